Source: an optimization exercise on an open RTL-to-GDS flow (aim: small area and a short achievable clock period). Production flows keep margins and buffers that such runs may drop.
In this exercise RTL edits were held to simulation tests only and were not proved equivalent to the original.
Runs are listed by start time; runs that overlapped did not see each other's results, and the first one shown may already differ from the original design.
Not every run is shown, and edits may drop behaviour that the tests do not exercise.
Power figures rest on the tool's default switching activity, not on a simulated workload.

File: flow/config.mk
export PLATFORM = sky130hd
export DESIGN_NAME = armCore
export DESIGN_NICKNAME = armCore
export VERILOG_FILES = /design/flow/design.v
export SDC_FILE = /design/flow/constraint.sdc
export NUM_CORES = 4
export LEC_CHECK = 0
export CAP_MARGIN = 20
export CORE_MARGIN = 2
export CORE_UTILIZATION = 40
export SLEW_MARGIN = 20
File: flow/constraint.sdc
create_clock -name core_clock -period 6.3 [get_ports {Clk}]
set_input_delay 1.2600 -clock core_clock [delete_from_list [all_inputs] [get_ports {Clk}]]
set_output_delay 1.2600 -clock core_clock [all_outputs]
set_load 0.01 [all_outputs]
File: flow/design.v
package armPkg;
  typedef logic [31:0] dataT;      
  typedef logic [3:0]  regAddrT;   
  typedef logic [3:0]  flagsT;     
  typedef enum logic [3:0] {
    aluAnd = 4'h0,
    aluEor = 4'h1,
    aluSub = 4'h2,
    aluRsb = 4'h3,
    aluAdd = 4'h4,
    aluAdc = 4'h5,
    aluSbc = 4'h6,
    aluRsc = 4'h7,
    aluTst = 4'h8,
    aluTeq = 4'h9,
    aluCmp = 4'ha,
    aluCmn = 4'hb,
    aluOrr = 4'hc,
    aluMov = 4'hd,
    aluBic = 4'he,
    aluMvn = 4'hf
  } aluOpT;
  typedef enum logic [1:0] {
    shLsl = 2'b00,
    shLsr = 2'b01,
    shAsr = 2'b10,
    shRor = 2'b11
  } shiftTypeT;
  typedef enum logic {
    modeImm = 1'b0,   
    modeReg = 1'b1    
  } operandModeT;
  localparam regAddrT PcReg    = 4'd15;   
  localparam dataT    NopInstr = '0;      
  localparam int FlagN = 3;
  localparam int FlagZ = 2;
  localparam int FlagC = 1;
  localparam int FlagV = 0;
endpackage
module barrelShifter
(
  input  armPkg::dataT        Rm,
  input  logic [11:0] Imm,
  input  armPkg::operandModeT Mode,
  input  armPkg::shiftTypeT   ShiftType,
  output armPkg::dataT        Operand
);
  function automatic logic [31:0] rotateRight(logic [31:0] value, logic [4:0] amount);
    logic [63:0] doubled;
    doubled = {value, value} >> amount;
    rotateRight = doubled[31:0];
  endfunction
  logic [4:0] immRotate;
  logic [4:0] shiftAmount;
  assign immRotate   = {Imm[11:8], 1'b0};   
  assign shiftAmount = Imm[11:7];
  always_comb begin
    if (Mode == armPkg::modeImm) begin
      Operand = rotateRight({24'b0, Imm[7:0]}, immRotate);
    end else begin
      unique case (ShiftType)
        armPkg::shLsl:   Operand = Rm << shiftAmount;
        armPkg::shLsr:   Operand = Rm >> shiftAmount;
        armPkg::shAsr:   Operand = armPkg::dataT'($signed(Rm) >>> shiftAmount);   
        default: Operand = rotateRight(Rm, shiftAmount);
      endcase
    end
  end
endmodule
module aluFlags
(
  input  logic  Clk,
  input  logic  Reset,
  input  armPkg::dataT  A,
  input  armPkg::dataT  B,
  input  armPkg::aluOpT AluOp,
  input  logic  SetFlags,
  output armPkg::dataT  Result,
  output armPkg::flagsT Flags
);
  armPkg::dataT        addX;
  armPkg::dataT        addY;
  logic        addCin;
  logic        isArith;
  logic [32:0] sum;
  armPkg::dataT        logicResult;
  logic        overflow;
  always_comb begin
    addX    = A;
    addY    = B;
    addCin  = 1'b0;
    isArith = 1'b1;
    unique case (AluOp)
      armPkg::aluAdd, armPkg::aluCmn: addCin = 1'b0;
      armPkg::aluAdc:         addCin = Flags[armPkg::FlagC];
      armPkg::aluSub, armPkg::aluCmp: begin
        addY   = ~B;                
        addCin = 1'b1;
      end
      armPkg::aluSbc: begin
        addY   = ~B;
        addCin = Flags[armPkg::FlagC];
      end
      armPkg::aluRsb: begin
        addX   = B;
        addY   = ~A;
        addCin = 1'b1;
      end
      armPkg::aluRsc: begin
        addX   = B;
        addY   = ~A;
        addCin = Flags[armPkg::FlagC];
      end
      default: isArith = 1'b0;
    endcase
  end
  always_comb begin
    unique case (AluOp)
      armPkg::aluAnd, armPkg::aluTst: logicResult = A & B;
      armPkg::aluEor, armPkg::aluTeq: logicResult = A ^ B;
      armPkg::aluOrr:         logicResult = A | B;
      armPkg::aluMov:         logicResult = B;
      armPkg::aluBic:         logicResult = A & ~B;
      armPkg::aluMvn:         logicResult = ~B;
      default:        logicResult = '0;   
    endcase
  end
  assign sum      = {1'b0, addX} + {1'b0, addY} + {32'b0, addCin};
  assign overflow = (addX[31] == addY[31]) && (sum[31] != addX[31]);
  assign Result   = isArith ? sum[31:0] : logicResult;
  always_ff @(posedge Clk or posedge Reset) begin
    if (Reset) begin
      Flags <= '0;
    end else if (SetFlags) begin
      Flags[armPkg::FlagN] <= Result[31];
      Flags[armPkg::FlagZ] <= (Result == '0);
      if (isArith) begin
        Flags[armPkg::FlagC] <= sum[32];
        Flags[armPkg::FlagV] <= overflow;
      end                                
    end
  end
endmodule
module executeStage
(
  input  logic        Clk,
  input  logic        Reset,
  input  armPkg::dataT        ExOperandA,
  input  armPkg::dataT        ExRm,
  input  logic [11:0] ExImm,
  input  armPkg::operandModeT ExMode,
  input  armPkg::shiftTypeT   ExShiftType,
  input  armPkg::aluOpT       ExAluOp,
  input  armPkg::regAddrT     ExRd,
  input  logic        ExWrite,
  input  logic        ExSetFlags,
  output logic        WbEnable,
  output armPkg::regAddrT     WbReg,
  output armPkg::dataT        WbData,
  output armPkg::flagsT       Flags
);
  armPkg::dataT    operandB;
  armPkg::dataT    aluResult;
  logic    memWrite;
  armPkg::regAddrT memRd;
  armPkg::dataT    memData;
  barrelShifter barrelShifter_i (
    .Rm       (ExRm),
    .Imm      (ExImm),
    .Mode     (ExMode),
    .ShiftType(ExShiftType),
    .Operand  (operandB)
  );
  aluFlags aluFlags_i (
    .Clk     (Clk),
    .Reset   (Reset),
    .A       (ExOperandA),
    .B       (operandB),
    .AluOp   (ExAluOp),
    .SetFlags(ExSetFlags),
    .Result  (aluResult),
    .Flags   (Flags)
  );
  always_ff @(posedge Clk or posedge Reset) begin
    if (Reset) begin
      memWrite <= 1'b0;
      memRd    <= '0;
      memData  <= '0;
      WbEnable <= 1'b0;
      WbReg    <= '0;
      WbData   <= '0;
    end else begin
      memWrite <= ExWrite;
      memRd    <= ExRd;
      memData  <= aluResult;
      WbEnable <= memWrite;    
      WbReg    <= memRd;
      WbData   <= memData;
    end
  end
endmodule
module controlDecoder
(
  input  armPkg::dataT        Instr,
  output armPkg::aluOpT       AluOp,
  output armPkg::operandModeT Mode,
  output logic        Write,
  output logic        SetFlags,
  output armPkg::regAddrT     Rd
);
  logic isImmForm;
  logic isRegForm;
  logic supported;
  logic isCompare;
  assign isImmForm = (Instr[27:25] == 3'b001);
  assign isRegForm = (Instr[27:25] == 3'b000) && !Instr[4];
  assign supported = (isImmForm || isRegForm) && (Instr != armPkg::NopInstr);
  assign AluOp = armPkg::aluOpT'(Instr[24:21]);
  assign Mode  = isImmForm ? armPkg::modeImm : armPkg::modeReg;
  assign Rd    = Instr[15:12];
  always_comb begin
    unique case (AluOp)
      armPkg::aluTst, armPkg::aluTeq, armPkg::aluCmp, armPkg::aluCmn: isCompare = 1'b1;   
      default:                        isCompare = 1'b0;
    endcase
  end
  assign Write    = supported && !isCompare && (Rd != armPkg::PcReg);
  assign SetFlags = supported && Instr[20];   
endmodule
module registerFile
(
  input  logic    Clk,
  input  logic    Reset,
  input  armPkg::regAddrT ReadA,
  input  armPkg::regAddrT ReadB,
  input  armPkg::dataT    Pc,
  output armPkg::dataT    DataA,
  output armPkg::dataT    DataB,
  input  logic    WriteEnable,
  input  armPkg::regAddrT WriteReg,
  input  armPkg::dataT    WriteData
);
  armPkg::dataT regs [16];
  armPkg::dataT pcView;
  assign pcView = Pc + 32'd8;   
  always_ff @(posedge Clk or posedge Reset) begin
    if (Reset) begin
      for (int i = 0; i < 16; i++) begin
        regs[i] <= '0;
      end
    end else if (WriteEnable && (WriteReg != armPkg::PcReg)) begin
      regs[WriteReg] <= WriteData;
    end
  end
  assign DataA = (ReadA == armPkg::PcReg) ? pcView : regs[ReadA];
  assign DataB = (ReadB == armPkg::PcReg) ? pcView : regs[ReadB];
endmodule
module decodeStage
(
  input  logic        Clk,
  input  logic        Reset,
  input  logic        Hold,
  input  armPkg::dataT        IdInstr,
  input  armPkg::dataT        IdPc,
  input  logic        WbEnable,
  input  armPkg::regAddrT     WbReg,
  input  armPkg::dataT        WbData,
  output armPkg::dataT        ExOperandA,
  output armPkg::dataT        ExRm,
  output logic [11:0] ExImm,
  output armPkg::operandModeT ExMode,
  output armPkg::shiftTypeT   ExShiftType,
  output armPkg::aluOpT       ExAluOp,
  output armPkg::regAddrT     ExRd,
  output logic        ExWrite,
  output logic        ExSetFlags
);
  armPkg::aluOpT       idAluOp;
  armPkg::operandModeT idMode;
  logic        idWrite;
  logic        idSetFlags;
  armPkg::regAddrT     idRd;
  armPkg::dataT        rnData;
  armPkg::dataT        rmData;
  controlDecoder controlDecoder_i (
    .Instr   (IdInstr),
    .AluOp   (idAluOp),
    .Mode    (idMode),
    .Write   (idWrite),
    .SetFlags(idSetFlags),
    .Rd      (idRd)
  );
  registerFile registerFile_i (
    .Clk        (Clk),
    .Reset      (Reset),
    .ReadA      (IdInstr[19:16]),   
    .ReadB      (IdInstr[3:0]),     
    .Pc         (IdPc),
    .DataA      (rnData),
    .DataB      (rmData),
    .WriteEnable(WbEnable),
    .WriteReg   (WbReg),
    .WriteData  (WbData)
  );
  always_ff @(posedge Clk or posedge Reset) begin
    if (Reset) begin
      ExOperandA  <= '0;
      ExRm        <= '0;
      ExImm       <= '0;
      ExMode      <= armPkg::modeImm;
      ExShiftType <= armPkg::shLsl;
      ExAluOp     <= armPkg::aluAnd;
      ExRd        <= '0;
      ExWrite     <= 1'b0;
      ExSetFlags  <= 1'b0;
    end else begin
      ExOperandA  <= rnData;
      ExRm        <= rmData;
      ExImm       <= IdInstr[11:0];
      ExMode      <= idMode;
      ExShiftType <= armPkg::shiftTypeT'(IdInstr[6:5]);
      ExAluOp     <= idAluOp;
      ExRd        <= idRd;
      ExWrite     <= idWrite && !Hold;      
      ExSetFlags  <= idSetFlags && !Hold;
    end
  end
endmodule
module fetchStage
#(
  parameter armPkg::dataT ResetAddr = '0
) (
  input  logic Clk,
  input  logic Reset,
  input  logic Hold,
  input  armPkg::dataT Instr,
  output armPkg::dataT InstrAddr,
  output armPkg::dataT IdInstr,
  output armPkg::dataT IdPc
);
  always_ff @(posedge Clk or posedge Reset) begin
    if (Reset) begin
      InstrAddr <= ResetAddr;
      IdInstr   <= armPkg::NopInstr;       
      IdPc      <= '0;
    end else if (!Hold) begin
      InstrAddr <= InstrAddr + 32'd4;
      IdInstr   <= Instr;          
      IdPc      <= InstrAddr;      
    end
  end
endmodule
module armCore
#(
  parameter armPkg::dataT ResetAddr = '0
) (
  input  logic    Clk,
  input  logic    Reset,
  input  logic    Hold,
  output armPkg::dataT    InstrAddr,
  input  armPkg::dataT    Instr,
  output logic    WbEnable,
  output armPkg::regAddrT WbReg,
  output armPkg::dataT    WbData,
  output armPkg::flagsT   Flags
);
  armPkg::dataT        idInstr;
  armPkg::dataT        idPc;
  armPkg::dataT        exOperandA;
  armPkg::dataT        exRm;
  logic [11:0] exImm;
  armPkg::operandModeT exMode;
  armPkg::shiftTypeT   exShiftType;
  armPkg::aluOpT       exAluOp;
  armPkg::regAddrT     exRd;
  logic        exWrite;
  logic        exSetFlags;
  fetchStage #(
    .ResetAddr(ResetAddr)
  ) fetchStage_i (
    .Clk      (Clk),
    .Reset    (Reset),
    .Hold     (Hold),
    .Instr    (Instr),
    .InstrAddr(InstrAddr),
    .IdInstr  (idInstr),
    .IdPc     (idPc)
  );
  decodeStage decodeStage_i (
    .Clk        (Clk),
    .Reset      (Reset),
    .Hold       (Hold),
    .IdInstr    (idInstr),
    .IdPc       (idPc),
    .WbEnable   (WbEnable),    
    .WbReg      (WbReg),
    .WbData     (WbData),
    .ExOperandA (exOperandA),
    .ExRm       (exRm),
    .ExImm      (exImm),
    .ExMode     (exMode),
    .ExShiftType(exShiftType),
    .ExAluOp    (exAluOp),
    .ExRd       (exRd),
    .ExWrite    (exWrite),
    .ExSetFlags (exSetFlags)
  );
  executeStage executeStage_i (
    .Clk        (Clk),
    .Reset      (Reset),
    .ExOperandA (exOperandA),
    .ExRm       (exRm),
    .ExImm      (exImm),
    .ExMode     (exMode),
    .ExShiftType(exShiftType),
    .ExAluOp    (exAluOp),
    .ExRd       (exRd),
    .ExWrite    (exWrite),
    .ExSetFlags (exSetFlags),
    .WbEnable   (WbEnable),
    .WbReg      (WbReg),
    .WbData     (WbData),
    .Flags      (Flags)
  );
endmodule
File: flow/run.sh
#!/bin/bash
# synth_recipe.tcl (not shown) runs the flow's synth.tcl, then flattens the netlist and writes it again
# the make line also repeats each setting of config.mk as NAME=value (left out here)
make -C /OpenROAD-flow-scripts/flow DESIGN_CONFIG=/design/flow/config.mk WORK_HOME=/design/flow/orfs CLKGATE_MAP_FILE= SYNTH_SCRIPT=/design/flow/synth_recipe.tcl finish
==> results.yml, run 1 <==
hold_path:
  min_to: "executeStage_i.memRd[3]"
  worstHoldPathType: "reg2reg"
  whs_path_depth: 0
  worstHoldStart: "decodeStage_i.ExRd[3]"
finish:
  final_cells: 5634
  synthToLayoutAreaGrowth_pct: 15.8
  drive_gt1_share_pct: 28.9
  fin_area_um2: 50500
  layout.nets: 4261
synthesis:
  syn_area_um2: 43600
  yosys_most_used_dff: "dfrtp_1"
  synth_warnings: 8
  ys_ff_latch: 737
  netlist_instances: 4032
  synth_edf_count: 0
  syn_area_per_cell_um2: 10.8
  yosysUniqueCellTypes: 102
  async_flop_share_pct: 100
  synth-seq-area-share_pct: 42.3
clock_tree:
  cts_buffers: 78
  clock_latency_ns: 0.67
  root_buffer: "clkbuf_16"
  cts_tree: "built"
  hold_buffers: 0
  cts_buffer_depth: 3
  path_clk_slew_ns: 0.07
  clkSinkCount: 737
  htreeDepth: 3
setup_path:
  cpPeakStageDelay_ns: 0.55
  worstPathRequired_ns: 6.88
  slowest_stage: "mux4_2"
  cp.arrival_ns: 6.68
  worstSetupStartpointType: "flop"
  cp_cell_sequence: "buf_12, buf_12, mux4_2, mux4_2, o211ai_1, a2bb2oi_1, mux2i_1, o21ai_0, ha_1, or3_1, o211ai_1, and2_1, xor2_1, o221ai_1, a211o_1, or4_1, nor4_2, buf_4, and4_1, a32o_1"
  worstReg2RegEnd: "executeStage_i.aluFlags_i.Flags[2]"
  reg2reg_depth: 20
  cp_top_family: "simple AND/OR/NAND/NOR gates"
  worstSetupEndpointType: "flop"
  crit_buf_inv: 3
  critPathMaxFanout: 14
  reg2reg_from: "decodeStage_i.ExImm[7]"
  criticalPathCategory: "reg2reg"
  rrSetupSlack_ns: 0.20
global_routing:
  globalRouteMet3Util_pct: 9.19
  use_met1_pct: 45.3
  antenna_found_initial: 3
  grt_pass1_vias: 37100
  track_usage_pct: 33.2
  grt_pass1_wl_um: 271000
  overflow: 0
  top_usage_layer: "met2"
  gr-usage-met2_pct: 48.2
  grt_max_degree: 119
floorplan:
  initial_core_util_pct: 40.2
  die_y_um: 334
  die_w_um: 334
  core_um2: 108000
  io_pins: 108
  dieArea_um2: 112000
  row_count: 121
sta:
  layout_setup_ws_ns: 0.199
  setup_tns_ns: 0
  worst_pin_slew_ns: 1.08
  relSlewSlack_pct: 27.9
  drv_slew: 0
  period_share_pct: 96.8
  max_freq_mhz: 164
  hold_viol: 0
  fin_skew_ns: 0.0521
  period_needed_ns: 6.10
  setup_viol: 0
power:
  power.leakage_uw: 0.0220
  p_total_uw: 17900
  power_density_nw_per_um2: 354
  vdd_drop_max_mv: 0.230
run:
  maxCapViolations: 0
placed_design:
  gp_congestion: 1.04
  post_dp_cell_area_um2: 47600
  hpwl_um: 125000
  placedCellCount: 5491
  pre_cts_slack_ns: 0.221
  portBuffers: 105
route:
  wirelength_um: 189000
  detail_route.wl_per_cell_um: 33.5
  drt_pass1_iterations: 9
  via_per_inst: 6.85
  num_vias: 38600
  drtIter0Drc: 5511
  post-route-drc-count: 0
  detail-route-antenna-nets: 0
run_status:
  status: "complete, no violations"
## cell usage in the layout, fill, tap and decap left out, types with 64 or more instances in the layout
cell / synthesis / layout
dfrtp_1: 737 / 733
mux2_2: 579 / 579
a22oi_1: 326 / 326
buf_4: 7 / 295
nand2_1: 194 / 192
a21oi_1: 187 / 186
o21ai_0: 180 / 180
nor2_1: 159 / 130
nand3_1: 125 / 125
mux2i_1: 116 / 115
clkdlybuf4s50_1: 0 / 104
mux4_2: 85 / 85
o22ai_1: 81 / 81
clkbuf_16: 0 / 80
nand4_1: 78 / 78
ha_1: 65 / 65
inv_1: 66 / 64
## power breakdown
group,internal (uW),switching (uW),total (uW)
clock network,2850,2010,4850
registers,5740,1530,7260
logic,2530,3210,5740
## cell usage after synthesis, drive strengths merged (14+ instances only)
cell type	n	share of area, %
a211o	14	0.28
a211oi	21	0.37
a21o	19	0.33
a21oi	189	2.2
a221oi	14	0.32
a222oi	63	1.4
a22oi	326	5.6
a31oi	24	0.43
and2	16	0.23
and3	24	0.34
buf	89	1.2
clkbuf	284	2.4
dfrtp	737	42
ha	65	1.9
inv	67	0.58
mux2	599	16
mux2i	116	2.7
mux4	85	4.4
nand2	194	1.7
nand2b	31	0.45
nand3	125	1.4
nand4	78	1.1
nor2	160	1.4
nor2b	19	0.27
nor3	39	0.45
o211ai	34	0.59
o21ai	195	2.2
o221a	15	0.39
o22ai	81	1.2
xnor2	47	0.94
xor2	38	0.76
## registers in the layout, indices dropped and copies added, names as in the netlist, 4 cells and up
register,cells
executeStage_i.WbReg,4
executeStage_i.aluFlags_i.Flags,4
decodeStage_i.registerFile_i.regs,480
fetchStage_i.IdInstr,32
decodeStage_i.ExAluOp,4
decodeStage_i.ExImm,11
decodeStage_i.ExOperandA,32
executeStage_i.memData,32
executeStage_i.memRd,4
fetchStage_i.InstrAddr,30
decodeStage_i.ExRm,32
executeStage_i.WbData,32
fetchStage_i.IdPc,30
decodeStage_i.ExRd,4
## how the worst max path moves through the flow
stage / cells after the start / startpoint / end
2_1_floorplan: 1 / Reset / decodeStage_i.ExAluOp[0]
3_3_place_gp: 22 / decodeStage_i.ExImm[7] / executeStage_i.aluFlags_i.Flags[2]
3_5_place_dp: 22 / decodeStage_i.ExImm[7] / executeStage_i.aluFlags_i.Flags[2]
4_1_cts: 22 / decodeStage_i.ExImm[7] / executeStage_i.aluFlags_i.Flags[2]
5_1_grt: 21 / decodeStage_i.ExImm[7] / executeStage_i.aluFlags_i.Flags[2]
6_report: 20 / decodeStage_i.ExImm[7] / executeStage_i.aluFlags_i.Flags[2]
## repair_timing
item,4_1_cts,5_1_grt
resized for setup,0,18
endpoints found under the setup margin,0,3
setup buffers,0,2
endpoints found under the hold margin,0,0
## cells by family (layout without fill, tap and decap cells)
family                     after synthesis  in the layout  share of synthesized area (%)
adders and majority gates               67             67                           1.96
xor gates and xnor gates                85             85                           1.71
buffers and inverters                  442            628                           4.27
and+or+nand+nor                        749            749                           8.42
AOI/OAI and AO/OA                     1151           1151                           18.7
muxes                                  800            800                           22.6
other                                    1              3                        0.00861
DFF                                    737            737                           42.3
## metal layers
layer | vias to the layer above | routed length (um) | share of wire, %
li1 | 15800 | - | -
met2 | 2687 | 80200 | 42
met3 | 622 | 22600 | 12
met1 | 19500 | 74800 | 40
met4 | 0 | 11300 | 6.0
met5 | - | 0 | 0
## final cells by class
class | instances | area (um^2)
fillers | 10100 | 57900
multi-input cells | 2854 | 23600
flip-flops and latches | 737 | 18500
repair buffers | 419 | 3640
clock buffers | 113 | 2350
well taps | 1414 | 1770
clock inverters | 27 | 368
inverters | 69 | 263
diodes | 1 | 2.50
## metrics by stage
| step | hold WS, ns | util, % |
|---|---|---|
| floorplan | 0.331 | - |
| global placement | 0.333 | 44.0 |
| detailed placement | 0.336 | 44.0 |
| CTS | 0.349 | 46.5 |
| global route | 0.353 | 46.6 |
| finish | 0.347 | 46.6 |
==> inputs of run 2 (changes only) <==
==> flow/design.v (replaced) <==
package armPkg;
  typedef logic [31:0] dataT;      
  typedef logic [3:0]  regAddrT;   
  typedef logic [3:0]  flagsT;     
  typedef enum logic [3:0] {
    aluAnd = 4'h0,
    aluEor = 4'h1,
    aluSub = 4'h2,
    aluRsb = 4'h3,
    aluAdd = 4'h4,
    aluAdc = 4'h5,
    aluSbc = 4'h6,
    aluRsc = 4'h7,
    aluTst = 4'h8,
    aluTeq = 4'h9,
    aluCmp = 4'ha,
    aluCmn = 4'hb,
    aluOrr = 4'hc,
    aluMov = 4'hd,
    aluBic = 4'he,
    aluMvn = 4'hf
  } aluOpT;
  typedef enum logic [1:0] {
    shLsl = 2'b00,
    shLsr = 2'b01,
    shAsr = 2'b10,
    shRor = 2'b11
  } shiftTypeT;
  typedef enum logic {
    modeImm = 1'b0,   
    modeReg = 1'b1    
  } operandModeT;
  localparam regAddrT PcReg    = 4'd15;   
  localparam dataT    NopInstr = '0;      
  localparam int FlagN = 3;
  localparam int FlagZ = 2;
  localparam int FlagC = 1;
  localparam int FlagV = 0;
endpackage
module armCore
#(
  parameter armPkg::dataT ResetAddr = '0
) (
  input  logic            Clk,
  input  logic            Reset,
  input  logic            Hold,
  output armPkg::dataT    InstrAddr,
  input  armPkg::dataT    Instr,
  output logic            WbEnable,
  output armPkg::regAddrT WbReg,
  output armPkg::dataT    WbData,
  output armPkg::flagsT   Flags
);
  logic [31:2] pc;                       
  assign InstrAddr = {pc, ResetAddr[1:0]};
  logic fImm, fReg, fSup, fCmp, fWrite, fSet;
  assign fImm   = (Instr[27:25] == 3'b001);
  assign fReg   = (Instr[27:25] == 3'b000) && !Instr[4];
  assign fSup   = (fImm || fReg) && (Instr != 32'd0);
  assign fCmp   = (Instr[24:23] == 2'b10);           
  assign fWrite = fSup && !fCmp && (Instr[15:12] != 4'hf);
  assign fSet   = fSup && Instr[20];
  logic        idWrite, idSet;
  logic        idImm;
  logic [3:0]  idOp;
  logic [3:0]  idRd;
  logic [3:0]  idRn;
  logic [11:0] idLo;
  always_ff @(posedge Clk or posedge Reset) begin
    if (Reset) begin
      pc      <= ResetAddr[31:2];
      idWrite <= 1'b0;
      idSet   <= 1'b0;
    end else if (!Hold) begin
      pc      <= pc + 30'd1;
      idWrite <= fWrite;
      idSet   <= fSet;
    end
  end
  always_ff @(posedge Clk) begin
    if (!Hold) begin
      idImm <= fImm;
      idOp  <= Instr[24:21];
      idRd  <= Instr[15:12];
      idRn  <= Instr[19:16];
      idLo  <= Instr[11:0];
    end
  end
  logic [31:0] regs [15];
  logic [14:0] valid;
  always_ff @(posedge Clk or posedge Reset) begin
    if (Reset) begin
      valid <= '0;
    end else if (WbEnable) begin
      valid[WbReg] <= 1'b1;             
    end
  end
  always_ff @(posedge Clk) begin
    for (int i = 0; i < 15; i++) begin
      if (WbEnable && (WbReg == 4'(i))) regs[i] <= WbData;
    end
  end
  logic [31:0] pcRead;
  assign pcRead = {pc + 30'd1, ResetAddr[1:0]};
  logic [3:0] idRm;
  assign idRm = idLo[3:0];
  logic [31:0] rnVal, rmVal;
  always_comb begin
    rnVal = (idRn == 4'hf) ? pcRead : 32'd0;
    rmVal = (!idImm && idRm == 4'hf) ? pcRead : 32'd0;
    if (idImm) rmVal[7:0] = idLo[7:0];    
    for (int i = 0; i < 15; i++) begin
      rnVal = rnVal | ({32{(idRn == 4'(i)) && valid[i]}} & regs[i]);
      rmVal = rmVal | ({32{!idImm && (idRm == 4'(i)) && valid[i]}} & regs[i]);
    end
  end
  logic [1:0]  shType;
  logic [4:0]  shAmt;
  logic [4:0]  rotAmt;
  logic [31:0] shMask;
  logic        shFill;
  assign shType = idLo[6:5];
  assign shAmt  = idLo[11:7];
  always_comb begin
    if (idImm)                 rotAmt = {idLo[11:8], 1'b0};
    else if (shType == 2'b00)  rotAmt = 5'd0 - shAmt;    
    else                       rotAmt = shAmt;
    for (int i = 0; i < 32; i++) begin
      if (idImm || shType == 2'b11)  shMask[i] = 1'b1;
      else if (shType == 2'b00)      shMask[i] = (5'(i) >= shAmt);
      else                           shMask[i] = ({1'b0, 5'(i)} + {1'b0, shAmt}) <= 6'd31;
    end
  end
  assign shFill = !idImm && (shType == 2'b10) && rmVal[31];
  logic [31:0] rot0, rot1, rot2, rot3, rot4, opB;
  assign rot0 = rotAmt[0] ? {rmVal[0],    rmVal[31:1]}  : rmVal;
  assign rot1 = rotAmt[1] ? {rot0[1:0],   rot0[31:2]}   : rot0;
  assign rot2 = rotAmt[2] ? {rot1[3:0],   rot1[31:4]}   : rot1;
  assign rot3 = rotAmt[3] ? {rot2[7:0],   rot2[31:8]}   : rot2;
  assign rot4 = rotAmt[4] ? {rot3[15:0],  rot3[31:16]}  : rot3;
  assign opB  = (rot4 & shMask) | (~shMask & {32{shFill}});
  logic dArith, dInvA, dInvB, dCinOne, dCinC;
  logic [1:0] dLogic;
  always_comb begin
    dArith  = 1'b1;
    dInvA   = 1'b0;
    dInvB   = 1'b0;
    dCinOne = 1'b0;
    dCinC   = 1'b0;
    dLogic  = 2'd0;
    case (idOp)
      4'h0, 4'h8: begin dArith = 1'b0; dLogic = 2'd0; end             
      4'h1, 4'h9: begin dArith = 1'b0; dLogic = 2'd1; end             
      4'hc:       begin dArith = 1'b0; dLogic = 2'd2; end             
      4'hd:       begin dArith = 1'b0; dLogic = 2'd3; end             
      4'he:       begin dArith = 1'b0; dLogic = 2'd0; dInvB = 1'b1; end   
      4'hf:       begin dArith = 1'b0; dLogic = 2'd3; dInvB = 1'b1; end   
      4'h2, 4'ha: begin dInvB = 1'b1; dCinOne = 1'b1; end             
      4'h3:       begin dInvA = 1'b1; dCinOne = 1'b1; end             
      4'h4, 4'hb: ;                                                   
      4'h5:       dCinC = 1'b1;                                       
      4'h6:       begin dInvB = 1'b1; dCinC = 1'b1; end               
      default:    begin dInvA = 1'b1; dCinC = 1'b1; end               
    endcase
  end
  logic        exWrite, exSet;
  logic [31:0] exA, exB;
  logic        exArith, exInvB, exCinOne, exCinC;
  logic [1:0]  exLogic;
  logic [3:0]  exRd;
  always_ff @(posedge Clk or posedge Reset) begin
    if (Reset) begin
      exWrite <= 1'b0;
      exSet   <= 1'b0;
    end else begin
      exWrite <= idWrite && !Hold;       
      exSet   <= idSet && !Hold;
    end
  end
  always_ff @(posedge Clk) begin
    exA      <= rnVal ^ {32{dInvA}};
    exB      <= opB;
    exArith  <= dArith;
    exInvB   <= dInvB;
    exCinOne <= dCinOne;
    exCinC   <= dCinC;
    exLogic  <= dLogic;
    exRd     <= idRd;
  end
  logic [31:0] x, y;
  logic        cin;
  logic [33:0] sumExt;
  logic [32:0] sum;
  logic [31:0] logicRes, result;
  logic        zArith, zLogic, zero, ovf;
  assign x   = exA;
  assign y   = exB ^ {32{exInvB}};
  assign cin = exCinOne || (exCinC && Flags[armPkg::FlagC]);
  assign sumExt = {1'b0, x, 1'b1} + {1'b0, y, cin};
  assign sum    = sumExt[33:1];
  always_comb begin
    case (exLogic)
      2'd0:    logicRes = x & y;
      2'd1:    logicRes = x ^ y;
      2'd2:    logicRes = x | y;
      default: logicRes = y;
    endcase
  end
  logic [31:0] kin;
  assign kin    = {x[30:0] | y[30:0], cin};
  assign zArith = &(~(x ^ y ^ kin));
  assign zLogic = (logicRes == 32'd0);
  assign zero   = exArith ? zArith : zLogic;
  assign ovf    = (x[31] == y[31]) && (sum[31] != x[31]);
  assign result = exArith ? sum[31:0] : logicRes;
  always_ff @(posedge Clk or posedge Reset) begin
    if (Reset) begin
      Flags <= '0;
    end else if (exSet) begin
      Flags[armPkg::FlagN] <= result[31];
      Flags[armPkg::FlagZ] <= zero;
      if (exArith) begin
        Flags[armPkg::FlagC] <= sum[32];
        Flags[armPkg::FlagV] <= ovf;
      end
    end
  end
  logic        memWrite;
  logic [3:0]  memRd;
  logic [31:0] memData;
  always_ff @(posedge Clk or posedge Reset) begin
    if (Reset) begin
      memWrite <= 1'b0;
      WbEnable <= 1'b0;
    end else begin
      memWrite <= exWrite;
      WbEnable <= memWrite;
    end
  end
  always_ff @(posedge Clk) begin
    memRd   <= exRd;
    memData <= result;
    WbReg   <= memRd;
    WbData  <= memData;
  end
endmodule
==> run 2 against run 1 <==
Effect of this change: sequential power is 7.0% lower; fmax increased by 17%; hold slack worse by 0.026 ns; routed wire length down 19%; core utilization is 0.51 points lower; sequential cell count down 24; critical path depth is 10 lower; setup slack improved by 0.89 ns; clock power is 1% lower; total power decreased by 17%; non-clock buffer count is 221 lower; global-route usage decreased by 0.43 points; largest cell class is now sequential cells.
==> results.yml, run 2 <==
power:
  pwr-share-seq_pct: 45.4
  power_density_nw_per_um2: 365
  power_frac_clock_pct: 32.1
  p_int_uw: 9850
  vdd_drop_max_mv: 0.241
  power.leakage_uw: 0.0145
  power_frac_comb_pct: 22.5
  switching_share_pct: 33.8
  p_switching_uw: 5040
synthesis:
  yosys_most_used_dff: "edfxtp_1"
  synth_warnings: 2
  syn_area_um2: 35800
  synthTopCellsByCount: "505 x edfxtp_1, 252 x a22oi_1, 189 x clkbuf_1, 169 x nand2_1, 153 x dfxtp_1"
  yosysTopAreaCellShare_pct: 42.4
  yosysMostFrequentCell: "edfxtp_1"
  yosysUniqueCellTypes: 87
  synth_area_leader_cell: "edfxtp_1"
  syn_area_per_cell_um2: 11.7
  netlist_instances: 3057
  ys_ff_latch: 713
  async_flop_share_pct: 7.71
  synth_edf_count: 505
  synth-seq-area-share_pct: 54.8
  synth.area.top_cells: "edfxtp_1 42%, dfxtp_1 8.6%, a22oi_1 5.3%, dfrtp_1 3.8%, mux4_2 3.3%"
global_routing:
  overflow: 0
  grt_max_degree: 56
  grt_pass1_wl_um: 214000
  antenna_found_initial: 4
  track_usage_pct: 32.8
  grt_pass1_vias: 28800
floorplan:
  die_w_um: 303
  row_count: 109
  core_um2: 88500
  io_pins: 108
  initial_core_util_pct: 40.4
  dieArea_um2: 91800
  die_y_um: 303
sta:
  setup_tns_ns: 0
  drv_slew: 0
  worst_pin_slew_ns: 1.28
  period_needed_ns: 5.21
  relSlewSlack_pct: 14.3
  fin_skew_ns: 0.0552
  rsz0062_at_grt: "no"
  setup_viol: 0
  period_share_pct: 82.8
  hold_viol: 0
  max_freq_mhz: 192
setup_path:
  cp_cell_sequence: "nor2_1, and3_1, buf_4, a222oi_1, and3_1, and3_1, mux4_2, mux4_2, and2_1, o31ai_1"
  crit_buf_inv: 1
  critPathMaxFanout: 18
  cp_top_family: "simple AND/OR/NAND/NOR gates"
  path_common_cell: "and3_1"
  slowest_stage: "and3_1"
  criticalPathCategory: "reg2reg"
  cp.arrival_ns: 5.75
  worstSetupEndpointType: "flop"
  reg2reg_depth: 10
  cpPeakStageDelay_ns: 0.98
  worstSetupStartpointType: "flop"
  worstPathRequired_ns: 6.84
  cp_num_cells: 10
run:
  maxCapViolations: 0
hold_path:
  whs_path_depth: 0
  worstHoldPathType: "reg2reg"
finish:
  drive_gt1_share_pct: 10.6
  synthToLayoutAreaGrowth_pct: 13.9
  top_register: "regs"
  utilization_pct: 46.0
  final_common_cell: "edfxtp_1"
  largest_register_ffs: 480
  layout.nets: 3193
  layout_common_cells: "505 x edfxtp_1, 252 x a22oi_1, 169 x nand2_1, 149 x dfxtp_1, 114 x inv_1"
placed_design:
  gp_congestion: 0.999
  portBuffers: 105
  hpwl_um: 101000
route:
  num_vias: 30100
  drt_pass1_iterations: 9
  wirelength_um: 153000
  drtIter0Drc: 5874
  via_per_inst: 6.97
  detail_route.wl_per_cell_um: 35.6
  detail-route-antenna-nets: 0
  post-route-drc-count: 0
clock_tree:
  clkSinkCount: 713
  cts_resized: 0
  clock_latency_ns: 0.68
  cts_tree: "built"
  hold_buffers: 0
  cts_buffer_depth: 3
  cts_buffers: 79
  cts_setup_buffers: 0
  path_clk_slew_ns: 0.06
  htreeDepth: 3
  root_buffer: "clkbuf_16"
run_status:
  status: "complete, no violations"
-- run 2: cell types whose count changed in the layout (fill, tap and decap cells not counted), moves of 50 or more --
cell and delta:
dfrtp_1 -678, mux2_2 -564, edfxtp_1 +505, buf_4 -203
dfxtp_1 +149, o21ai_0 -113, mux2i_1 -107, a21oi_1 -80
and3_1 +80, a22oi_1 -74, o22ai_1 -74, and4_1 +56
xor2_1 +54, inv_1 +50
-- run 2: layer usage --
metal / share of wire (%) / routed length (um) / global-route usage (%) / vias to the layer above
met5: 0.026 / 40 / 0 / -
met4: 7.8 / 11900 / 21.1 / 6
met3: 14 / 21500 / 11.3 / 655
met2: 42 / 63900 / 47.2 / 2676
met1: 36 / 56000 / 42.0 / 14700
li1: - / - / - / 12100
-- run 2: power groups by stage --
stage          sequential (uW)  clock, uW  combinational (uW)
6_report                  6750       4780                3350
5_1_grt                   6800       4990                3550
4_1_cts                   6700       4830                3280
3_5_place_dp              6790          0                3260
3_3_place_gp              6760          0                3220
2_1_floorplan             6370          0                1950
-- run 2: worst reg2reg max path, stage by stage, from the launching register on --
cell and delay [ns]:
edfxtp_1 0.65, nor2_1 0.86, and3_1 0.98, buf_4 0.52, a222oi_1 0.18, and3_1 0.27
and3_1 0.21, mux4_2 0.52, mux4_2 0.51, and2_1 0.17, o31ai_1 0.22
-- run 2: final timing paths --
check                       startpoint          to  slack, ns
setup reg to reg               idLo[0]     exB[14]       1.09
min in group asynchronous        Reset    valid[3]       1.15
hold / removal             memData[28]  WbData[28]       0.32
hold reg to reg            memData[28]  WbData[28]       0.32
setup / recovery               idLo[0]     exB[14]       1.09
max in group asynchronous        Reset    Flags[1]       4.51
-- run 2: kinds of logic after synthesis --
kind of cell / count (synthesis) / share of synthesized area, %
xor+xnor: 182 / 4.46
other cells: 1 / 0.0105
mux: 78 / 4.14
flops: 713 / 54.8
simple gates: 797 / 12.3
fa+ha+maj: 80 / 2.81
compound gates: 832 / 17.4
buf+inv: 374 / 4.11
-- run 2: metrics by stage --
step	setup WS (ns)	instances	hold slack [ns]	total power [uW]	cell area [um^2]
after floorplan	2.18	3058	0.310	8320	35800
after global placement	1.27	4163	0.311	9990	38000
after detailed placement	1.33	4163	0.312	10000	38000
after CTS	1.26	4310	0.314	14800	40700
after global routing	1.09	4310	0.325	15300	40700
final	1.09	4312	0.320	14900	40800
-- run 2: layout make-up --
cell class	instances	area [um^2]
inverters	116	435
well taps	1165	1460
diodes	2	5.00
fillers	7902	47800
multi-input cells	1971	14800
repair buffers	198	1760
clock buffers	96	2080
flip-flops and latches	713	19600
clock inverters	51	609
==> inputs of run 3 (changes only) <==
--- a/flow/design.v
+++ b/flow/design.v
@@ -67,4 +67,13 @@
   logic [3:0]  idRn;
   logic [11:0] idLo;
+  logic [15:0] idRmOH;                   
+  logic [3:0]  idRotHi;                  
+  logic [7:0]  idRotLo;                  
+  logic [4:0] fRot;
+  always_comb begin
+    if (fImm)                       fRot = {Instr[11:8], 1'b0};
+    else if (Instr[6:5] == 2'b00)   fRot = 5'd0 - Instr[11:7];
+    else                            fRot = Instr[11:7];
+  end
   always_ff @(posedge Clk or posedge Reset) begin
     if (Reset) begin
@@ -85,4 +94,7 @@
       idRn  <= Instr[19:16];
       idLo  <= Instr[11:0];
+      idRmOH <= fImm ? 16'd0 : (16'd1 << Instr[3:0]);
+      idRotHi <= 4'd1 << fRot[4:3];
+      idRotLo <= 8'd1 << fRot[2:0];
     end
   end
@@ -103,19 +115,18 @@
   logic [31:0] pcRead;
   assign pcRead = {pc + 30'd1, ResetAddr[1:0]};
-  logic [3:0] idRm;
-  assign idRm = idLo[3:0];
   logic [31:0] rnVal, rmVal;
+  logic        rmValid;
   always_comb begin
     rnVal = (idRn == 4'hf) ? pcRead : 32'd0;
-    rmVal = (!idImm && idRm == 4'hf) ? pcRead : 32'd0;
+    rmVal = idRmOH[15] ? pcRead : 32'd0;
     if (idImm) rmVal[7:0] = idLo[7:0];    
     for (int i = 0; i < 15; i++) begin
       rnVal = rnVal | ({32{(idRn == 4'(i)) && valid[i]}} & regs[i]);
-      rmVal = rmVal | ({32{!idImm && (idRm == 4'(i)) && valid[i]}} & regs[i]);
-    end
-  end
+      rmVal = rmVal | ({32{idRmOH[i]}} & regs[i]);
+    end
+  end
+  assign rmValid = idImm || idRmOH[15] || |(idRmOH[14:0] & valid);
   logic [1:0]  shType;
   logic [4:0]  shAmt;
-  logic [4:0]  rotAmt;
   logic [31:0] shMask;
   logic        shFill;
@@ -123,21 +134,26 @@
   assign shAmt  = idLo[11:7];
   always_comb begin
-    if (idImm)                 rotAmt = {idLo[11:8], 1'b0};
-    else if (shType == 2'b00)  rotAmt = 5'd0 - shAmt;    
-    else                       rotAmt = shAmt;
     for (int i = 0; i < 32; i++) begin
-      if (idImm || shType == 2'b11)  shMask[i] = 1'b1;
-      else if (shType == 2'b00)      shMask[i] = (5'(i) >= shAmt);
-      else                           shMask[i] = ({1'b0, 5'(i)} + {1'b0, shAmt}) <= 6'd31;
-    end
-  end
-  assign shFill = !idImm && (shType == 2'b10) && rmVal[31];
-  logic [31:0] rot0, rot1, rot2, rot3, rot4, opB;
-  assign rot0 = rotAmt[0] ? {rmVal[0],    rmVal[31:1]}  : rmVal;
-  assign rot1 = rotAmt[1] ? {rot0[1:0],   rot0[31:2]}   : rot0;
-  assign rot2 = rotAmt[2] ? {rot1[3:0],   rot1[31:4]}   : rot1;
-  assign rot3 = rotAmt[3] ? {rot2[7:0],   rot2[31:8]}   : rot2;
-  assign rot4 = rotAmt[4] ? {rot3[15:0],  rot3[31:16]}  : rot3;
-  assign opB  = (rot4 & shMask) | (~shMask & {32{shFill}});
+      if (idImm || shType == 2'b11)  shMask[i] = rmValid;
+      else if (shType == 2'b00)      shMask[i] = rmValid && (5'(i) >= shAmt);
+      else                           shMask[i] = rmValid && (({1'b0, 5'(i)} + {1'b0, shAmt}) <= 6'd31);
+    end
+  end
+  assign shFill = !idImm && (shType == 2'b10) && rmValid && rmVal[31];
+  logic [3:0]  rotHi;
+  logic [7:0]  rotLo;
+  logic [31:0] rotMid, rotOut, opB;
+  assign rotHi = idRotHi;
+  assign rotLo = idRotLo;
+  always_comb begin
+    for (int i = 0; i < 32; i++) begin
+      rotMid[i] = 1'b0;
+      for (int k = 0; k < 4; k++) rotMid[i] = rotMid[i] | (rotHi[k] & rmVal[(i + 8 * k) % 32]);
+    end
+    for (int i = 0; i < 32; i++) begin
+      rotOut[i] = 1'b0;
+      for (int j = 0; j < 8; j++) rotOut[i] = rotOut[i] | (rotLo[j] & rotMid[(i + j) % 32]);
+    end
+  end
   logic dArith, dInvA, dInvB, dCinOne, dCinC;
   logic [1:0] dLogic;
@@ -164,7 +180,8 @@
     endcase
   end
+  assign opB = ((rotOut & shMask) | (~shMask & {32{shFill}})) ^ {32{dInvB}};
   logic        exWrite, exSet;
   logic [31:0] exA, exB;
-  logic        exArith, exInvB, exCinOne, exCinC;
+  logic        exArith, exCinOne, exCinC;
   logic [1:0]  exLogic;
   logic [3:0]  exRd;
@@ -182,5 +199,4 @@
     exB      <= opB;
     exArith  <= dArith;
-    exInvB   <= dInvB;
     exCinOne <= dCinOne;
     exCinC   <= dCinC;
@@ -190,13 +206,29 @@
   logic [31:0] x, y;
   logic        cin;
-  logic [33:0] sumExt;
   logic [32:0] sum;
   logic [31:0] logicRes, result;
   logic        zArith, zLogic, zero, ovf;
   assign x   = exA;
-  assign y   = exB ^ {32{exInvB}};
+  assign y   = exB;                    
   assign cin = exCinOne || (exCinC && Flags[armPkg::FlagC]);
-  assign sumExt = {1'b0, x, 1'b1} + {1'b0, y, cin};
-  assign sum    = sumExt[33:1];
+  logic [31:0] pp, gk, pk, gg, pg;
+  logic [32:0] carry;
+  always_comb begin
+    pp = x ^ y;
+    gk = x & y;
+    pk = pp;
+    for (int d = 1; d < 32; d = d * 2) begin
+      gg = gk;
+      pg = pk;
+      for (int i = d; i < 32; i++) begin
+        gg[i] = gk[i] | (pk[i] & gk[i - d]);
+        pg[i] = pk[i] & pk[i - d];
+      end
+      gk = gg;
+      pk = pg;
+    end
+    carry = {gk | (pk & {32{cin}}), cin};
+  end
+  assign sum = {carry[32], pp ^ carry[31:0]};
   always_comb begin
     case (exLogic)
@@ -212,5 +244,5 @@
   assign zLogic = (logicRes == 32'd0);
   assign zero   = exArith ? zArith : zLogic;
-  assign ovf    = (x[31] == y[31]) && (sum[31] != x[31]);
+  assign ovf    = carry[32] ^ carry[31];
   assign result = exArith ? sum[31:0] : logicRes;
   always_ff @(posedge Clk or posedge Reset) begin
--- a/flow/config.mk
+++ b/flow/config.mk
@@ -9,3 +9,4 @@
 export CORE_MARGIN = 2
 export CORE_UTILIZATION = 40
+export SETUP_SLACK_MARGIN = 3.5
 export SLEW_MARGIN = 20
==> run 3 against run 2 <==
Effect of this change: hold slack worse by 0.00097 ns; final cell count rose by 8.5%; register-to-register slack gained 1.8 ns; sequential power increased by 3.1%; fmax increased by 53%; synthesized area is 2.6% higher; synthesized cell count is 2.4% higher; core utilization up 4.8 points; combinational power grew 26%; sequential cell count grew 27; setup slack better by 1.8 ns; critical path type unchanged; non-clock buffer count rose by 266.
==> results.yml, run 3 <==
floorplan:
  core_um2: 91200
  io_pins: 108
  row_count: 111
  dieArea_um2: 94200
  initial_core_util_pct: 40.2
  die_y_um: 307
  die_w_um: 307
sta:
  setup_tns_ns: 0
  rsz0062_at_grt: "yes"
  period_share_pct: 54.3
  setup_viol: 0
  drv_slew: 0
  relSlewSlack_pct: 28.3
  fin_skew_ns: 0.0268
  layout_setup_ws_ns: 2.88
  worst_pin_slew_ns: 1.08
  max_freq_mhz: 292
  hold_viol: 0
  period_needed_ns: 3.42
route:
  detail-route-antenna-nets: 0
  num_vias: 32600
  wirelength_um: 168000
  post-route-drc-count: 0
  drt_pass1_iterations: 11
  detail_route.wl_per_cell_um: 35.9
  drtIter0Drc: 6646
  via_per_inst: 6.97
clock_tree:
  htreeDepth: 3
  cts_tree: "built"
  cts_buffer_depth: 3
  root_buffer: "clkbuf_16"
  cts_buffers: 79
  path_clk_slew_ns: 0.06
  clock_latency_ns: 0.67
  clkSinkCount: 740
synthesis:
  synth_warnings: 2
  yosysTopAreaCellShare_pct: 43.6
  syn_area_um2: 36700
  synth-seq-area-share_pct: 55.6
  synthTopCellsByCount: "533 x edfxtp_1, 300 x a22oi_1, 195 x clkbuf_1, 153 x nand2_1, 152 x dfxtp_1"
  synth.area.top_cells: "edfxtp_1 44%, dfxtp_1 8.3%, a22oi_1 6.1%, dfrtp_1 3.7%, ha_1 2.7%"
  syn_area_per_cell_um2: 11.7
  yosys_most_used_dff: "edfxtp_1"
  yosysMostFrequentCell: "edfxtp_1"
  synth_edf_count: 533
  ys_ff_latch: 740
  synth_area_leader_cell: "edfxtp_1"
  async_flop_share_pct: 7.43
  yosysUniqueCellTypes: 85
  netlist_instances: 3131
finish:
  final_common_cell: "edfxtp_1"
  antenna_cells: 0
  synthToLayoutAreaGrowth_pct: 26.3
  largest_register_ffs: 480
  layout_common_cells: "533 x edfxtp_1, 282 x a22oi_1, 264 x buf_4, 143 x nand2_1, 131 x nor2_1"
  layout.nets: 3540
  drive_gt1_share_pct: 27.1
  top_register: "regs"
global_routing:
  grt_pass1_vias: 31100
  grt_pass1_wl_um: 231000
  antenna_found_initial: 8
  track_usage_pct: 34.5
  overflow: 0
  grt_max_degree: 56
setup_path:
  worstSetupEndpointType: "flop"
  criticalPathCategory: "reg2reg"
  worstSetupStartpointType: "flop"
  worstPathRequired_ns: 6.80
  cp.arrival_ns: 3.92
  critPathMaxFanout: 33
  reg2reg_depth: 10
hold_path:
  worstHoldPathType: "reg2reg"
  whs_path_depth: 0
placed_design:
  hpwl_um: 98500
  pre_cts_slack_ns: 2.05
  portBuffers: 105
  gp_congestion: 0.955
run_status:
  status: "complete, no violations"
power:
  vdd_drop_max_mv: 0.265
  p_total_uw: 16000
  power.leakage_uw: 0.0167
  power_density_nw_per_um2: 345
run:
  maxCapViolations: 0
==> run 3: cell types whose count changed after synthesis, sizes merged, moves of 19 or more <==
cell / delta
a2111oi: -21
a222oi: +26
mux4: -22
a22o: +42
edfxtp: +28
a221oi: +42
and3: -69
and4: -53
a22oi: +48
nand4: +19
nor3: -21
nor2: +44
o21ai: +32
==> run 3: routing by layer <==
layer	wire, um	vias to the layer above	GRT usage, %	part of all wire [%]
li1	-	13000	-	-
met2	70900	2968	50.8	42
met1	58800	15800	43.1	35
met4	14500	2	23.6	8.6
met5	14	-	0	0.0083
met3	23900	784	11.3	14
==> run 3: stage by stage <==
step | util, % | cells | hold WS [ns] | cell area [um^2]
3_3_place_gp | 43.0 | 4242 | 0.312 | 39200
4_1_cts | 49.5 | 4615 | 0.320 | 45200
5_1_grt | 50.8 | 4678 | 0.326 | 46400
3_5_place_dp | 43.0 | 4242 | 0.312 | 39200
2_1_floorplan | - | 3132 | 0.310 | 37300
6_report | 50.8 | 4678 | 0.319 | 46400
==> run 3: final timing paths <==
check                                 start         end  slack (ns)
worst min register to register  memData[23]  WbData[23]        0.32
worst min-delay path            memData[23]  WbData[23]        0.32
worst max register to register    idRmOH[3]      exB[1]        2.88
max in group asynchronous             Reset      pc[23]        4.49
min in group asynchronous             Reset     idWrite        1.18
worst max-delay path              idRmOH[3]      exB[1]        2.88
==> run 3: area by class of cell <==
type	count	area (um^2)
Inverter	134	515
Sequential cell	740	20600
Tap cell	1186	1480
Multi-Input combinational cell	2007	16500
Clock inverter	44	508
Timing Repair Buffer	464	4530
Fill cell	7691	44900
Clock buffer	103	2150
==> run 3: logic make-up (layout without fill, tap and decap cells) <==
logic type	count (synthesis)	count (layout)	synth area share [%]
compound gates	989	989	20.6
xor+xnor	180	180	4.30
fa+ha+maj	79	79	2.71
buf+inv	386	745	4.17
flops	740	740	55.6
mux	61	61	2.83
other cells	1	2	0.0102
simple gates	695	696	9.72
==> run 3: repair_timing <==
| action | 4_1_cts | 5_1_grt |
|---|---|---|
| resized for setup | 448 | 177 |
| hold buffers | 0 | 0 |
| cloned | 8 | 2 |
| setup buffers | 218 | 61 |
| pin swaps | 95 | 110 |
| setup endpoints to repair | 159 | 81 |
==> run 3: where the power goes <==
group | leakage [uW] | switching (uW) | internal (uW)
logic | 0.00859 | 2520 | 1710
registers | 0.00682 | 767 | 6190
clock network | 0.00129 | 2050 | 2760
==> run 3: critical path: stages (launching register included) <==
cell and delay, ns:
edfxtp_1 0.41, buf_12 0.23, a22oi_1 0.31, nand4_1 0.18, or3_4 0.46, and2_1 0.19
or4_4 0.64, a221o_1 0.37, a221oi_2 0.18, a31oi_1 0.12, xor2_1 0.14
==> inputs of run 4 (changes only) <==
==> flow/design.v (replaced) <==
package armPkg;
  typedef logic [31:0] dataT;      
  typedef logic [3:0]  regAddrT;   
  typedef logic [3:0]  flagsT;     
  typedef enum logic [3:0] {
    aluAnd = 4'h0,
    aluEor = 4'h1,
    aluSub = 4'h2,
    aluRsb = 4'h3,
    aluAdd = 4'h4,
    aluAdc = 4'h5,
    aluSbc = 4'h6,
    aluRsc = 4'h7,
    aluTst = 4'h8,
    aluTeq = 4'h9,
    aluCmp = 4'ha,
    aluCmn = 4'hb,
    aluOrr = 4'hc,
    aluMov = 4'hd,
    aluBic = 4'he,
    aluMvn = 4'hf
  } aluOpT;
  typedef enum logic [1:0] {
    shLsl = 2'b00,
    shLsr = 2'b01,
    shAsr = 2'b10,
    shRor = 2'b11
  } shiftTypeT;
  typedef enum logic {
    modeImm = 1'b0,   
    modeReg = 1'b1    
  } operandModeT;
  localparam regAddrT PcReg    = 4'd15;   
  localparam dataT    NopInstr = '0;      
  localparam int FlagN = 3;
  localparam int FlagZ = 2;
  localparam int FlagC = 1;
  localparam int FlagV = 0;
endpackage
module armCore
#(
  parameter armPkg::dataT ResetAddr = '0
) (
  input  logic            Clk,
  input  logic            Reset,
  input  logic            Hold,
  output armPkg::dataT    InstrAddr,
  input  armPkg::dataT    Instr,
  output logic            WbEnable,
  output armPkg::regAddrT WbReg,
  output armPkg::dataT    WbData,
  output armPkg::flagsT   Flags
);
  logic [31:0] regs [15];
  logic [14:0] valid;                    
  always_ff @(posedge Clk or posedge Reset) begin
    if (Reset) begin
      valid <= '0;
    end else if (WbEnable) begin
      valid[WbReg] <= 1'b1;             
    end
  end
  always_ff @(posedge Clk) begin
    for (int i = 0; i < 15; i++) begin
      if (WbEnable && (WbReg == 4'(i))) regs[i] <= WbData;
    end
  end
  logic [31:2] pc;                       
  logic [31:2] pcInc1, pcInc2;
  assign InstrAddr = {pc, ResetAddr[1:0]};
  assign pcInc1[2] = ~pc[2];
  assign pcInc2[2] = pc[2];
  assign pcInc2[3] = ~pc[3];
  for (genvar i = 3; i < 32; i++) begin : g_inc1
    assign pcInc1[i] = pc[i] ^ (&pc[i-1:2]);
  end
  for (genvar i = 4; i < 32; i++) begin : g_inc2
    assign pcInc2[i] = pc[i] ^ (&pc[i-1:3]);
  end
  logic fImm, fReg, fSup, fCmp, fWrite, fSet, fMovLike;
  assign fImm     = (Instr[27:25] == 3'b001);
  assign fReg     = (Instr[27:25] == 3'b000) && !Instr[4];
  assign fSup     = (fImm || fReg) && (Instr != 32'd0);
  assign fCmp     = (Instr[24:23] == 2'b10);         
  assign fWrite   = fSup && !fCmp && (Instr[15:12] != 4'hf);
  assign fSet     = fSup && Instr[20];
  assign fMovLike = Instr[24] && Instr[23] && Instr[21];   
  logic [4:0] fRot;
  always_comb begin
    if (fImm)                       fRot = {Instr[11:8], 1'b0};
    else if (Instr[6:5] == 2'b00)   fRot = 5'd0 - Instr[11:7];
    else                            fRot = Instr[11:7];
  end
  logic [3:0]  fRm;
  logic [31:0] fRead, fRmVal;
  assign fRm = Instr[3:0];
  always_comb begin
    fRead = (fRm == 4'hf) ? {pcInc2, ResetAddr[1:0]} : 32'd0;
    for (int i = 0; i < 15; i++) begin
      fRead = fRead | ({32{(fRm == 4'(i)) && valid[i]}} & regs[i]);
    end
    if (fImm)                                  fRmVal = {24'd0, Instr[7:0]};
    else if (WbEnable && (WbReg == fRm))       fRmVal = WbData;
    else                                       fRmVal = fRead;
  end
  logic        idWrite, idSet;
  logic        idImm;
  logic [3:0]  idOp;
  logic [3:0]  idRd;
  logic [11:4] idLo;                     
  logic [15:0] idRnOH;                   
  logic [14:0] idRmOH;                   
  logic [3:0]  idRotHi;                  
  logic [7:0]  idRotLo;                  
  logic [31:0] idRmVal;
  always_ff @(posedge Clk or posedge Reset) begin
    if (Reset) begin
      pc      <= ResetAddr[31:2];
      idWrite <= 1'b0;
      idSet   <= 1'b0;
    end else if (!Hold) begin
      pc      <= pcInc1;
      idWrite <= fWrite;
      idSet   <= fSet;
    end
  end
  always_ff @(posedge Clk) begin
    if (!Hold) begin
      idImm   <= fImm;
      idOp    <= Instr[24:21];
      idRd    <= Instr[15:12];
      idLo    <= Instr[11:4];
      idRnOH  <= fMovLike ? 16'd0 : (16'd1 << Instr[19:16]);
      idRmOH  <= fImm ? 15'd0 : 15'((16'd1 << fRm));
      idRotHi <= 4'd1 << fRot[4:3];
      idRotLo <= 8'd1 << fRot[2:0];
    end
  end
  always_ff @(posedge Clk) begin
    if (!Hold)                                         idRmVal <= fRmVal;
    else if (WbEnable && (WbReg != 4'hf) && idRmOH[WbReg]) idRmVal <= WbData;
  end
  logic [31:0] rnVal;
  always_comb begin
    rnVal = idRnOH[15] ? {pcInc1, ResetAddr[1:0]} : 32'd0;
    for (int i = 0; i < 15; i++) begin
      rnVal = rnVal | ({32{idRnOH[i] && valid[i]}} & regs[i]);
    end
  end
  logic [1:0]  shType;
  logic [4:0]  shAmt;
  logic [31:0] shMask;
  logic        shFill;
  assign shType = idLo[6:5];
  assign shAmt  = idLo[11:7];
  always_comb begin
    for (int i = 0; i < 32; i++) begin
      if (idImm || shType == 2'b11)  shMask[i] = 1'b1;
      else if (shType == 2'b00)      shMask[i] = (5'(i) >= shAmt);
      else                           shMask[i] = ({1'b0, 5'(i)} + {1'b0, shAmt}) <= 6'd31;
    end
  end
  assign shFill = !idImm && (shType == 2'b10) && idRmVal[31];
  logic [31:0] rotMid, rotOut, opB;
  always_comb begin
    for (int i = 0; i < 32; i++) begin
      rotMid[i] = 1'b0;
      for (int k = 0; k < 4; k++) rotMid[i] = rotMid[i] | (idRotHi[k] & idRmVal[(i + 8 * k) % 32]);
    end
    for (int i = 0; i < 32; i++) begin
      rotOut[i] = 1'b0;
      for (int j = 0; j < 8; j++) rotOut[i] = rotOut[i] | (idRotLo[j] & rotMid[(i + j) % 32]);
    end
  end
  assign opB = (rotOut & shMask) | (~shMask & {32{shFill}});
  logic dArith, dInvA, dInvB, dCinOne, dCinC, dSelP, dSelG;
  always_comb begin
    dArith  = 1'b1;
    dInvA   = 1'b0;
    dInvB   = 1'b0;
    dCinOne = 1'b0;
    dCinC   = 1'b0;
    dSelP   = 1'b0;
    dSelG   = 1'b0;
    case (idOp)
      4'h0, 4'h8: begin dArith = 1'b0; dSelG = 1'b1; end                  
      4'h1, 4'h9: begin dArith = 1'b0; dSelP = 1'b1; end                  
      4'hc:       begin dArith = 1'b0; dSelP = 1'b1; dSelG = 1'b1; end    
      4'hd:       begin dArith = 1'b0; dSelP = 1'b1; end                  
      4'he:       begin dArith = 1'b0; dSelG = 1'b1; dInvB = 1'b1; end    
      4'hf:       begin dArith = 1'b0; dSelP = 1'b1; dInvB = 1'b1; end    
      4'h2, 4'ha: begin dInvB = 1'b1; dCinOne = 1'b1; end                 
      4'h3:       begin dInvA = 1'b1; dCinOne = 1'b1; end                 
      4'h4, 4'hb: ;                                                       
      4'h5:       dCinC = 1'b1;                                           
      4'h6:       begin dInvB = 1'b1; dCinC = 1'b1; end                   
      default:    begin dInvA = 1'b1; dCinC = 1'b1; end                   
    endcase
  end
  logic [31:0] opX, opY;
  assign opX = rnVal ^ {32{dInvA}};
  assign opY = opB ^ {32{dInvB}};
  logic        exWrite, exSet;
  logic [31:0] exP, exG;
  logic        exArith, exCinOne, exCinC, exSelP, exSelG;
  logic [3:0]  exRd;
  always_ff @(posedge Clk or posedge Reset) begin
    if (Reset) begin
      exWrite <= 1'b0;
      exSet   <= 1'b0;
    end else begin
      exWrite <= idWrite && !Hold;       
      exSet   <= idSet && !Hold;
    end
  end
  always_ff @(posedge Clk) begin
    exP      <= opX ^ opY;
    exG      <= opX & opY;
    exArith  <= dArith;
    exCinOne <= dCinOne;
    exCinC   <= dCinC;
    exSelP   <= dSelP;
    exSelG   <= dSelG;
    exRd     <= idRd;
  end
  logic        cin;
  assign cin = exCinOne || (exCinC && Flags[armPkg::FlagC]);
  logic [31:0] gk, pk, gg, pg;
  logic [32:0] carry;
  always_comb begin
    gk = exG;
    pk = exP;
    for (int d = 1; d < 32; d = d * 2) begin
      gg = gk;
      pg = pk;
      for (int i = d; i < 32; i++) begin
        gg[i] = gk[i] | (pk[i] & gk[i - d]);
        pg[i] = pk[i] & pk[i - d];
      end
      gk = gg;
      pk = pg;
    end
    carry = {gk | (pk & {32{cin}}), cin};
  end
  logic [31:0] sum, logicRes, result;
  logic [31:0] kin;
  logic        zero;
  assign sum      = exP ^ carry[31:0];
  assign logicRes = ({32{exSelP}} & exP) | ({32{exSelG}} & exG);
  assign result   = exArith ? sum : logicRes;
  assign kin  = {exP[30:0] | exG[30:0], cin};
  assign zero = exArith ? &(~(exP ^ kin)) : (logicRes == 32'd0);
  always_ff @(posedge Clk or posedge Reset) begin
    if (Reset) begin
      Flags <= '0;
    end else if (exSet) begin
      Flags[armPkg::FlagN] <= result[31];
      Flags[armPkg::FlagZ] <= zero;
      if (exArith) begin
        Flags[armPkg::FlagC] <= carry[32];
        Flags[armPkg::FlagV] <= carry[32] ^ carry[31];
      end
    end
  end
  logic        memWrite;
  logic [3:0]  memRd;
  logic [31:0] memData;
  always_ff @(posedge Clk or posedge Reset) begin
    if (Reset) begin
      memWrite <= 1'b0;
      WbEnable <= 1'b0;
    end else begin
      memWrite <= exWrite;
      WbEnable <= memWrite;
    end
  end
  always_ff @(posedge Clk) begin
    memRd   <= exRd;
    memData <= result;
    WbReg   <= memRd;
    WbData  <= memData;
  end
endmodule
==> run 4 against run 3 <==
Effect of this change: still clean; final area decreased by 5.5%; global-route usage decreased by 1.6 points; total power increased by 7.3%; first-iteration DRC count increased by 5.4%; clock power increased by 2%; sequential share of layout area increased by 5.1 points; clock-buffer cell count increased by 2.
==> results.yml, run 4 <==
run_status:
  status: "complete, no violations"
synthesis:
  yosysUniqueCellTypes: 86
  synth_area_leader_cell: "edfxtp_1"
  synthTopCellsByCount: "571 x edfxtp_1, 486 x a22oi_1, 199 x clkbuf_1, 173 x nand2_1, 152 x dfxtp_1"
  yosysTopAreaCellShare_pct: 46.5
  netlist_instances: 3122
  syn_area_um2: 36900
  synth.area.top_cells: "edfxtp_1 46%, a22oi_1 9.9%, dfxtp_1 8.3%, dfrtp_1 3.7%, xnor2_1 2.7%"
  synth-seq-area-share_pct: 58.5
  ys_ff_latch: 778
  async_flop_share_pct: 7.07
  synth_edf_count: 571
  yosys_most_used_dff: "edfxtp_1"
  syn_area_per_cell_um2: 11.8
  yosysMostFrequentCell: "edfxtp_1"
  synth_warnings: 2
setup_path:
  cp_top_family: "adder cells"
  critPathMaxFanout: 3
  worstSetupStartpointType: "flop"
  crit_buf_inv: 2
  worstPathRequired_ns: 6.82
  path_common_cell: "ha_1"
  cp_cell_sequence: "buf_12, ha_4, buf_4, and3_1, ha_1, a22o_1, a221oi_2, nand4_1, xor2_2, ha_1"
  cp.arrival_ns: 3.41
  slowest_stage: "dfrtp_2"
  cpPeakStageDelay_ns: 0.44
  criticalPathCategory: "reg2reg"
  worstSetupEndpointType: "flop"
run:
  maxCapViolations: 0
placed_design:
  placedCellCount: 4216
  hpwl_um: 92000
  portBuffers: 105
  gp_congestion: 0.987
  post_dp_cell_area_um2: 39200
  pre_cts_slack_ns: 1.96
sta:
  hold_viol: 0
  layout_setup_ws_ns: 3.41
  setup_viol: 0
  relSlewSlack_pct: 22.9
  setup_tns_ns: 0
  period_share_pct: 45.9
  period_needed_ns: 2.89
  worst_pin_slew_ns: 1.16
  rsz0062_at_grt: "yes"
  max_freq_mhz: 346
  fin_skew_ns: 0.0417
  drv_slew: 0
route:
  detail_route.wl_per_cell_um: 35.6
  wl_met1_um: 56000
  post-route-drc-count: 0
  via_per_inst: 7.10
  met3WireLength_um: 23900
  met2_length_um: 68800
  drt_pass1_iterations: 9
  routed.top_layer: "met5"
  detail-route-antenna-nets: 0
  wirelength_um: 160000
  drtIter0Drc: 7006
  num_vias: 31900
clock_tree:
  clkSinkCount: 778
  clock_latency_ns: 0.67
  cts_buffers: 80
  path_clk_slew_ns: 0.07
  cts_buffer_depth: 3
  cts_tree: "built"
  htreeDepth: 3
  root_buffer: "clkbuf_16"
floorplan:
  die_w_um: 308
  initial_core_util_pct: 40.3
  core_um2: 91500
  dieArea_um2: 94600
  io_pins: 108
  row_count: 111
  die_y_um: 308
finish:
  drive_gt1_share_pct: 17.7
  synthToLayoutAreaGrowth_pct: 18.8
  multiInputGateArea_um2: 15100
  layout_common_cells: "571 x edfxtp_1, 475 x a22oi_1, 170 x nand2_1, 153 x buf_4, 115 x nor2_1"
  utilization_pct: 47.9
  n_fill_cell: 7939
  largest_register_ffs: 480
  top_register: "regs"
  seq_area_um2: 21700
  fin_area_um2: 43800
  final_common_cell: "edfxtp_1"
  layout.nets: 3328
  final_cells: 4493
power:
  power.leakage_uw: 0.0154
  power_density_nw_per_um2: 392
  vdd_drop_max_mv: 0.210
global_routing:
  grt_pass1_wl_um: 224000
  grt_pass1_vias: 30700
  antenna_found_initial: 7
  overflow: 0
  track_usage_pct: 32.9
  grt_max_degree: 77
hold_path:
  worstHoldPathType: "reg2reg"
run 4: changes by cell type in the layout (fill, tap and decap cells not counted), sizes merged, moves of 27 or more:
cell,change
inv,-95
a222oi,-35
mux4,-32
edfxtp,+38
a221oi,-27
a22oi,+186
xor2,-45
buf,-170
a22o,-29
run 4: stage by stage:
step                      power (uW)  hold slack [ns]
final                          17200            0.320
after global routing           17700            0.327
after CTS                      16900            0.324
after detailed placement       11700            0.312
after global placement         11600            0.314
after floorplan                 9660            0.310
run 4: cells by family (layout without fill, tap and decap cells):
family	count (synthesis)	in the layout	share of synthesized area [%]
flip-flops	778	778	58.5
multiplexers	38	38	1.07
AO/OA/AOI/OAI	1092	1092	22.0
buffers and inverters	306	482	3.28
adder cells (fa/ha/maj)	57	57	1.93
other	1	5	0.0102
XOR/XNOR	157	157	3.73
AND/OR/NAND/NOR	693	698	9.53
run 4: area by class of cell:
class	instances	share of cell area (%)
flip-flops and latches	778	49.6
inverters	39	0.366
repair inverters	1	0.0114
diodes	3	0.0171
clock buffers	105	4.95
clock inverters	45	1.27
well taps	1186	3.39
multi-input cells	2044	34.4
repair buffers	292	6.00
run 4: path summary, 6_finish.rpt:
kind / from / endpoint / slack, ns / cells past startpoint
worst min register to register: memData[16] / WbData[16] / 0.32 / 0
worst max register to register: pc[2] / exP[6] / 3.41 / 10
max in group asynchronous: Reset / pc[26] / 4.22 / 3
worst min-delay path: memData[16] / WbData[16] / 0.32 / 0
min in group asynchronous: Reset / valid[8] / 0.95 / 2
worst max-delay path: pc[2] / exP[6] / 3.41 / 10
run 4: timing repair:
item                                   in CTS  in global routing
endpoints found under the hold margin       0                  0
setup buffers                              96                 21
setup endpoints to repair                 223                107
gates cloned                                6                  1
hold buffers                                0                  0
pin swaps                                  21                 28
gates resized for setup                   302                 69
run 4: worst register-to-register path, delay by kind of cell (launching register included):
kind / cells / cell delay [ns]
AOI/OAI and AO/OA: 2 / 0.44
DFF: 1 / 0.44
and+or+nand+nor: 2 / 0.41
adders and majority gates: 3 / 0.82
xor gates and xnor gates: 1 / 0.37
buffers and inverters: 2 / 0.29
run 4: power by group:
part	switching (uW)	internal [uW]	total, uW	leakage, uW
combinational	2920	1660	4570	0.00684
sequential	1080	6580	7650	0.00721
clock	2100	2830	4930	0.00132
run 4: layer usage:
layer  global-route usage, %  vias up
li1                        -    12700
met1                    41.0    15400
met2                    48.8     3062
met3                    11.7      750
met4                    20.6        4
met5                       0        -
==> inputs of run 5 (changes only) <==
--- a/flow/design.v
+++ b/flow/design.v
@@ -54,28 +54,21 @@
   logic [31:0] regs [15];
   logic [14:0] valid;                    
+  logic [14:0] wbSel;
+  logic [31:0] wbVal;
   always_ff @(posedge Clk or posedge Reset) begin
     if (Reset) begin
       valid <= '0;
-    end else if (WbEnable) begin
-      valid[WbReg] <= 1'b1;             
+    end else begin
+      valid <= valid | wbSel;
     end
   end
   always_ff @(posedge Clk) begin
     for (int i = 0; i < 15; i++) begin
-      if (WbEnable && (WbReg == 4'(i))) regs[i] <= WbData;
+      if (wbSel[i]) regs[i] <= wbVal;
     end
   end
   logic [31:2] pc;                       
-  logic [31:2] pcInc1, pcInc2;
+  logic [31:2] pcNext;                   
   assign InstrAddr = {pc, ResetAddr[1:0]};
-  assign pcInc1[2] = ~pc[2];
-  assign pcInc2[2] = pc[2];
-  assign pcInc2[3] = ~pc[3];
-  for (genvar i = 3; i < 32; i++) begin : g_inc1
-    assign pcInc1[i] = pc[i] ^ (&pc[i-1:2]);
-  end
-  for (genvar i = 4; i < 32; i++) begin : g_inc2
-    assign pcInc2[i] = pc[i] ^ (&pc[i-1:3]);
-  end
   logic fImm, fReg, fSup, fCmp, fWrite, fSet, fMovLike;
   assign fImm     = (Instr[27:25] == 3'b001);
@@ -94,13 +87,16 @@
   logic [3:0]  fRm;
   logic [31:0] fRead, fRmVal;
+  logic        fRmHit, fRmValid;
   assign fRm = Instr[3:0];
   always_comb begin
-    fRead = (fRm == 4'hf) ? {pcInc2, ResetAddr[1:0]} : 32'd0;
+    fRead = 32'd0;                       
     for (int i = 0; i < 15; i++) begin
-      fRead = fRead | ({32{(fRm == 4'(i)) && valid[i]}} & regs[i]);
-    end
-    if (fImm)                                  fRmVal = {24'd0, Instr[7:0]};
-    else if (WbEnable && (WbReg == fRm))       fRmVal = WbData;
-    else                                       fRmVal = fRead;
+      fRead = fRead | ({32{fRm == 4'(i)}} & regs[i]);    
+    end
+    fRmHit   = |(wbSel & 15'((16'd1 << fRm)));
+    fRmValid = fImm || (fRm == 4'hf) || fRmHit || |(valid & 15'((16'd1 << fRm)));
+    if (fImm)         fRmVal = {24'd0, Instr[7:0]};
+    else if (fRmHit)  fRmVal = wbVal;
+    else              fRmVal = fRead;
   end
   logic        idWrite, idSet;
@@ -110,15 +106,18 @@
   logic [11:4] idLo;                     
   logic [15:0] idRnOH;                   
-  logic [14:0] idRmOH;                   
+  logic [15:0] idRmOH;                   
   logic [3:0]  idRotHi;                  
   logic [7:0]  idRotLo;                  
   logic [31:0] idRmVal;
+  logic        idRmValid;                
   always_ff @(posedge Clk or posedge Reset) begin
     if (Reset) begin
       pc      <= ResetAddr[31:2];
+      pcNext  <= ResetAddr[31:2] + 30'd1;
       idWrite <= 1'b0;
       idSet   <= 1'b0;
     end else if (!Hold) begin
-      pc      <= pcInc1;
+      pc      <= pcNext;
+      pcNext  <= pcNext + 30'd1;
       idWrite <= fWrite;
       idSet   <= fSet;
@@ -132,5 +131,5 @@
       idLo    <= Instr[11:4];
       idRnOH  <= fMovLike ? 16'd0 : (16'd1 << Instr[19:16]);
-      idRmOH  <= fImm ? 15'd0 : 15'((16'd1 << fRm));
+      idRmOH  <= fImm ? 16'd0 : (16'd1 << fRm);
       idRotHi <= 4'd1 << fRot[4:3];
       idRotLo <= 8'd1 << fRot[2:0];
@@ -138,10 +137,15 @@
   end
   always_ff @(posedge Clk) begin
-    if (!Hold)                                         idRmVal <= fRmVal;
-    else if (WbEnable && (WbReg != 4'hf) && idRmOH[WbReg]) idRmVal <= WbData;
+    if (!Hold) begin
+      idRmVal   <= fRmVal;
+      idRmValid <= fRmValid;
+    end else if (|(wbSel & idRmOH[14:0])) begin
+      idRmVal   <= wbVal;
+      idRmValid <= 1'b1;
+    end
   end
   logic [31:0] rnVal;
   always_comb begin
-    rnVal = idRnOH[15] ? {pcInc1, ResetAddr[1:0]} : 32'd0;
+    rnVal = idRnOH[15] ? {pcNext, ResetAddr[1:0]} : 32'd0;
     for (int i = 0; i < 15; i++) begin
       rnVal = rnVal | ({32{idRnOH[i] && valid[i]}} & regs[i]);
@@ -156,15 +160,18 @@
   always_comb begin
     for (int i = 0; i < 32; i++) begin
-      if (idImm || shType == 2'b11)  shMask[i] = 1'b1;
+      if (!idRmValid)                shMask[i] = 1'b0;    
+      else if (idImm || shType == 2'b11)  shMask[i] = 1'b1;
       else if (shType == 2'b00)      shMask[i] = (5'(i) >= shAmt);
       else                           shMask[i] = ({1'b0, 5'(i)} + {1'b0, shAmt}) <= 6'd31;
     end
   end
-  assign shFill = !idImm && (shType == 2'b10) && idRmVal[31];
+  logic [31:0] rmVal;
+  assign rmVal  = idRmVal | ({32{idRmOH[15]}} & {pcNext, ResetAddr[1:0]});
+  assign shFill = !idImm && idRmValid && (shType == 2'b10) && rmVal[31];
   logic [31:0] rotMid, rotOut, opB;
   always_comb begin
     for (int i = 0; i < 32; i++) begin
       rotMid[i] = 1'b0;
-      for (int k = 0; k < 4; k++) rotMid[i] = rotMid[i] | (idRotHi[k] & idRmVal[(i + 8 * k) % 32]);
+      for (int k = 0; k < 4; k++) rotMid[i] = rotMid[i] | (idRotHi[k] & rmVal[(i + 8 * k) % 32]);
     end
     for (int i = 0; i < 32; i++) begin
@@ -202,5 +209,5 @@
   assign opY = opB ^ {32{dInvB}};
   logic        exWrite, exSet;
-  logic [31:0] exP, exG;
+  logic [31:0] exX, exP, exG;
   logic        exArith, exCinOne, exCinC, exSelP, exSelG;
   logic [3:0]  exRd;
@@ -215,6 +222,6 @@
   end
   always_ff @(posedge Clk) begin
+    exX      <= opX;
     exP      <= opX ^ opY;
-    exG      <= opX & opY;
     exArith  <= dArith;
     exCinOne <= dCinOne;
@@ -226,4 +233,5 @@
   logic        cin;
   assign cin = exCinOne || (exCinC && Flags[armPkg::FlagC]);
+  assign exG = exX & ~exP;               
   logic [31:0] gk, pk, gg, pg;
   logic [32:0] carry;
@@ -270,7 +278,9 @@
       memWrite <= 1'b0;
       WbEnable <= 1'b0;
+      wbSel    <= '0;
     end else begin
       memWrite <= exWrite;
       WbEnable <= memWrite;
+      wbSel    <= memWrite ? 15'((16'd1 << memRd)) : 15'd0;   
     end
   end
@@ -278,6 +288,9 @@
     memRd   <= exRd;
     memData <= result;
-    WbReg   <= memRd;
-    WbData  <= memData;
+    wbVal   <= memData;
+    if (memWrite) begin                  
+      WbReg  <= memRd;
+      WbData <= memData;
+    end
   end
 endmodule
--- a/flow/config.mk
+++ b/flow/config.mk
@@ -9,4 +9,4 @@
 export CORE_MARGIN = 2
 export CORE_UTILIZATION = 40
-export SETUP_SLACK_MARGIN = 3.5
+export SETUP_SLACK_MARGIN = 3.85
 export SLEW_MARGIN = 20
==> run 5 against run 4 <==
Effect of this change: clock power up 7.3%; die area up 5.1%; critical endpoint is now idRmVal[27]; largest power group unchanged; via count up 3.4%; core utilization up 3.2 points; sequential cell count up 79; sequential power up 14%.
==> results.yml, run 5 <==
run_status:
  status: "complete, no violations"
run:
  maxCapViolations: 0
synthesis:
  yosysTopAreaCellShare_pct: 47.2
  synthTopCellsByCount: "609 x edfxtp_1, 339 x a22oi_1, 168 x a221oi_1, 167 x a22o_1, 166 x clkbuf_1"
  async_flop_share_pct: 11.7
  synth-seq-area-share_pct: 61.3
  synth_area_leader_cell: "edfxtp_1"
  yosys_most_used_dff: "edfxtp_1"
  netlist_instances: 3147
  yosysMostFrequentCell: "edfxtp_1"
  synth_edf_count: 609
  synth_warnings: 2
  yosysUniqueCellTypes: 91
  syn_area_um2: 38800
  ys_ff_latch: 857
  syn_area_per_cell_um2: 12.3
  synth.area.top_cells: "edfxtp_1 47%, dfxtp_1 7.6%, a22oi_1 6.6%, dfrtp_1 6.4%, a221oi_1 3.8%"
route:
  via_per_inst: 6.88
  detail_route.wl_per_cell_um: 35.3
  wirelength_um: 169000
  drtIter0Drc: 6172
  post-route-drc-count: 0
  num_vias: 33000
  detail-route-antenna-nets: 0
  drt_pass1_iterations: 14
placed_design:
  gp_congestion: 0.909
  portBuffers: 105
  hpwl_um: 91700
  post_dp_cell_area_um2: 41200
setup_path:
  rrSetupSlack_ns: 3.67
  worstPathRequired_ns: 6.81
  worstSetupEndpointType: "flop"
  worstSetupStartpointType: "input pin"
  critPathMaxFanout: 10
  criticalPathCategory: "in2reg"
  cp.arrival_ns: 3.23
power:
  switching_share_pct: 35.2
  p_switching_uw: 6650
  pwr-share-seq_pct: 46.0
  power.leakage_uw: 0.0177
  p_int_uw: 12300
  power_frac_comb_pct: 26.1
  power_frac_clock_pct: 27.9
  p_total_uw: 18900
  power_density_nw_per_um2: 384
  vdd_drop_max_mv: 0.215
clock_tree:
  root_buffer: "clkbuf_16"
  htreeDepth: 3
  cts_tree: "built"
  clkSinkCount: 857
  clock_latency_ns: 0.69
  cts_buffers: 89
  path_clk_slew_ns: 0.06
  cts_buffer_depth: 3
global_routing:
  overflow: 0
  grt_pass1_vias: 30000
  grt_max_degree: 53
  antenna_found_initial: 10
  track_usage_pct: 31.7
  grt_pass1_wl_um: 225000
finish:
  drive_gt1_share_pct: 29.8
  largest_register_ffs: 480
  top_register: "regs"
  final_common_cell: "edfxtp_1"
  fin_area_um2: 49300
  synthToLayoutAreaGrowth_pct: 27.1
  layout.nets: 3474
  layout_common_cells: "609 x edfxtp_1, 306 x a22oi_1, 202 x buf_4, 167 x a22o_1, 119 x nor2_1"
floorplan:
  io_pins: 108
  core_um2: 96400
  die_w_um: 315
  dieArea_um2: 99400
  initial_core_util_pct: 40.2
  row_count: 114
  die_y_um: 315
sta:
  setup_tns_ns: 0
  setup_viol: 0
  rsz0062_at_grt: "yes"
  relSlewSlack_pct: 36.4
  max_freq_mhz: 367
  worst_pin_slew_ns: 0.953
  period_needed_ns: 2.72
  hold_viol: 0
  drv_slew: 0
  period_share_pct: 43.2
  fin_skew_ns: 0.0350
hold_path:
  worstHoldPathType: "reg2reg"
run 5: changes by cell type in the layout (fill, tap and decap cells not counted), sizes merged, moves of 29 or more:
cell | before | now
ha | 57 | 9
a22oi | 486 | 339
a211oi | 50 | 17
buf | 187 | 383
a22o | 67 | 167
dlygate4sd2 | 61 | 1
dfrtp | 55 | 99
xnor2 | 112 | 65
xor2 | 45 | 77
edfxtp | 571 | 609
a221oi | 72 | 168
nand4 | 100 | 71
run 5: kinds of logic (layout without fill, tap and decap cells):
| group | Yosys count | count (layout) | synth area share [%] |
|---|---|---|---|
| buffers and inverters | 277 | 633 | 3.08 |
| XOR/XNOR | 142 | 142 | 3.21 |
| AO/OA/AOI/OAI | 1118 | 1119 | 21.8 |
| flip-flops | 857 | 857 | 61.3 |
| other | 1 | 13 | 0.00967 |
| adder cells (fa/ha/maj) | 9 | 9 | 0.290 |
| multiplexers | 44 | 44 | 1.24 |
| AND/OR/NAND/NOR | 699 | 699 | 9.08 |
run 5: critical path, stage by stage:
cell and delay [ns]:
buf_12 0.13, nand2_2 0.16, nor2_4 0.42, a22oi_1 0.19, nand4_1 0.16, nor2_2 0.06, buf_6 0.14, o21ai_4 0.30
clkbuf_16 0.24, nand2_2 0.05, o21ai_1 0.09
run 5: layout make-up:
type	count	area, um^2
diodes	11	27.5
clock buffers	116	2490
clock inverters	50	430
fillers	8164	47100
inverters	29	153
multi-input cells	2015	16000
flip-flops and latches	857	23800
well taps	1276	1600
repair buffers	436	4790
repair inverters	2	16.3
run 5: what timing repair did:
action                                  in CTS  in global routing
hold buffers                                 0                  0
setup buffers                               95                129
pin swaps                                   64                188
endpoints found under the setup margin     246                187
resized for setup                          566                367
cloned                                      17                 19
run 5: final timing paths:
check	to	from	cells past startpoint
max	idRmVal[27]	Instr[3]	11
min	exSelG	dSelG	0
max reg2reg	exP[22]	valid[3]	8
min reg2reg	exSelG	dSelG	0
max in group asynchronous	wbSel[9]	Reset	3
min in group asynchronous	memWrite	Reset	2
run 5: layer usage:
metal | track usage [%] | wire [um] | up-vias
li1 | - | - | 13200
met2 | 47.8 | 72300 | 2936
met4 | 23.9 | 15900 | 2
met1 | 39.2 | 57600 | 16100
met5 | 0 | 13 | -
met3 | 8.42 | 23500 | 720
run 5: through the flow:
stage               hold WS (ns)  instances  utilization, %  setup WS, ns
floorplan                  0.310       3148               -          2.99
global placement           0.312       4354            42.7          1.51
detailed placement         0.314       4354            42.7          1.49
CTS                        0.327       4632            47.7          3.72
global route               0.330       4789            51.1          3.55
finish                     0.325       4792            51.1          3.58
run 5: power by group through the flow:
stage	Sequential [uW]	Clock, uW	Combinational (uW)
after floorplan	7800	0	2820
after global placement	8680	0	3640
after detailed placement	8680	0	3660
after global routing	8760	5550	5180
after CTS	8580	5320	4070
final	8710	5290	4940
==> inputs of run 6 (changes only) <==
--- a/flow/config.mk
+++ b/flow/config.mk
@@ -9,4 +9,7 @@
 export CORE_MARGIN = 2
 export CORE_UTILIZATION = 40
+export CTS_CLUSTER_DIAMETER = 80
+export CTS_CLUSTER_SIZE = 20
 export SETUP_SLACK_MARGIN = 3.85
 export SLEW_MARGIN = 20
+export TNS_END_PERCENT = 0
==> run 6 against run 5 <==
Effect of this change: still clean; sequential cell count unchanged; clock skew increased by 0.016 ns; die area unchanged; fmax grew 0.65%; critical path type is now reg2reg; largest power group unchanged; highest routed layer unchanged.
==> results.yml, run 6 <==
synthesis:
  synth_area_leader_cell: "edfxtp_1"
  ys_ff_latch: 857
  synth-seq-area-share_pct: 61.3
  yosysMostFrequentCell: "edfxtp_1"
  yosysUniqueCellTypes: 91
  syn_area_per_cell_um2: 12.3
  yosys_most_used_dff: "edfxtp_1"
  syn_area_um2: 38800
  netlist_instances: 3147
  async_flop_share_pct: 11.7
  synth_warnings: 2
  synthTopCellsByCount: "609 x edfxtp_1, 339 x a22oi_1, 168 x a221oi_1, 167 x a22o_1, 166 x clkbuf_1"
  synth_edf_count: 609
  yosysTopAreaCellShare_pct: 47.2
  synth.area.top_cells: "edfxtp_1 47%, dfxtp_1 7.6%, a22oi_1 6.6%, dfrtp_1 6.4%, a221oi_1 3.8%"
setup_path:
  cp.arrival_ns: 3.24
  worstReg2RegEnd: "exP[25]"
  reg2reg_depth: 8
  worstSetupEndpointType: "flop"
  rrSetupSlack_ns: 3.60
  cp-startpoint: "valid[7]"
  reg2reg_from: "valid[7]"
  critPathMaxFanout: 10
  worstSetupStartpointType: "flop"
  worstPathRequired_ns: 6.83
  criticalPathCategory: "reg2reg"
global_routing:
  grt_pass1_wl_um: 225000
  gr-usage-met2_pct: 47.6
  grt_max_degree: 57
  top_usage_layer: "met2"
  globalRouteMet3Util_pct: 9.43
  overflow: 0
  antenna_found_initial: 10
  track_usage_pct: 32.0
  grt_pass1_vias: 29400
  use_met1_pct: 39.9
route:
  detail_route.wl_per_cell_um: 35.7
  detail-route-antenna-nets: 0
  via_per_inst: 6.99
  drt_pass1_iterations: 7
  drtIter0Drc: 6872
  post-route-drc-count: 0
  num_vias: 32000
  wirelength_um: 163000
clock_tree:
  cts_tree: "built"
  path_clk_slew_ns: 0.09
  cts_buffers: 52
  clock_latency_ns: 0.68
  htreeDepth: 2
  clkSinkCount: 857
  hold_buffers: 0
  root_buffer: "clkbuf_16"
  cts_buffer_depth: 3
finish:
  synthToLayoutAreaGrowth_pct: 16.2
  seq_area_um2: 23800
  final_common_cell: "edfxtp_1"
  top_register: "regs"
  layout_common_cells: "609 x edfxtp_1, 338 x a22oi_1, 167 x a22o_1, 143 x a221oi_1, 138 x nand2_1"
  largest_register_ffs: 480
  multiInputGateArea_um2: 14600
  drive_gt1_share_pct: 17.6
  utilization_pct: 46.7
  layout.nets: 3294
  n_fill_cell: 8604
power:
  power.leakage_uw: 0.0159
  pwr-share-seq_pct: 52.6
  switching_share_pct: 36.8
  power_frac_comb_pct: 25.7
  p_int_uw: 10500
  vdd_drop_max_mv: 0.254
  power_frac_clock_pct: 21.8
  power_density_nw_per_um2: 370
  p_switching_uw: 6130
sta:
  setup_tns_ns: 0
  period_needed_ns: 2.70
  setup_viol: 0
  drv_slew: 0
  layout_setup_ws_ns: 3.60
  max_freq_mhz: 370
  fin_skew_ns: 0.0508
  period_share_pct: 42.9
  rsz0062_at_grt: "yes"
  relSlewSlack_pct: 24.5
  worst_pin_slew_ns: 1.13
  hold_viol: 0
hold_path:
  whs_path_depth: 0
  min_to: "exCinOne"
  worstHoldStart: "dCinOne"
  worstHoldPathType: "reg2reg"
placed_design:
  hpwl_um: 92900
  pre_cts_slack_ns: 1.51
  gp_congestion: 0.954
  portBuffers: 105
floorplan:
  dieArea_um2: 99400
  die_y_um: 315
  die_w_um: 315
  core_um2: 96400
  initial_core_util_pct: 40.2
  io_pins: 108
  row_count: 114
run:
  maxCapViolations: 0
run_status:
  status: "complete, no violations"
-- run 6: cell count changes in the layout (fill, tap and decap cells not counted), sizes merged, moves of 6 or more --
cell,before,now
clkdlybuf4s15,0,27
clkbuf,134,88
clkinv,36,4
bufbuf,6,13
buf,383,224
diode,11,5
-- run 6: power by group through the flow --
stage               combinational [uW]  sequential, uW  clock [uW]
floorplan                         2780            7800           0
global placement                  3640            8790           0
detailed placement                3650            8770           0
CTS                               4030            8660        3640
global route                      4500            8800        3840
finish                            4280            8770        3630
-- run 6: worst max-delay path: stages (launching register included) --
cell and delay (ns):
dfrtp_1 0.39, and2_4 0.22, buf_12 0.17, a22o_1 0.23, a221oi_1 0.22, nand4_1 0.60, xor2_2 0.36, xor2_1 0.20
xnor2_1 0.18
-- run 6: metal layers --
metal  up-vias  wire (um)
li1      12800          -
met1     15500      56900
met2      2840      70600
met3       731      22000
met4         6      14100
met5         -         34
-- run 6: layout make-up --
cell class | count | share of cell area (%)
timing repair buffer | 294 | 7.27
clock inverter | 11 | 0.289
clock buffer | 87 | 3.32
antenna | 5 | 0.0278
tap | 1276 | 3.54
multi-input combinational | 2015 | 32.4
timing repair inverter | 1 | 0.0111
sequential | 857 | 52.9
inverter | 29 | 0.283
-- run 6: worst max path at each step --
stage	to	slack (ns)	depth (start not counted)
2_1_floorplan	idRmVal[0]	2.44	5
3_3_place_gp	idRmValid	1.51	10
3_5_place_dp	idRmValid	1.51	10
4_1_cts	exP[2]	3.76	8
5_1_grt	exP[28]	3.59	9
6_report	exP[25]	3.60	8
-- run 6: cell families (layout without fill, tap and decap cells) --
kind of cell               after synthesis  count (layout)  share of synthesized area [%]
AOI/OAI and AO/OA                     1118            1119                           21.8
xor gates and xnor gates               142             142                           3.21
adders and majority gates                9               9                          0.290
buffers and inverters                  277             422                           3.08
DFF                                    857             857                           61.3
muxes                                   44              44                           1.24
other                                    1               7                        0.00967
and+or+nand+nor                        699             699                           9.08
-- run 6: timing repair --
action / CTS / global route
cloned: 17 / 1
setup buffers: 71 / 24
pin swaps: 33 / 38
setup endpoints to repair: 227 / 212
gates resized for setup: 480 / 69
-- run 6: stage by stage --
stage / cells / total power (uW) / hold slack, ns / area, um^2
floorplan: 3148 / 10600 / 0.310 / 38800
global placement: 4357 / 12400 / 0.312 / 41100
detailed placement: 4358 / 12400 / 0.312 / 41100
CTS: 4544 / 16300 / 0.334 / 44500
global route: 4571 / 17100 / 0.344 / 45000
finish: 4575 / 16700 / 0.333 / 45000
==> inputs of run 7 (changes only) <==
--- a/flow/config.mk
+++ b/flow/config.mk
@@ -11,5 +11,5 @@
 export CTS_CLUSTER_DIAMETER = 80
 export CTS_CLUSTER_SIZE = 20
-export SETUP_SLACK_MARGIN = 3.85
+export SETUP_SLACK_MARGIN = 4.0
 export SLEW_MARGIN = 20
 export TNS_END_PERCENT = 0
==> run 7 against run 6 <==
Effect of this change: still clean on timing, DRC and antenna; non-clock buffer count fell by 27; die area did not move; critical path depth stayed put; critical path type unchanged.
==> results.yml, run 7 <==
sta:
  period_share_pct: 42.5
  hold_viol: 0
  relSlewSlack_pct: 29.2
  worst_pin_slew_ns: 1.06
  drv_slew: 0
  setup_viol: 0
  hold_ws_ns: 0.339
  period_needed_ns: 2.68
  setup_tns_ns: 0
  max_freq_mhz: 373
  rsz0062_at_grt: "yes"
  fin_skew_ns: 0.0281
route:
  detail_route.wl_per_cell_um: 34.6
  post-route-drc-count: 0
  via_per_inst: 6.87
  detail-route-antenna-nets: 0
  routed.top_layer: "met5"
  met3WireLength_um: 20800
  met2_length_um: 68500
  drtIter0Drc: 6576
  wl_met1_um: 55600
  num_vias: 31300
  drt_pass1_iterations: 8
  wirelength_um: 158000
setup_path:
  cp_num_cells: 8
  cp.arrival_ns: 3.19
  reg2reg_depth: 8
  worstPathRequired_ns: 6.81
  worstSetupStartpointType: "flop"
  crit_buf_inv: 1
  criticalPathCategory: "reg2reg"
  slowest_stage: "a21o_1"
  worstSetupEndpointType: "flop"
  cp_top_family: "compound AO/OA/AOI/OAI gates"
  cpPeakStageDelay_ns: 0.40
  critPathMaxFanout: 30
  path_common_cell: "a22oi_1"
  cp_cell_sequence: "buf_6, a21o_1, a22oi_1, nand2_1, a22oi_1, a41oi_1, a21oi_1, xnor2_1"
placed_design:
  portBuffers: 105
  gp_congestion: 0.962
  hpwl_um: 91400
  post_dp_cell_area_um2: 41100
synthesis:
  yosysMostFrequentCell: "edfxtp_1"
  yosysUniqueCellTypes: 91
  synth_comb_area_leader: "compound AO/OA/AOI/OAI gates"
  ys_ff_latch: 857
  synth_mux_area_share_pct: 1.24
  synth_adder_area_share_pct: 0.290
  synth-seq-area-share_pct: 61.3
  synthXorXnorAreaFrac_pct: 3.21
  syn_area_per_cell_um2: 12.3
  synth-simple-area-share_pct: 9.08
  synth_warnings: 2
  async_flop_share_pct: 11.7
  netlist_instances: 3147
  synth_edf_count: 609
  synthTopCellsByCount: "609 x edfxtp_1, 339 x a22oi_1, 168 x a221oi_1, 167 x a22o_1, 166 x clkbuf_1"
  yosys_most_used_dff: "edfxtp_1"
  synth_compound_area_share_pct: 21.8
  synth_area_leader_cell: "edfxtp_1"
  synth.area.top_cells: "edfxtp_1 47%, dfxtp_1 7.6%, a22oi_1 6.6%, dfrtp_1 6.4%, a221oi_1 3.8%"
  syn_area_um2: 38800
  yosysTopAreaCellShare_pct: 47.2
finish:
  layout_common_cells: "609 x edfxtp_1, 336 x a22oi_1, 167 x a22o_1, 158 x a221oi_1, 141 x nand2_1"
  drive_gt1_share_pct: 14.2
  largest_register_ffs: 480
  seq_area_um2: 23800
  final_common_cell: "edfxtp_1"
  layout.nets: 3266
  n_fill_cell: 8684
  top_register: "regs"
  fin_area_um2: 44200
  synthToLayoutAreaGrowth_pct: 14.1
  multiInputGateArea_um2: 14400
  utilization_pct: 45.9
floorplan:
  dieArea_um2: 99400
  die_w_um: 315
  core_um2: 96400
  io_pins: 108
  initial_core_util_pct: 40.2
  die_y_um: 315
  row_count: 114
global_routing:
  overflow: 0
  grt_max_degree: 59
  antenna_found_initial: 12
  grt_pass1_vias: 28900
  track_usage_pct: 30.3
  grt_pass1_wl_um: 217000
clock_tree:
  htreeDepth: 2
  cts_buffer_depth: 3
  cts_buffers: 50
  clock_latency_ns: 0.65
  clkSinkCount: 857
  hold_buffers: 0
  root_buffer: "clkbuf_16"
  path_clk_slew_ns: 0.09
  cts_tree: "built"
power:
  vdd_drop_max_mv: 0.232
  power.leakage_uw: 0.0156
  power_density_nw_per_um2: 366
run_status:
  status: "complete, no violations"
run:
  maxCapViolations: 0
hold_path:
  whs_path_depth: 0
  worstHoldPathType: "reg2reg"
run 7: timing repair:
| item | in CTS | in global routing |
|---|---|---|
| pin swaps | 19 | 38 |
| cloned | 4 | 10 |
| gates resized for setup | 230 | 115 |
| setup buffers | 28 | 45 |
| setup endpoints to repair | 297 | 252 |
run 7: final cells by class:
type	instances	share of cell area, %
Clock inverter	7	0.170
Antenna cell	10	0.0566
Sequential cell	857	53.8
Tap cell	1276	3.61
Inverter	29	0.308
Clock buffer	87	3.22
Timing Repair Buffer	267	6.28
Multi-Input combinational cell	2015	32.5
Timing Repair inverter	2	0.0311
run 7: path summary, 6_finish.rpt:
| check | from | end | slack, ns |
|---|---|---|---|
| max reg2reg | idRmOH[15] | exP[3] | 3.62 |
| min in group asynchronous | Reset | memWrite | 0.87 |
| min | dArith | exArith | 0.34 |
| min reg2reg | dArith | exArith | 0.34 |
| max in group asynchronous | Reset | pcNext[18] | 4.41 |
| max | idRmOH[15] | exP[3] | 3.62 |
run 7: layer usage:
| layer | global-route usage (%) | vias up |
|---|---|---|
| met5 | 0 | - |
| met4 | 19.7 | 4 |
| met3 | 7.07 | 553 |
| met2 | 46.0 | 2675 |
| met1 | 38.9 | 15300 |
| li1 | - | 12800 |
run 7: logic make-up (layout without fill, tap and decap cells):
group / Yosys count / after routing
muxes: 44 / 44
other: 1 / 12
xor gates and xnor gates: 142 / 142
AOI/OAI and AO/OA: 1118 / 1119
adders and majority gates: 9 / 9
buffers and inverters: 277 / 392
DFF: 857 / 857
and+or+nand+nor: 699 / 699
run 7: per-stage QoR:
stage          setup slack, ns  cells  power, uW
4_1_cts                   3.68   4485      15800
3_5_place_dp              1.60   4359      12300
5_1_grt                   3.58   4550      16700
6_report                  3.62   4550      16200
2_1_floorplan             2.99   3148      10600
3_3_place_gp              1.68   4359      12300
run 7: where the power goes:
part	internal, uW	leakage [uW]	total, uW	switching [uW]
Combinational	1590	0.00670	4050	2470
Clock	1570	0.000722	3460	1900
Sequential	7180	0.00814	8670	1500
Total	10300	0.0156	16200	5860

-- what the ideal ports hide --
In the flow no input, the clock included, has a driving cell. The finished layouts below were timed again as built, in two steps.
Step 1: set_driving_cell puts a clkbuf_16 on Clk and a buf_2 on each other input, an assumption about the parent block.
Step 2 adds t to the input delays and takes it off the output delays; t is the mean of the earliest and latest rising clock arrival at the registers after step 1. Input paths then give back, and output paths get back, about the clock's delay inside the block.
Slacks: no drivers / after step 1 / after step 2; pairs: no drivers / after step 1.
run	t, ns	setup WS [ns]	worst register clock-pin slew, ns	pins driven straight from the clock port
run 1	0.714	0.199 / 0.199 / 0.199	0.07 / 0.07	1
run 2	0.728	1.086 / 1.086 / 1.086	0.07 / 0.07	1
run 3	0.723	2.881 / 2.881 / 2.881	0.07 / 0.07	1
run 4	0.722	3.408 / 3.365 / 2.790	0.07 / 0.07	1
run 5	0.742	3.578 / 3.573 / 2.831	0.07 / 0.07	1
run 6	0.720	3.596 / 3.596 / 2.929	0.09 / 0.09	1
run 7	0.712	3.622 / 3.622 / 2.923	0.10 / 0.10	1
After both steps setup and hold are still met in every run listed. For run 5, which loses most, drivers alone change the setup slack by -0.005 ns; drivers and shift together by -0.747 ns.
